This design comes from an exercise in tuning for small area, a short achievable clock period and few clock cycles per item on the open sky130 flow, not from production work. Where RTL was checked, it was by simulation tests only, not by an equivalence proof against the original. Runs are listed by start time; runs that overlapped did not see each other's results, and the first one shown may already differ from the original design. The series may have gaps, and a smaller design here may also do less where the tests do not look. Only the layout flow was run in runs 1, 3 and 5; the RTL was not checked for function there. Power and IR drop assume default switching activity.

--- flow/design.v ---
package mics_pkg;
	localparam logic [31:0] ResetAddress = 32'hbfc00000;
	localparam logic [31:0] Poison = 32'hdeadbeef;
	localparam logic [1:0] KindNone = 2'd0;
	localparam logic [1:0] KindLoad = 2'd1;
	localparam logic [1:0] KindStore = 2'd2;
	localparam logic [1:0] SizeByte = 2'd0;
	localparam logic [1:0] SizeHalf = 2'd1;
	localparam logic [1:0] SizeWord = 2'd2;
	localparam logic [2:0] StOk = 3'd0;
	localparam logic [2:0] StBadOp = 3'd1;
	localparam logic [2:0] StOverflow = 3'd2;
	localparam logic [2:0] StBadCop = 3'd3;
	localparam logic [2:0] StHalted = 3'd4;
	localparam logic [1:0] PlNone = 2'd0;
	localparam logic [1:0] PlWord = 2'd1;
	localparam logic [1:0] PlSByte = 2'd2;
	localparam logic [1:0] PlUByte = 2'd3;
	localparam logic [5:0] OpSpecial = 6'h00;
	localparam logic [5:0] OpRegimm = 6'h01;
	localparam logic [5:0] OpJ = 6'h02;
	localparam logic [5:0] OpJal = 6'h03;
	localparam logic [5:0] OpBeq = 6'h04;
	localparam logic [5:0] OpBne = 6'h05;
	localparam logic [5:0] OpBlez = 6'h06;
	localparam logic [5:0] OpBgtz = 6'h07;
	localparam logic [5:0] OpAddi = 6'h08;
	localparam logic [5:0] OpAddiu = 6'h09;
	localparam logic [5:0] OpSlti = 6'h0a;
	localparam logic [5:0] OpSltiu = 6'h0b;
	localparam logic [5:0] OpAndi = 6'h0c;
	localparam logic [5:0] OpOri = 6'h0d;
	localparam logic [5:0] OpLui = 6'h0f;
	localparam logic [5:0] OpCop0 = 6'h10;
	localparam logic [5:0] OpLb = 6'h20;
	localparam logic [5:0] OpLw = 6'h23;
	localparam logic [5:0] OpLbu = 6'h24;
	localparam logic [5:0] OpSb = 6'h28;
	localparam logic [5:0] OpSh = 6'h29;
	localparam logic [5:0] OpSw = 6'h2b;
	localparam logic [5:0] FnSll = 6'h00;
	localparam logic [5:0] FnSrl = 6'h02;
	localparam logic [5:0] FnSra = 6'h03;
	localparam logic [5:0] FnJr = 6'h08;
	localparam logic [5:0] FnJalr = 6'h09;
	localparam logic [5:0] FnMfhi = 6'h10;
	localparam logic [5:0] FnMflo = 6'h12;
	localparam logic [5:0] FnDiv = 6'h1a;
	localparam logic [5:0] FnDivu = 6'h1b;
	localparam logic [5:0] FnAdd = 6'h20;
	localparam logic [5:0] FnAddu = 6'h21;
	localparam logic [5:0] FnSubu = 6'h23;
	localparam logic [5:0] FnAnd = 6'h24;
	localparam logic [5:0] FnOr = 6'h25;
	localparam logic [5:0] FnSlt = 6'h2a;
	localparam logic [5:0] FnSltu = 6'h2b;
	localparam logic [4:0] CopMt = 5'h04;
	localparam logic [4:0] CopMf = 5'h00;
	localparam logic [4:0] Cp0Sr = 5'd12;
	localparam logic [4:0] LinkReg = 5'd31;
endpackage
module mics_regfile (
	input  logic        clk,
	input  logic        arst_n,
	input  logic        we,
	input  logic [4:0]  waddr,
	input  logic [31:0] wdata,
	input  logic [4:0]  ra,
	input  logic [4:0]  rb,
	output logic [31:0] rd_a,
	output logic [31:0] rd_b
);
	logic [31:0] mem [1:31];
	logic [31:1] vld_q;
	always_ff @(posedge clk) begin
		if (we && waddr != '0) mem[waddr] <= wdata;
	end
	always_ff @(posedge clk or negedge arst_n) begin
		if (!arst_n) vld_q <= '0;
		else if (we && waddr != '0) vld_q[waddr] <= 1'b1;
	end
	logic [31:1] sa, sb;
	always_comb begin
		for (int i = 1; i < 32; i++) begin
			sa[i] = (ra == 5'(i));
			sb[i] = (rb == 5'(i));
		end
	end
	always_comb begin
		logic [31:0] a, b;
		logic va, vb;
		a = '0; b = '0; va = 1'b0; vb = 1'b0;
		for (int i = 1; i < 32; i++) begin
			a = a | ({32{sa[i]}} & mem[i]);
			b = b | ({32{sb[i]}} & mem[i]);
			va = va | (sa[i] & vld_q[i]);
			vb = vb | (sb[i] & vld_q[i]);
		end
		rd_a = (ra == '0) ? '0 : (va ? a : mics_pkg::Poison);
		rd_b = (rb == '0) ? '0 : (vb ? b : mics_pkg::Poison);
	end
endmodule
module mics_div (
	input  logic        clk,
	input  logic        arst_n,
	input  logic        start,
	input  logic        set,
	input  logic [31:0] a,       
	input  logic [31:0] b,       
	input  logic        neg_q,
	input  logic        neg_r,
	output logic        busy,
	output logic [31:0] rem,
	output logic [31:0] quot,
	output logic        rem_neg,
	output logic        quot_neg
);
	logic [31:0] r_q, q_q, d_q;
	logic [4:0]  cnt_q;
	logic        nq_q, nr_q;
	logic [1:0]  st_q;    
	function automatic logic [5:0] lzc(input logic [31:0] v);
		lzc = 6'd32;
		for (int i = 0; i < 32; i++) if (v[i]) lzc = 6'(31 - i);
	endfunction
	logic [5:0] la, lb;
	logic [5:0] sh;
	logic [32:0] diff;
	assign la = lzc(r_q);
	assign lb = lzc(d_q);
	assign sh = lb - la;
	assign diff = {1'b0, r_q} - {1'b0, d_q};
	always_ff @(posedge clk or negedge arst_n) begin
		if (!arst_n) begin
			st_q <= 2'd0;
			r_q <= mics_pkg::Poison;
			q_q <= mics_pkg::Poison;
			nq_q <= 1'b0;
			nr_q <= 1'b0;
		end else begin
			if (set) begin
				r_q <= a;
				q_q <= b;
				nq_q <= 1'b0;
				nr_q <= 1'b0;
			end else if (start) begin
				r_q <= a;
				q_q <= '0;
				nq_q <= neg_q;
				nr_q <= neg_r;
				st_q <= 2'd1;
			end else if (st_q == 2'd1) begin
				st_q <= (la > lb) ? 2'd0 : 2'd2;
			end else if (st_q == 2'd2) begin
				if (!diff[32]) r_q <= diff[31:0];
				q_q <= {q_q[30:0], !diff[32]};
				if (cnt_q == '0) st_q <= 2'd0;
			end
		end
	end
	always_ff @(posedge clk) begin
		if (start) d_q <= b;
		else if (st_q == 2'd1) begin
			d_q <= d_q << sh[4:0];
			cnt_q <= sh[4:0];
		end else if (st_q == 2'd2) begin
			d_q <= d_q >> 1;
			cnt_q <= cnt_q - 5'd1;
		end
	end
	assign busy = st_q != 2'd0;
	assign rem = r_q;
	assign quot = q_q;
	assign rem_neg = nr_q;
	assign quot_neg = nq_q;
endmodule
module mips_integer_core_step_top (
	input  logic        clk,
	input  logic        arst_n,
	input  logic        inst_valid,
	output logic        inst_ready,
	input  logic [63:0] inst_item,
	output logic        res_valid,
	input  logic        res_ready,
	output logic [102:0] res_item,
	input  logic        cfg_valid,
	output logic        cfg_ready,
	input  logic [31:0] cfg_data
);
	logic        dv_q;
	logic [31:0] dw_q;
	logic [31:0] ew_q, ea_q, eb_q, ei_q;
	logic [31:0] pc_q, sr_q;
	logic        halted_q;
	logic [4:0]  pend_t_q;
	logic [1:0]  pend_m_q;
	logic        pend_sr_q;
	logic        wb_v_q;
	logic [4:0]  wb_t_q;
	logic [31:0] wb_d_q;
	logic        res_valid_q;
	logic [102:0] res_q;
	logic        c_inv_q, c_sum_q, c_and_q, c_or_q, c_sh_q, c_slt_q, c_sltu_q, c_lui_q;
	logic        c_link_q, c_hi_q, c_lo_q, c_sll_q, c_sra_q;
	logic [5:0]  c_amt_q;
	logic fire, accept, stall;
	logic [5:0]  d_op, d_fn;
	logic        d_r;
	logic        d_inv, d_sum, d_and, d_or, d_sh, d_slt, d_sltu, d_lui, d_link, d_hi, d_lo, d_sll, d_sra;
	logic        d_imm;
	logic [5:0]  d_amt;
	logic [31:0] d_immv;
	assign d_op = dw_q[31:26];
	assign d_fn = dw_q[5:0];
	assign d_r = d_op == mics_pkg::OpSpecial;
	always_comb begin
		d_inv = (d_r && (d_fn == mics_pkg::FnSubu || d_fn == mics_pkg::FnSlt || d_fn == mics_pkg::FnSltu)) ||
			d_op == mics_pkg::OpSlti || d_op == mics_pkg::OpSltiu;
		d_sum = (d_r && (d_fn == mics_pkg::FnAdd || d_fn == mics_pkg::FnAddu || d_fn == mics_pkg::FnSubu)) ||
			d_op == mics_pkg::OpAddi || d_op == mics_pkg::OpAddiu;
		d_and = (d_r && d_fn == mics_pkg::FnAnd) || d_op == mics_pkg::OpAndi;
		d_or = (d_r && d_fn == mics_pkg::FnOr) || d_op == mics_pkg::OpOri;
		d_sll = d_r && d_fn == mics_pkg::FnSll;
		d_sra = d_r && d_fn == mics_pkg::FnSra;
		d_sh = d_r && (d_fn == mics_pkg::FnSll || d_fn == mics_pkg::FnSrl || d_fn == mics_pkg::FnSra);
		d_slt = (d_r && d_fn == mics_pkg::FnSlt) || d_op == mics_pkg::OpSlti;
		d_sltu = (d_r && d_fn == mics_pkg::FnSltu) || d_op == mics_pkg::OpSltiu;
		d_lui = d_op == mics_pkg::OpLui;
		d_link = (d_r && d_fn == mics_pkg::FnJalr) || d_op == mics_pkg::OpJal ||
			(d_op == mics_pkg::OpRegimm && dw_q[20]);
		d_hi = d_r && d_fn == mics_pkg::FnMfhi;
		d_lo = d_r && d_fn == mics_pkg::FnMflo;
		d_amt = d_sll ? (6'd32 - {1'b0, dw_q[10:6]}) : {1'b0, dw_q[10:6]};
		case (d_op)
			mics_pkg::OpAddi, mics_pkg::OpAddiu, mics_pkg::OpSlti, mics_pkg::OpSltiu,
			mics_pkg::OpLb, mics_pkg::OpLbu, mics_pkg::OpLw, mics_pkg::OpSb, mics_pkg::OpSh,
			mics_pkg::OpSw: begin d_imm = 1'b1; d_immv = {{16{dw_q[15]}}, dw_q[15:0]}; end
			mics_pkg::OpAndi, mics_pkg::OpOri: begin d_imm = 1'b1; d_immv = {16'h0, dw_q[15:0]}; end
			mics_pkg::OpLui: begin d_imm = 1'b1; d_immv = {dw_q[15:0], 16'h0}; end
			default: begin d_imm = 1'b0; d_immv = {{16{dw_q[15]}}, dw_q[15:0]}; end
		endcase
	end
	logic [5:0]  op, fn;
	logic [4:0]  rsi, rti, rdi;
	logic [31:0] rs, rt, simm, pc_inc, br_tgt, j_tgt, bx, sum, shres, hl, hlv;
	logic [32:0] s33;
	logic        isolated, sltv, sltuv, ovf, eq;
	logic [63:0] fun;
	assign rs = ea_q;
	assign rt = eb_q;
	assign op = ew_q[31:26];
	assign fn = ew_q[5:0];
	assign rsi = ew_q[25:21];
	assign rti = ew_q[20:16];
	assign rdi = ew_q[15:11];
	assign simm = {{16{ew_q[15]}}, ew_q[15:0]};
	assign pc_inc = pc_q + 32'd4;
	assign br_tgt = pc_q + {simm[29:0], 2'b00};
	assign j_tgt = {pc_q[31:28], ew_q[25:0], 2'b00};
	assign isolated = sr_q[16];
	assign bx = ei_q ^ {32{c_inv_q}};
	assign s33 = {1'b0, ea_q} + {1'b0, bx} + {32'h0, c_inv_q};
	assign sum = s33[31:0];
	assign sltuv = !s33[32];
	assign sltv = (ea_q[31] ^ ei_q[31]) ? ea_q[31] : sum[31];
	assign ovf = (ea_q[31] == ei_q[31]) && (sum[31] != ea_q[31]);
	assign eq = ea_q == eb_q;
	assign fun = {(c_sll_q ? eb_q : {32{c_sra_q & eb_q[31]}}), (c_sll_q ? 32'h0 : eb_q)} >> c_amt_q;
	assign shres = fun[31:0];
	logic [31:0] div_rem, div_quot;
	logic        div_busy, div_rn, div_qn;
	assign hl = c_hi_q ? div_rem : div_quot;
	assign hlv = (c_hi_q ? div_rn : div_qn) ? (32'h0 - hl) : hl;
	logic [31:0] wr_val;
	assign wr_val = ({32{c_sum_q}} & sum) | ({32{c_and_q}} & (ea_q & ei_q)) |
		({32{c_or_q}} & (ea_q | ei_q)) | ({32{c_sh_q}} & shres) |
		{31'h0, (c_slt_q & sltv) | (c_sltu_q & sltuv)} | ({32{c_lui_q}} & ei_q) |
		({32{c_link_q}} & pc_inc) | ({32{c_hi_q | c_lo_q}} & hlv);
	logic [31:0] nx_pc, sdata, maddr;
	logic [4:0]  wr_idx, new_t;
	logic [1:0]  kind, size, new_m;
	logic [2:0]  st;
	logic wr, new_sr, sr_we, div_set, div_go, div_signed, hilo_use;
	always_comb begin
		nx_pc = pc_inc;
		wr = 1'b0; wr_idx = rdi;
		st = mics_pkg::StOk; kind = mics_pkg::KindNone; size = mics_pkg::SizeByte; maddr = '0; sdata = '0;
		new_t = rti; new_m = mics_pkg::PlNone; new_sr = 1'b0; sr_we = 1'b0;
		div_set = 1'b0; div_go = 1'b0; div_signed = 1'b0; hilo_use = 1'b0;
		case (op)
			mics_pkg::OpSpecial: begin
				case (fn)
					mics_pkg::FnSll, mics_pkg::FnSrl, mics_pkg::FnSra, mics_pkg::FnAddu,
					mics_pkg::FnSubu, mics_pkg::FnAnd, mics_pkg::FnOr, mics_pkg::FnSlt,
					mics_pkg::FnSltu: wr = 1'b1;
					mics_pkg::FnJr: nx_pc = rs;
					mics_pkg::FnJalr: begin wr = 1'b1; nx_pc = rs; end
					mics_pkg::FnMfhi, mics_pkg::FnMflo: begin wr = 1'b1; hilo_use = 1'b1; end
					mics_pkg::FnDiv: begin
						hilo_use = 1'b1; div_signed = 1'b1;
						if (rt == '0) div_set = 1'b1;
						else div_go = 1'b1;
					end
					mics_pkg::FnDivu: begin
						hilo_use = 1'b1;
						if (rt == '0) div_set = 1'b1;
						else div_go = 1'b1;
					end
					mics_pkg::FnAdd: begin
						wr = 1'b1;
						if (ovf) st = mics_pkg::StOverflow;
					end
					default: st = mics_pkg::StBadOp;
				endcase
			end
			mics_pkg::OpRegimm: begin
				wr = ew_q[20]; wr_idx = mics_pkg::LinkReg;
				if (rs[31] ^ ew_q[16]) nx_pc = br_tgt;
			end
			mics_pkg::OpJal: begin
				wr = 1'b1; wr_idx = mics_pkg::LinkReg; nx_pc = j_tgt;
			end
			mics_pkg::OpJ: nx_pc = j_tgt;
			mics_pkg::OpBeq: if (eq) nx_pc = br_tgt;
			mics_pkg::OpBne: if (!eq) nx_pc = br_tgt;
			mics_pkg::OpBlez: if (rs == '0 || rs[31]) nx_pc = br_tgt;
			mics_pkg::OpBgtz: if (rs != '0 && !rs[31]) nx_pc = br_tgt;
			mics_pkg::OpAddi: begin
				wr = 1'b1; wr_idx = rti;
				if (ovf) st = mics_pkg::StOverflow;
			end
			mics_pkg::OpAddiu, mics_pkg::OpSlti, mics_pkg::OpSltiu, mics_pkg::OpAndi,
			mics_pkg::OpOri, mics_pkg::OpLui: begin wr = 1'b1; wr_idx = rti; end
			mics_pkg::OpCop0: begin
				if (rsi == mics_pkg::CopMt) begin
					if (rdi == mics_pkg::Cp0Sr) sr_we = 1'b1;
					else if (rdi == 5'd3 || rdi == 5'd5 || rdi == 5'd6 || rdi == 5'd7 ||
						rdi == 5'd9 || rdi == 5'd11 || rdi == 5'd13) begin
						if (rt != '0) st = mics_pkg::StBadCop;
					end else st = mics_pkg::StBadCop;
				end else if (rsi == mics_pkg::CopMf) begin
					if (rdi == mics_pkg::Cp0Sr) new_sr = 1'b1;
					else st = mics_pkg::StBadCop;
				end else st = mics_pkg::StBadCop;
			end
			mics_pkg::OpLb: begin kind = mics_pkg::KindLoad; maddr = sum; new_m = mics_pkg::PlSByte; end
			mics_pkg::OpLbu: begin kind = mics_pkg::KindLoad; maddr = sum; new_m = mics_pkg::PlUByte; end
			mics_pkg::OpLw: if (!isolated) begin
				kind = mics_pkg::KindLoad; size = mics_pkg::SizeWord; maddr = sum; new_m = mics_pkg::PlWord;
			end
			mics_pkg::OpSb: if (!isolated) begin
				kind = mics_pkg::KindStore; maddr = sum; sdata = {24'h0, rt[7:0]};
			end
			mics_pkg::OpSh: if (!isolated) begin
				kind = mics_pkg::KindStore; size = mics_pkg::SizeHalf; maddr = sum; sdata = {16'h0, rt[15:0]};
			end
			mics_pkg::OpSw: if (!isolated) begin
				kind = mics_pkg::KindStore; size = mics_pkg::SizeWord; maddr = sum; sdata = rt;
			end
			default: st = mics_pkg::StBadOp;
		endcase
	end
	assign stall = hilo_use && div_busy && !halted_q;
	assign fire = dv_q && !stall && (!res_valid_q || res_ready);
	assign inst_ready = !dv_q || fire;
	assign accept = inst_valid && inst_ready;
	assign cfg_ready = 1'b1;
	assign res_valid = res_valid_q;
	assign res_item = res_q;
	logic [31:0] div_a, div_b;
	always_comb begin
		if (div_set) begin
			div_a = rs;
			div_b = (div_signed && rs[31]) ? 32'd1 : 32'hffffffff;
		end else begin
			div_a = (div_signed && rs[31]) ? (32'h0 - rs) : rs;
			div_b = (div_signed && rt[31]) ? (32'h0 - rt) : rt;
		end
	end
	mics_div u_div (
		.clk(clk), .arst_n(arst_n),
		.start(fire && !halted_q && div_go),
		.set(fire && !halted_q && div_set),
		.a(div_a), .b(div_b),
		.neg_q(div_signed && (rs[31] ^ rt[31])),
		.neg_r(div_signed && rs[31]),
		.busy(div_busy), .rem(div_rem), .quot(div_quot), .rem_neg(div_rn), .quot_neg(div_qn)
	);
	logic        ex_we, wp_we, land_in;
	logic [4:0]  land_t;
	logic [1:0]  land_m;
	logic [31:0] land_val;
	assign ex_we = !halted_q && wr && wr_idx != '0;
	always_comb begin
		if (fire) begin
			land_t = new_t;
			land_m = (halted_q || st != mics_pkg::StOk) ? mics_pkg::PlNone : new_m;
			land_in = !halted_q && st == mics_pkg::StOk && (new_m != mics_pkg::PlNone || new_sr);
			if (new_sr) land_m = mics_pkg::PlNone;
		end else begin
			land_t = pend_t_q;
			land_m = pend_m_q;
			land_in = pend_sr_q || pend_m_q != mics_pkg::PlNone;
		end
		land_in = accept && land_in && land_t != '0;
		case (land_m)
			mics_pkg::PlSByte: land_val = {{24{inst_item[7]}}, inst_item[7:0]};
			mics_pkg::PlUByte: land_val = {24'h0, inst_item[7:0]};
			mics_pkg::PlWord: land_val = inst_item[31:0];
			default: land_val = sr_q;
		endcase
	end
	assign wp_we = (fire && ex_we) || wb_v_q;
	logic [31:0] rf_a, rf_b;
	mics_regfile u_rf (
		.clk(clk), .arst_n(arst_n),
		.we(wp_we), .waddr((fire && ex_we) ? wr_idx : wb_t_q), .wdata((fire && ex_we) ? wr_val : wb_d_q),
		.ra(dw_q[25:21]), .rb(dw_q[20:16]),
		.rd_a(rf_a), .rd_b(rf_b)
	);
	logic [31:0] opa, opb_o, opi;
	logic        fa, fb;
	assign fa = ex_we && wr_idx == dw_q[25:21];
	assign fb = ex_we && wr_idx == dw_q[20:16];
	always_comb begin
		if (wb_v_q && wb_t_q == dw_q[25:21] && dw_q[25:21] != '0) opa = wb_d_q;
		else opa = rf_a;
		if (wb_v_q && wb_t_q == dw_q[20:16] && dw_q[20:16] != '0) opb_o = wb_d_q;
		else opb_o = rf_b;
	end
	always_ff @(posedge clk or negedge arst_n) begin
		if (!arst_n) begin
			dv_q <= 1'b0;
			ew_q <= '0;
			{c_inv_q, c_sum_q, c_and_q, c_or_q, c_sh_q, c_slt_q, c_sltu_q, c_lui_q} <= '0;
			{c_link_q, c_hi_q, c_lo_q, c_sra_q} <= '0;
			c_sll_q <= 1'b1;
			pc_q <= mics_pkg::ResetAddress;
			sr_q <= '0;
			halted_q <= 1'b0;
			pend_t_q <= '0;
			pend_m_q <= mics_pkg::PlNone;
			pend_sr_q <= 1'b0;
			wb_v_q <= 1'b0;
			res_valid_q <= 1'b0;
		end else begin
			if (accept) dv_q <= 1'b1;
			else if (fire) dv_q <= 1'b0;
			if (fire) res_valid_q <= 1'b1;
			else if (res_ready) res_valid_q <= 1'b0;
			if (land_in) wb_v_q <= 1'b1;
			else if (fire && ex_we) wb_v_q <= wb_v_q && wb_t_q != wr_idx;
			else wb_v_q <= 1'b0;
			if (accept) begin
				pend_m_q <= mics_pkg::PlNone;
				pend_sr_q <= 1'b0;
			end else if (fire && !halted_q && st == mics_pkg::StOk) begin
				pend_t_q <= new_t;
				pend_m_q <= new_m;
				pend_sr_q <= new_sr;
			end
			if (fire) begin
				ew_q <= dw_q;
				{c_inv_q, c_sum_q, c_and_q, c_or_q, c_sh_q, c_slt_q, c_sltu_q, c_lui_q} <=
					{d_inv, d_sum, d_and, d_or, d_sh, d_slt, d_sltu, d_lui};
				{c_link_q, c_hi_q, c_lo_q, c_sll_q, c_sra_q} <= {d_link, d_hi, d_lo, d_sll, d_sra};
				if (!halted_q) begin
					pc_q <= nx_pc;
					if (st != mics_pkg::StOk) halted_q <= 1'b1;
					if (sr_we) sr_q <= rt;
				end
			end
		end
	end
	always_ff @(posedge clk) begin
		if (accept) dw_q <= inst_item[63:32];
		if (fire) begin
			c_amt_q <= d_amt;
			ea_q <= fa ? wr_val : opa;
			eb_q <= fb ? wr_val : opb_o;
			ei_q <= d_imm ? d_immv : (fb ? wr_val : opb_o);
		end
		if (land_in) begin
			wb_t_q <= land_t;
			wb_d_q <= land_val;
		end
		if (fire) begin
			if (halted_q) begin
				res_q <= {pc_q, mics_pkg::KindNone, mics_pkg::SizeByte, 32'h0, 32'h0, mics_pkg::StHalted};
			end else begin
				res_q <= {nx_pc, kind, size, maddr, sdata, st};
			end
		end
	end
endmodule
--- flow/run.sh ---
#!/bin/bash
# synth_recipe.tcl (not shown) runs the flow's synth.tcl, then flattens the netlist and writes it again
# the make line also repeats each setting of config.mk as NAME=value (left out here)
make -C /OpenROAD-flow-scripts/flow DESIGN_CONFIG=/design/flow/config.mk WORK_HOME=/design/flow/orfs CLKGATE_MAP_FILE= SYNTH_SCRIPT=/design/flow/synth_recipe.tcl finish
--- flow/config.mk ---
export PLATFORM = sky130hd
export DESIGN_NAME = mips_integer_core_step_top
export DESIGN_NICKNAME = mips_integer_core_step_top
export VERILOG_FILES = /design/flow/design.v
export SDC_FILE = /design/flow/constraint.sdc
export NUM_CORES = 4
export LEC_CHECK = 0
export CAP_MARGIN = 30
export CORE_MARGIN = 2
export CORE_UTILIZATION = 40
export SETUP_SLACK_MARGIN = 2.5
export SLEW_MARGIN = 30
--- flow/constraint.sdc ---
create_clock -name core_clock -period 7.0 [get_ports {clk}]
set_input_delay 1.4000 -clock core_clock [delete_from_list [all_inputs] [get_ports {clk}]]
set_output_delay 1.4000 -clock core_clock [all_outputs]
set_load 0.01 [all_outputs]
==> results of run 1 <==
## per-stage QoR
step           area (µm²)  hold slack [ns]  power [µW]   util
3_5_place_dp        90000            0.483       13200  0.434
6_report            98400            0.498       22400  0.474
2_1_floorplan       83700            0.423       11900      -
3_3_place_gp        89700            0.473       13200  0.432
5_1_grt             98400            0.513       22900  0.474
4_1_cts             97100            0.497       22200  0.468
## per-layer routing
| layer | vias up | GRT usage |
|---|---|---|
| li1 | 30300 | - |
| met1 | 37000 | 0.457 |
| met2 | 7246 | 0.547 |
| met3 | 1872 | 0.137 |
| met4 | 24 | 0.245 |
| met5 | - | 0.00207 |
## where the power goes
| part | switching, µW | internal, µW | leakage (µW) |
|---|---|---|---|
| clock network | 4030 | 5160 | 0.00271 |
| logic | 2080 | 1020 | 0.0179 |
| registers | 234 | 9910 | 0.0145 |
## sequential cells by signal (all words and copies together) (netlist names), 2 cells and up
signal and count:
wb_t_q 5, eb_q 32, u_div.q_q 32, dw_q 32
u_rf.mem 992, u_rf.vld_q 31, ew_q 32, wb_d_q 32
pend_m_q 2, u_div.d_q 32, pend_t_q 5, res_q 103
u_div.cnt_q 5, pc_q 32, u_div.r_q 32, c_amt_q 6
ei_q 32, sr_q 32, ea_q 32, u_div.st_q 2
## repair_timing
action	4_1_cts	5_1_grt
hold endpoints to repair	0	0
setup buffers	86	59
gates cloned	9	5
endpoints found under the setup margin	1749	1382
pin swaps	69	59
resized for setup	168	153
## area by class of cell
cell class,instances,area share
Tap cell,2788,0.0354
Multi-Input combinational cell,5367,0.388
Sequential cell,1523,0.454
Clock inverter,107,0.0126
Inverter,147,0.00576
Antenna cell,8,0.000203
Clock buffer,199,0.0442
Timing Repair Buffer,601,0.0589
## logic make-up (layout without fill, tap and decap cells)
logic type / Yosys count / count (layout)
xor gates and xnor gates: 275 / 275
AOI/OAI and AO/OA: 2415 / 2421
other: 1 / 9
DFF: 1523 / 1523
muxes: 344 / 344
buffers and inverters: 723 / 1054
adders and majority gates: 129 / 129
and+or+nand+nor: 2196 / 2197
## Yosys cell counts, types with 16 or more instances
library cell and instances:
nor4_1 55, nand4_1 137, dfstp_2 58, xnor2_1 125
o21bai_1 29, nor2_1 504, nor2b_1 32, a31oi_1 45
nand3_1 254, o211ai_1 51, a41o_1 16, o21a_1 37
a22o_1 16, and3_1 67, o22ai_1 29, o21ai_1 18
nor3_1 183, dfrtp_1 162, o31ai_1 49, edfxtp_1 1303
or4_1 20, mux2_2 97, clkbuf_1 468, a21o_1 102
a222oi_1 89, a21oi_1 424, and2_1 78, inv_1 139
buf_1 64, a211oi_1 58, o21ai_0 213, or3_1 39
mux2i_1 173, nand2b_1 45, or2_2 18, xor2_1 148
o221ai_1 34, nor3b_1 22, mux4_2 69, a221o_1 22
buf_2 39, nand2_1 656, a221oi_1 79, ha_1 125
a22oi_1 957
## critical path, cell delays in order (launching register included)
cell      delay, ns
edfxtp_1       0.40
buf_6          0.14
nor2_4         0.10
o311ai_4       0.09
a311oi_2       0.35
o31ai_2        0.12
a211oi_2       0.27
o311ai_2       0.12
a311oi_1       0.31
nor3_1         0.10
o31a_1         0.30
fa_2           0.56
buf_12         0.17
buf_6          0.13
mux2_4         0.33
nor2_4         0.09
a21oi_2        0.06
a21oi_2        0.28
mux2i_2        0.13
buf_4          0.16
a221oi_4       0.25
a21oi_1        0.07
## worst max path at each step
stage / startpoint / slack [ns] / cells after the start / endpoint
2_1_floorplan: res_ready / 2.15 / 12 / u_rf.mem[9][0]
3_5_place_dp: res_ready / 1.13 / 12 / u_rf.mem[27][27]
6_report: u_div.d_q[0] / 2.18 / 21 / u_div.d_q[12]
5_1_grt: u_div.d_q[0] / 2.01 / 22 / u_div.d_q[28]
4_1_cts: u_div.d_q[0] / 2.24 / 21 / u_div.d_q[27]
3_3_place_gp: res_ready / 1.06 / 12 / u_rf.mem[16][27]
==> impl_metrics.py, run 1 <==
metrics = {
    "routing": {
        "drt_first_iter_violations": 16400,
        "highest_layer": "met5",
        "drc": 0,
        "via_per_inst": 7.12,
        "wire_per_inst_um": 38.3,
        "drt-pass1-iter-count": 13,
        "wl_met1_um": 141000,
        "antenna_left": 0,
        "vias": 76500,
        "route.met2.wl_um": 173000,
        "dr_wl_met3_um": 62000,
        "drt_wl_total_um": 411000,
    },
    "synth": {
        "synth_edf_count": 1303,
        "synth_top_area_share": 0.467,
        "synth_comb_area_leader": "compound AO/OA/AOI/OAI gates",
        "synth-main-ff-cell": "edfxtp_1",
        "synthesis.area_um2": 83700,
        "ys_ff_latch": 1523,
        "yosysWarningCount": 3,
        "synth_cell_types": 108,
        "muxShareOfSynthArea": 0.0532,
        "synth_compound_area_frac": 0.205,
        "synth-xor-area-share": 0.0290,
        "synth_area_per_cell_um2": 11.0,
        "syn_inst": 7606,
        "async_reset_ff_frac": 0.144,
        "yosysSeqAreaShare": 0.534,
        "synth-adder-area-share": 0.0196,
        "synth.largest_area_cell": "edfxtp_1",
        "synth_area_leaders": "edfxtp_1 (47%), a22oi_1 (8.6%), dfrtp_1 (4.8%)",
        "syn-num-nets": 7836,
        "yosys.area_share.simple": 0.126,
    },
    "critical_path": {
        "worstPathRequired_ns": 7.58,
        "cp_max_fo": 7,
        "critical_path_class": "reg -> reg",
        "rrSetupSlack_ns": 2.18,
        "r2r-start": "u_div.d_q[0]",
        "start_kind": "flip-flop",
        "r2r_cells": 21,
        "cp-end-kind": "flip-flop",
        "reg2reg_to": "u_div.d_q[12]",
        "arrival_ns": 5.40,
    },
    "placement": {
        "dp_hpwl_um": 258000,
        "post-place-ws_ns": 1.13,
        "gp_congestion": 0.990,
        "portBuffers": 172,
        "placed_cells": 10300,
    },
    "timing": {
        "finClkSkew_ns": 0.0767,
        "tightest_slew_ns": 1.20,
        "fin_tns_setup_ns": 0,
        "slew_violations": 0,
        "max-slew-margin-rel": 0.198,
        "rsz0062_at_grt": "true",
        "finalCriticalPeriod_ns": 4.82,
        "hold_viol": 0,
        "setup_violations": 0,
        "layout_setup_ws_ns": 2.18,
        "period_share": 0.688,
        "max_freq_mhz": 207,
    },
    "cts": {
        "clock_sinks": 1523,
        "htree_levels": 4,
        "clk_latency_ns": 0.88,
        "cts_max_path_buffers": 3,
        "numCtsBuffers": 164,
        "cts-root-buf": "clkbuf_16",
        "cts_hold_buffers": 0,
        "tritoncts": "built",
        "clkTransAtPathRegs_ns": 0.07,
    },
    "run_status": {
        "status": "complete, no violations",
    },
    "finish": {
        "final_common_cell": "edfxtp_1",
        "multiInputGateArea_um2": 38200,
        "area_growth_pct": 17.6,
        "layout-drive-gt1-share": 0.164,
        "seqCellArea_um2": 44700,
        "fill_cells": 18700,
        "layout.cells.most_common_list": "edfxtp_1 (1303), a22oi_1 (957), nand2_1 (646)",
        "finalNetCount": 8034,
        "fin_cells": 10700,
    },
    "floorplanning": {
        "die_w_um": 461,
        "core_area_um2": 207000,
        "ios": 207,
        "dieArea_um2": 213000,
        "die_y_um": 461,
        "rows": 167,
        "start_util": 0.403,
    },
    "global_route": {
        "grt_max_degree": 126,
        "grt_pass1_wl_um": 558000,
        "grt-ovfl-total": 0,
        "grt_usage": 0.372,
        "antenna_found_initial": 19,
        "grt_pass1_vias": 71200,
    },
    "power_and_ir_drop": {
        "ir_worst_vdd_mv": 0.282,
        "leakage_uw": 0.0351,
        "power-per-cell-area_nw_per_um2": 228,
    },
    "hold_path": {
        "worst_hold_path_type": "reg -> reg",
        "hp-start": "u_div.q_q[31]",
        "whs_endpoint": "u_div.q_q[31]",
        "whs_path_depth": 2,
    },
    "flow_run": {
        "drv_cap": 0,
    },
}
==> inputs of run 2 (changes only) <==
--- a/flow/design.v
+++ b/flow/design.v
@@ -110,5 +110,5 @@
 	input  logic        neg_q,
 	input  logic        neg_r,
-	output logic        busy,
+	output logic        busy,     
 	output logic [31:0] rem,
 	output logic [31:0] quot,
@@ -124,11 +124,11 @@
 		for (int i = 0; i < 32; i++) if (v[i]) lzc = 6'(31 - i);
 	endfunction
-	logic [5:0] la, lb;
+	logic [5:0] la_q, lb_q;
 	logic [5:0] sh;
 	logic [32:0] diff;
-	assign la = lzc(r_q);
-	assign lb = lzc(d_q);
-	assign sh = lb - la;
+	logic [31:0] r1;
+	assign sh = lb_q - la_q;
 	assign diff = {1'b0, r_q} - {1'b0, d_q};
+	assign r1 = diff[32] ? r_q : diff[31:0];
 	always_ff @(posedge clk or negedge arst_n) begin
 		if (!arst_n) begin
@@ -151,14 +151,18 @@
 				st_q <= 2'd1;
 			end else if (st_q == 2'd1) begin
-				st_q <= (la > lb) ? 2'd0 : 2'd2;
+				st_q <= (la_q > lb_q) ? 2'd0 : 2'd2;
 			end else if (st_q == 2'd2) begin
-				if (!diff[32]) r_q <= diff[31:0];
+				r_q <= r1;
 				q_q <= {q_q[30:0], !diff[32]};
-				if (cnt_q == '0) st_q <= 2'd0;
+				if (cnt_q == 5'd0) st_q <= 2'd0;
 			end
 		end
 	end
 	always_ff @(posedge clk) begin
-		if (start) d_q <= b;
+		if (start) begin
+			d_q <= b;
+			la_q <= lzc(a);
+			lb_q <= lzc(b);
+		end
 		else if (st_q == 2'd1) begin
 			d_q <= d_q << sh[4:0];
@@ -169,5 +173,5 @@
 		end
 	end
-	assign busy = st_q != 2'd0;
+	assign busy = st_q == 2'd2 || (st_q == 2'd1 && la_q <= lb_q);
 	assign rem = r_q;
 	assign quot = q_q;
@@ -200,13 +204,16 @@
 	logic [31:0] wb_d_q;
 	logic        res_valid_q;
-	logic [102:0] res_q;
+	logic [70:0] res_q;    
 	logic        c_inv_q, c_sum_q, c_and_q, c_or_q, c_sh_q, c_slt_q, c_sltu_q, c_lui_q;
 	logic        c_link_q, c_hi_q, c_lo_q, c_sll_q, c_sra_q;
 	logic [5:0]  c_amt_q;
+	logic        c_wr_q, c_hilo_q;
+	logic [4:0]  c_widx_q;
 	logic fire, accept, stall;
 	logic [5:0]  d_op, d_fn;
 	logic        d_r;
 	logic        d_inv, d_sum, d_and, d_or, d_sh, d_slt, d_sltu, d_lui, d_link, d_hi, d_lo, d_sll, d_sra;
-	logic        d_imm;
+	logic        d_imm, d_wr, d_hilo;
+	logic [4:0]  d_widx;
 	logic [5:0]  d_amt;
 	logic [31:0] d_immv;
@@ -229,6 +236,25 @@
 		d_link = (d_r && d_fn == mics_pkg::FnJalr) || d_op == mics_pkg::OpJal ||
 			(d_op == mics_pkg::OpRegimm && dw_q[20]);
+		d_hilo = d_r && (d_fn == mics_pkg::FnMfhi || d_fn == mics_pkg::FnMflo ||
+			d_fn == mics_pkg::FnDiv || d_fn == mics_pkg::FnDivu);
 		d_hi = d_r && d_fn == mics_pkg::FnMfhi;
 		d_lo = d_r && d_fn == mics_pkg::FnMflo;
+		d_wr = 1'b0;
+		d_widx = dw_q[15:11];
+		case (d_op)
+			mics_pkg::OpSpecial:
+				case (d_fn)
+					mics_pkg::FnSll, mics_pkg::FnSrl, mics_pkg::FnSra, mics_pkg::FnJalr,
+					mics_pkg::FnMfhi, mics_pkg::FnMflo, mics_pkg::FnAdd, mics_pkg::FnAddu,
+					mics_pkg::FnSubu, mics_pkg::FnAnd, mics_pkg::FnOr, mics_pkg::FnSlt,
+					mics_pkg::FnSltu: d_wr = 1'b1;
+					default: ;
+				endcase
+			mics_pkg::OpRegimm: begin d_wr = dw_q[20]; d_widx = mics_pkg::LinkReg; end
+			mics_pkg::OpJal: begin d_wr = 1'b1; d_widx = mics_pkg::LinkReg; end
+			mics_pkg::OpAddi, mics_pkg::OpAddiu, mics_pkg::OpSlti, mics_pkg::OpSltiu,
+			mics_pkg::OpAndi, mics_pkg::OpOri, mics_pkg::OpLui: begin d_wr = 1'b1; d_widx = dw_q[20:16]; end
+			default: ;
+		endcase
 		d_amt = d_sll ? (6'd32 - {1'b0, dw_q[10:6]}) : {1'b0, dw_q[10:6]};
 		case (d_op)
@@ -272,20 +298,20 @@
 	assign hl = c_hi_q ? div_rem : div_quot;
 	assign hlv = (c_hi_q ? div_rn : div_qn) ? (32'h0 - hl) : hl;
-	logic [31:0] wr_val;
-	assign wr_val = ({32{c_sum_q}} & sum) | ({32{c_and_q}} & (ea_q & ei_q)) |
+	logic [31:0] wr_val, wr_oth;
+	assign wr_val = c_sum_q ? sum : wr_oth;
+	assign wr_oth = ({32{c_and_q}} & (ea_q & ei_q)) |
 		({32{c_or_q}} & (ea_q | ei_q)) | ({32{c_sh_q}} & shres) |
 		{31'h0, (c_slt_q & sltv) | (c_sltu_q & sltuv)} | ({32{c_lui_q}} & ei_q) |
 		({32{c_link_q}} & pc_inc) | ({32{c_hi_q | c_lo_q}} & hlv);
 	logic [31:0] nx_pc, sdata, maddr;
-	logic [4:0]  wr_idx, new_t;
+	logic [4:0]  new_t;
 	logic [1:0]  kind, size, new_m;
 	logic [2:0]  st;
-	logic wr, new_sr, sr_we, div_set, div_go, div_signed, hilo_use;
+	logic new_sr, sr_we, div_set, div_go, div_signed;
 	always_comb begin
 		nx_pc = pc_inc;
-		wr = 1'b0; wr_idx = rdi;
 		st = mics_pkg::StOk; kind = mics_pkg::KindNone; size = mics_pkg::SizeByte; maddr = '0; sdata = '0;
 		new_t = rti; new_m = mics_pkg::PlNone; new_sr = 1'b0; sr_we = 1'b0;
-		div_set = 1'b0; div_go = 1'b0; div_signed = 1'b0; hilo_use = 1'b0;
+		div_set = 1'b0; div_go = 1'b0; div_signed = 1'b0; 
 		case (op)
 			mics_pkg::OpSpecial: begin
@@ -293,32 +319,23 @@
 					mics_pkg::FnSll, mics_pkg::FnSrl, mics_pkg::FnSra, mics_pkg::FnAddu,
 					mics_pkg::FnSubu, mics_pkg::FnAnd, mics_pkg::FnOr, mics_pkg::FnSlt,
-					mics_pkg::FnSltu: wr = 1'b1;
+					mics_pkg::FnSltu: ;
 					mics_pkg::FnJr: nx_pc = rs;
-					mics_pkg::FnJalr: begin wr = 1'b1; nx_pc = rs; end
-					mics_pkg::FnMfhi, mics_pkg::FnMflo: begin wr = 1'b1; hilo_use = 1'b1; end
+					mics_pkg::FnJalr: nx_pc = rs;
+					mics_pkg::FnMfhi, mics_pkg::FnMflo: ;
 					mics_pkg::FnDiv: begin
-						hilo_use = 1'b1; div_signed = 1'b1;
+						div_signed = 1'b1;
 						if (rt == '0) div_set = 1'b1;
 						else div_go = 1'b1;
 					end
 					mics_pkg::FnDivu: begin
-						hilo_use = 1'b1;
 						if (rt == '0) div_set = 1'b1;
 						else div_go = 1'b1;
 					end
-					mics_pkg::FnAdd: begin
-						wr = 1'b1;
-						if (ovf) st = mics_pkg::StOverflow;
-					end
+					mics_pkg::FnAdd: if (ovf) st = mics_pkg::StOverflow;
 					default: st = mics_pkg::StBadOp;
 				endcase
 			end
-			mics_pkg::OpRegimm: begin
-				wr = ew_q[20]; wr_idx = mics_pkg::LinkReg;
-				if (rs[31] ^ ew_q[16]) nx_pc = br_tgt;
-			end
-			mics_pkg::OpJal: begin
-				wr = 1'b1; wr_idx = mics_pkg::LinkReg; nx_pc = j_tgt;
-			end
+			mics_pkg::OpRegimm: if (rs[31] ^ ew_q[16]) nx_pc = br_tgt;
+			mics_pkg::OpJal: nx_pc = j_tgt;
 			mics_pkg::OpJ: nx_pc = j_tgt;
 			mics_pkg::OpBeq: if (eq) nx_pc = br_tgt;
@@ -326,10 +343,7 @@
 			mics_pkg::OpBlez: if (rs == '0 || rs[31]) nx_pc = br_tgt;
 			mics_pkg::OpBgtz: if (rs != '0 && !rs[31]) nx_pc = br_tgt;
-			mics_pkg::OpAddi: begin
-				wr = 1'b1; wr_idx = rti;
-				if (ovf) st = mics_pkg::StOverflow;
-			end
+			mics_pkg::OpAddi: if (ovf) st = mics_pkg::StOverflow;
 			mics_pkg::OpAddiu, mics_pkg::OpSlti, mics_pkg::OpSltiu, mics_pkg::OpAndi,
-			mics_pkg::OpOri, mics_pkg::OpLui: begin wr = 1'b1; wr_idx = rti; end
+			mics_pkg::OpOri, mics_pkg::OpLui: ;
 			mics_pkg::OpCop0: begin
 				if (rsi == mics_pkg::CopMt) begin
@@ -361,5 +375,5 @@
 		endcase
 	end
-	assign stall = hilo_use && div_busy && !halted_q;
+	assign stall = c_hilo_q && div_busy && !halted_q;
 	assign fire = dv_q && !stall && (!res_valid_q || res_ready);
 	assign inst_ready = !dv_q || fire;
@@ -367,5 +381,5 @@
 	assign cfg_ready = 1'b1;
 	assign res_valid = res_valid_q;
-	assign res_item = res_q;
+	assign res_item = {pc_q, res_q};
 	logic [31:0] div_a, div_b;
 	always_comb begin
@@ -387,9 +401,10 @@
 		.busy(div_busy), .rem(div_rem), .quot(div_quot), .rem_neg(div_rn), .quot_neg(div_qn)
 	);
-	logic        ex_we, wp_we, land_in;
-	logic [4:0]  land_t;
+	logic        ex_we, land_in, land_hit;
+	logic [4:0]  land_t, wr_idx;
 	logic [1:0]  land_m;
 	logic [31:0] land_val;
-	assign ex_we = !halted_q && wr && wr_idx != '0;
+	assign wr_idx = c_widx_q;
+	assign ex_we = !halted_q && c_wr_q && c_widx_q != '0;
 	always_comb begin
 		if (fire) begin
@@ -398,10 +413,12 @@
 			land_in = !halted_q && st == mics_pkg::StOk && (new_m != mics_pkg::PlNone || new_sr);
 			if (new_sr) land_m = mics_pkg::PlNone;
+			land_hit = d_wr && d_widx == new_t;
 		end else begin
 			land_t = pend_t_q;
 			land_m = pend_m_q;
 			land_in = pend_sr_q || pend_m_q != mics_pkg::PlNone;
+			land_hit = c_wr_q && c_widx_q == pend_t_q;
 		end
-		land_in = accept && land_in && land_t != '0;
+		land_in = accept && land_in && land_t != '0 && !land_hit;
 		case (land_m)
 			mics_pkg::PlSByte: land_val = {{24{inst_item[7]}}, inst_item[7:0]};
@@ -411,9 +428,8 @@
 		endcase
 	end
-	assign wp_we = (fire && ex_we) || wb_v_q;
 	logic [31:0] rf_a, rf_b;
 	mics_regfile u_rf (
 		.clk(clk), .arst_n(arst_n),
-		.we(wp_we), .waddr((fire && ex_we) ? wr_idx : wb_t_q), .wdata((fire && ex_we) ? wr_val : wb_d_q),
+		.we(ex_we || wb_v_q), .waddr(ex_we ? wr_idx : wb_t_q), .wdata(ex_we ? wr_val : wb_d_q),
 		.ra(dw_q[25:21]), .rb(dw_q[20:16]),
 		.rd_a(rf_a), .rd_b(rf_b)
@@ -434,5 +450,5 @@
 			ew_q <= '0;
 			{c_inv_q, c_sum_q, c_and_q, c_or_q, c_sh_q, c_slt_q, c_sltu_q, c_lui_q} <= '0;
-			{c_link_q, c_hi_q, c_lo_q, c_sra_q} <= '0;
+			{c_link_q, c_hi_q, c_lo_q, c_sra_q, c_wr_q, c_hilo_q} <= '0;
 			c_sll_q <= 1'b1;
 			pc_q <= mics_pkg::ResetAddress;
@@ -450,5 +466,5 @@
 			else if (res_ready) res_valid_q <= 1'b0;
 			if (land_in) wb_v_q <= 1'b1;
-			else if (fire && ex_we) wb_v_q <= wb_v_q && wb_t_q != wr_idx;
+			else if (ex_we) wb_v_q <= wb_v_q && wb_t_q != wr_idx;
 			else wb_v_q <= 1'b0;
 			if (accept) begin
@@ -464,5 +480,6 @@
 				{c_inv_q, c_sum_q, c_and_q, c_or_q, c_sh_q, c_slt_q, c_sltu_q, c_lui_q} <=
 					{d_inv, d_sum, d_and, d_or, d_sh, d_slt, d_sltu, d_lui};
-				{c_link_q, c_hi_q, c_lo_q, c_sll_q, c_sra_q} <= {d_link, d_hi, d_lo, d_sll, d_sra};
+				{c_link_q, c_hi_q, c_lo_q, c_sll_q, c_sra_q, c_wr_q, c_hilo_q} <=
+					{d_link, d_hi, d_lo, d_sll, d_sra, d_wr, d_hilo};
 				if (!halted_q) begin
 					pc_q <= nx_pc;
@@ -477,4 +494,5 @@
 		if (fire) begin
 			c_amt_q <= d_amt;
+			c_widx_q <= d_widx;
 			ea_q <= fa ? wr_val : opa;
 			eb_q <= fb ? wr_val : opb_o;
@@ -487,7 +505,7 @@
 		if (fire) begin
 			if (halted_q) begin
-				res_q <= {pc_q, mics_pkg::KindNone, mics_pkg::SizeByte, 32'h0, 32'h0, mics_pkg::StHalted};
+				res_q <= {mics_pkg::KindNone, mics_pkg::SizeByte, 32'h0, 32'h0, mics_pkg::StHalted};
 			end else begin
-				res_q <= {nx_pc, kind, size, maddr, sdata, st};
+				res_q <= {kind, size, maddr, sdata, st};
 			end
 		end
--- a/flow/config.mk
+++ b/flow/config.mk
@@ -9,4 +9,5 @@
 export CORE_MARGIN = 2
 export CORE_UTILIZATION = 40
-export SETUP_SLACK_MARGIN = 2.5
+export CTS_BUF_LIST = sky130_fd_sc_hd__clkbuf_4 sky130_fd_sc_hd__clkbuf_8
+export SETUP_SLACK_MARGIN = 3.0
 export SLEW_MARGIN = 30
==> run 2 against run 1 <==
Cell count grew 2.0%. Critical path type is now reg -> out. Clock power down 6.8%. Clock skew grew 0.021 ns. Non-clock buffer count is 165 higher. Critical path depth fell by 13. Sequential cell count fell by 12. Design area rose by 1.8%. Largest power group unchanged.
==> impl_metrics.py, run 2 <==
metrics = {
    "floorplanning": {
        "die_w_um": 458,
        "rows": 166,
        "dieArea_um2": 210000,
        "start_util": 0.403,
        "core_area_um2": 205000,
        "ios": 207,
        "die_y_um": 458,
    },
    "cts": {
        "numCtsBuffers": 279,
        "clk_latency_ns": 1.09,
        "clock_sinks": 1511,
        "cts_hold_buffers": 0,
        "cts-root-buf": "clkbuf_8",
        "clkTransAtPathRegs_ns": 0.06,
        "htree_levels": 5,
        "tritoncts": "built",
        "cts_max_path_buffers": 4,
    },
    "synth": {
        "synth.largest_area_cell": "edfxtp_1",
        "yosysWarningCount": 3,
        "synth-xor-area-share": 0.0334,
        "muxShareOfSynthArea": 0.0466,
        "synth_area_leaders": "edfxtp_1 (47%), a22oi_1 (8.5%), dfrtp_1 (5.0%)",
        "synth_comb_area_leader": "compound AO/OA/AOI/OAI gates",
        "yosys.area_share.simple": 0.120,
        "synth_area_per_cell_um2": 10.9,
        "synth-main-ff-cell": "edfxtp_1",
        "yosys.cell_count.top_type": "edfxtp_1",
        "syn-num-nets": 7778,
        "synth_cell_types": 110,
        "yosys-top-cells-count": "edfxtp_1 (1288), a22oi_1 (936), nand2_1 (703), nor2_1 (507), clkbuf_1 (481)",
        "synth_compound_area_frac": 0.211,
        "synth_top_area_share": 0.469,
        "yosysSeqAreaShare": 0.537,
        "synth_edf_count": 1288,
        "syn_inst": 7551,
        "async_reset_ff_frac": 0.147,
        "synthesis.area_um2": 82500,
        "synth-adder-area-share": 0.0195,
        "ys_ff_latch": 1511,
    },
    "global_route": {
        "grt-ovfl-total": 0,
        "grt_pass1_vias": 72800,
        "antenna_found_initial": 19,
        "grt_max_degree": 151,
        "grt_usage": 0.390,
        "grt_pass1_wl_um": 575000,
    },
    "timing": {
        "fin_tns_setup_ns": 0,
        "period_share": 0.629,
        "setup_violations": 0,
        "finalCriticalPeriod_ns": 4.40,
        "max-slew-margin-rel": 0.239,
        "hold_slack_ns": 0.328,
        "slew_violations": 0,
        "hold_viol": 0,
        "max_freq_mhz": 227,
        "finClkSkew_ns": 0.0978,
        "rsz0062_at_grt": "true",
        "tightest_slew_ns": 1.14,
    },
    "critical_path": {
        "critical_path_class": "reg -> out",
        "start_kind": "flip-flop",
        "crit_chain": "ha_4 -> nor2b_4 -> o21a_1 -> o21ai_2 -> a21oi_4 -> a41oi_4 -> nand2_4 -> buf_6",
        "max_stage_delay_ns": 0.45,
        "cp_max_fo": 3,
        "slowest_stage": "edfxtp_1",
        "r2r_cells": 17,
        "worstPathRequired_ns": 5.60,
        "cp-end-kind": "primary output",
        "arrival_ns": 3.00,
    },
    "routing": {
        "via_per_inst": 7.16,
        "dr_wl_met3_um": 63800,
        "drt_wl_total_um": 433000,
        "drt_first_iter_violations": 16500,
        "wl_met1_um": 141000,
        "highest_layer": "met5",
        "antenna_left": 0,
        "route.met2.wl_um": 179000,
        "wire_per_inst_um": 39.5,
        "drt-pass1-iter-count": 14,
        "vias": 78500,
        "drc": 0,
    },
    "finish": {
        "top_register": "u_rf.mem",
        "layout-drive-gt1-share": 0.209,
        "final_common_cell": "edfxtp_1",
        "largest_registers": "u_rf.mem (992), res_q (71)",
        "finalNetCount": 8289,
        "layout.cells.most_common_list": "edfxtp_1 (1288), a22oi_1 (924), nand2_1 (685)",
        "largest_reg_flops": 992,
        "area_growth_pct": 21.4,
    },
    "power_and_ir_drop": {
        "leakage_uw": 0.0359,
        "ir_worst_vdd_mv": 0.237,
        "power.total_uw": 28600,
        "power-per-cell-area_nw_per_um2": 286,
    },
    "run_status": {
        "status": "complete, no violations",
    },
    "flow_run": {
        "drv_cap": 0,
    },
    "placement": {
        "portBuffers": 172,
        "gp_congestion": 1.03,
        "dp_hpwl_um": 265000,
    },
    "hold_path": {
        "worst_hold_path_type": "in -> async",
    },
}
## run 2: changes by cell type after synthesis, sizes merged, moves of 31 or more
cell,delta
nand3,-68
o21ai,+101
mux2i,+35
nand2,+47
inv,-35
mux4,-31
and2,-43
xnor2,+42
## run 2: metrics by stage
step / area (µm²) / setup slack, ns / std cells / utilization
2_1_floorplan: 82600 / 2.93 / 7551 / -
3_3_place_gp: 88400 / 1.43 / 10100 / 0.432
3_5_place_dp: 88700 / 1.73 / 10100 / 0.433
4_1_cts: 97200 / 2.43 / 10800 / 0.475
5_1_grt: 100000 / 2.52 / 10900 / 0.489
6_report: 100000 / 2.60 / 11000 / 0.489
## run 2: area by class of cell
class	count	area [µm²]
Fill cell	18400	105000
Sequential cell	1511	44300
Multi-Input combinational cell	5388	39100
Timing Repair Buffer	766	7530
Clock buffer	364	4570
Tap cell	2688	3360
Clock inverter	100	744
Inverter	116	468
Antenna cell	27	67.6
## run 2: worst max-delay path, delay by kind of cell (launching register included)
family                   cells  cell delay (ns)
buffers and inverters        1             0.18
AO/OA/AOI/OAI                4             0.84
adder cells (fa/ha/maj)      1             0.28
AND/OR/NAND/NOR              2             0.25
flip-flops                   1             0.45
## run 2: cells by family (layout without fill, tap and decap cells)
logic type / count (synthesis) / after routing
AO/OA/AOI/OAI: 2497 / 2512
XOR/XNOR: 314 / 314
adder cells (fa/ha/maj): 126 / 126
buffers and inverters: 682 / 1346
flip-flops: 1511 / 1511
multiplexers: 327 / 339
other: 1 / 28
AND/OR/NAND/NOR: 2093 / 2096
## run 2: routing by layer
metal  vias up  track usage
li1      30700            -
met1     37600        0.448
met2      7699        0.571
met3      2497        0.150
met4        29        0.331
met5         -      0.00666
## run 2: worst paths after layout
check | startpoint | endpoint | slack (ns)
worst min-delay path | arst_n | res_valid_q | 0.33
worst min register to register | c_sltu_q | c_sltu_q | 0.48
min in group core_clock | c_sltu_q | c_sltu_q | 0.48
max in group asynchronous | arst_n | ew_q[22] | 5.32
worst max register to register | c_inv_q | wb_d_q[14] | 2.70
worst max-delay path | u_div.la_q[1] | inst_ready | 2.60
## run 2: where the power goes
group	internal, µW	switching, µW
Sequential	10500	766
Combinational	3030	5760
Clock	4640	3920
Total	18200	10400
## run 2: what timing repair did
action,CTS,global route
resized for setup,252,340
setup buffers,197,99
pin swaps,121,73
setup endpoints to repair,2152,1772
gates cloned,22,25
endpoints found under the hold margin,0,0
Testbench counts for the RTL of run 2, summed over its fixed seeds: cycles 36,501, items 32,000.
==> inputs of run 3 (changes only) <==
--- a/flow/design.v
+++ b/flow/design.v
@@ -125,4 +125,5 @@
 	endfunction
 	logic [5:0] la_q, lb_q;
+	logic       zq_q;      
 	logic [5:0] sh;
 	logic [32:0] diff;
@@ -151,5 +152,5 @@
 				st_q <= 2'd1;
 			end else if (st_q == 2'd1) begin
-				st_q <= (la_q > lb_q) ? 2'd0 : 2'd2;
+				st_q <= zq_q ? 2'd0 : 2'd2;
 			end else if (st_q == 2'd2) begin
 				r_q <= r1;
@@ -164,4 +165,5 @@
 			la_q <= lzc(a);
 			lb_q <= lzc(b);
+			zq_q <= lzc(a) > lzc(b);
 		end
 		else if (st_q == 2'd1) begin
@@ -173,5 +175,5 @@
 		end
 	end
-	assign busy = st_q == 2'd2 || (st_q == 2'd1 && la_q <= lb_q);
+	assign busy = st_q == 2'd2 || (st_q == 2'd1 && !zq_q);
 	assign rem = r_q;
 	assign quot = q_q;
@@ -194,5 +196,5 @@
 	logic        dv_q;
 	logic [31:0] dw_q;
-	logic [31:0] ew_q, ea_q, eb_q, ei_q;
+	logic [31:0] ew_q, ea_q, ei_q;
 	logic [31:0] pc_q, sr_q;
 	logic        halted_q;
@@ -259,7 +261,7 @@
 		d_amt = d_sll ? (6'd32 - {1'b0, dw_q[10:6]}) : {1'b0, dw_q[10:6]};
 		case (d_op)
-			mics_pkg::OpAddi, mics_pkg::OpAddiu, mics_pkg::OpSlti, mics_pkg::OpSltiu,
-			mics_pkg::OpLb, mics_pkg::OpLbu, mics_pkg::OpLw, mics_pkg::OpSb, mics_pkg::OpSh,
-			mics_pkg::OpSw: begin d_imm = 1'b1; d_immv = {{16{dw_q[15]}}, dw_q[15:0]}; end
+			mics_pkg::OpAddi, mics_pkg::OpAddiu, mics_pkg::OpSlti, mics_pkg::OpSltiu: begin
+				d_imm = 1'b1; d_immv = {{16{dw_q[15]}}, dw_q[15:0]};
+			end
 			mics_pkg::OpAndi, mics_pkg::OpOri: begin d_imm = 1'b1; d_immv = {16'h0, dw_q[15:0]}; end
 			mics_pkg::OpLui: begin d_imm = 1'b1; d_immv = {dw_q[15:0], 16'h0}; end
@@ -269,10 +271,10 @@
 	logic [5:0]  op, fn;
 	logic [4:0]  rsi, rti, rdi;
-	logic [31:0] rs, rt, simm, pc_inc, br_tgt, j_tgt, bx, sum, shres, hl, hlv;
+	logic [31:0] rs, rt, simm, pc_inc, br_tgt, j_tgt, sum, addr, shres, hl, hlv;
 	logic [32:0] s33;
 	logic        isolated, sltv, sltuv, ovf, eq;
 	logic [63:0] fun;
 	assign rs = ea_q;
-	assign rt = eb_q;
+	assign rt = ei_q;    
 	assign op = ew_q[31:26];
 	assign fn = ew_q[5:0];
@@ -285,12 +287,12 @@
 	assign j_tgt = {pc_q[31:28], ew_q[25:0], 2'b00};
 	assign isolated = sr_q[16];
-	assign bx = ei_q ^ {32{c_inv_q}};
-	assign s33 = {1'b0, ea_q} + {1'b0, bx} + {32'h0, c_inv_q};
+	assign s33 = {1'b0, ea_q} + {1'b0, ei_q} + {32'h0, c_inv_q};
 	assign sum = s33[31:0];
 	assign sltuv = !s33[32];
-	assign sltv = (ea_q[31] ^ ei_q[31]) ? ea_q[31] : sum[31];
+	assign sltv = (ea_q[31] == ei_q[31]) ? ea_q[31] : sum[31];
 	assign ovf = (ea_q[31] == ei_q[31]) && (sum[31] != ea_q[31]);
-	assign eq = ea_q == eb_q;
-	assign fun = {(c_sll_q ? eb_q : {32{c_sra_q & eb_q[31]}}), (c_sll_q ? 32'h0 : eb_q)} >> c_amt_q;
+	assign eq = ea_q == ei_q;
+	assign addr = ea_q + simm;
+	assign fun = {(c_sll_q ? rt : {32{c_sra_q & rt[31]}}), (c_sll_q ? 32'h0 : rt)} >> c_amt_q;
 	assign shres = fun[31:0];
 	logic [31:0] div_rem, div_quot;
@@ -358,17 +360,17 @@
 				end else st = mics_pkg::StBadCop;
 			end
-			mics_pkg::OpLb: begin kind = mics_pkg::KindLoad; maddr = sum; new_m = mics_pkg::PlSByte; end
-			mics_pkg::OpLbu: begin kind = mics_pkg::KindLoad; maddr = sum; new_m = mics_pkg::PlUByte; end
+			mics_pkg::OpLb: begin kind = mics_pkg::KindLoad; maddr = addr; new_m = mics_pkg::PlSByte; end
+			mics_pkg::OpLbu: begin kind = mics_pkg::KindLoad; maddr = addr; new_m = mics_pkg::PlUByte; end
 			mics_pkg::OpLw: if (!isolated) begin
-				kind = mics_pkg::KindLoad; size = mics_pkg::SizeWord; maddr = sum; new_m = mics_pkg::PlWord;
+				kind = mics_pkg::KindLoad; size = mics_pkg::SizeWord; maddr = addr; new_m = mics_pkg::PlWord;
 			end
 			mics_pkg::OpSb: if (!isolated) begin
-				kind = mics_pkg::KindStore; maddr = sum; sdata = {24'h0, rt[7:0]};
+				kind = mics_pkg::KindStore; maddr = addr; sdata = {24'h0, rt[7:0]};
 			end
 			mics_pkg::OpSh: if (!isolated) begin
-				kind = mics_pkg::KindStore; size = mics_pkg::SizeHalf; maddr = sum; sdata = {16'h0, rt[15:0]};
+				kind = mics_pkg::KindStore; size = mics_pkg::SizeHalf; maddr = addr; sdata = {16'h0, rt[15:0]};
 			end
 			mics_pkg::OpSw: if (!isolated) begin
-				kind = mics_pkg::KindStore; size = mics_pkg::SizeWord; maddr = sum; sdata = rt;
+				kind = mics_pkg::KindStore; size = mics_pkg::SizeWord; maddr = addr; sdata = rt;
 			end
 			default: st = mics_pkg::StBadOp;
@@ -410,6 +412,6 @@
 		if (fire) begin
 			land_t = new_t;
-			land_m = (halted_q || st != mics_pkg::StOk) ? mics_pkg::PlNone : new_m;
-			land_in = !halted_q && st == mics_pkg::StOk && (new_m != mics_pkg::PlNone || new_sr);
+			land_m = new_m;
+			land_in = !halted_q && (new_m != mics_pkg::PlNone || new_sr);
 			if (new_sr) land_m = mics_pkg::PlNone;
 			land_hit = d_wr && d_widx == new_t;
@@ -471,5 +473,5 @@
 				pend_m_q <= mics_pkg::PlNone;
 				pend_sr_q <= 1'b0;
-			end else if (fire && !halted_q && st == mics_pkg::StOk) begin
+			end else if (fire && !halted_q) begin
 				pend_t_q <= new_t;
 				pend_m_q <= new_m;
@@ -496,6 +498,5 @@
 			c_widx_q <= d_widx;
 			ea_q <= fa ? wr_val : opa;
-			eb_q <= fb ? wr_val : opb_o;
-			ei_q <= d_imm ? d_immv : (fb ? wr_val : opb_o);
+			ei_q <= (d_imm ? d_immv : (fb ? wr_val : opb_o)) ^ {32{d_inv}};
 		end
 		if (land_in) begin
--- a/flow/config.mk
+++ b/flow/config.mk
@@ -8,6 +8,6 @@
 export CAP_MARGIN = 30
 export CORE_MARGIN = 2
-export CORE_UTILIZATION = 40
-export CTS_BUF_LIST = sky130_fd_sc_hd__clkbuf_4 sky130_fd_sc_hd__clkbuf_8
-export SETUP_SLACK_MARGIN = 3.0
+export CORE_UTILIZATION = 30
+export PLACE_DENSITY = 0.5
+export SETUP_SLACK_MARGIN = 2.5
 export SLEW_MARGIN = 30
==> run 3 against run 2 <==
Design area is 0.92% lower. Register-to-register slack worse by 0.41 ns. Sequential share of layout area is 0.58 points lower. Die area is 34% higher. First-iteration DRC count is 15% lower.
==> impl_metrics.py, run 3 <==
metrics = {
    "global_route": {
        "grt_usage": 0.312,
        "grt_max_degree": 125,
        "grt_pass1_wl_um": 611000,
        "grt-ovfl-total": 0,
        "grt_pass1_vias": 72600,
        "antenna_found_initial": 24,
    },
    "synth": {
        "yosys-top-cells-count": "edfxtp_1 (1255), a22oi_1 (691), nand2_1 (636), nor2_1 (506), clkbuf_1 (462)",
        "synth-main-ff-cell": "edfxtp_1",
        "ys_ff_latch": 1478,
        "synth_area_leaders": "edfxtp_1 (45%), a22oi_1 (6.3%), dfrtp_1 (4.9%)",
        "synth_top_area_share": 0.454,
        "synth_cell_types": 107,
        "yosys.cell_count.top_type": "edfxtp_1",
        "yosysSeqAreaShare": 0.522,
        "synth_edf_count": 1255,
        "synth_area_per_cell_um2": 10.8,
        "synthesis.area_um2": 82900,
        "syn_inst": 7659,
        "yosysWarningCount": 3,
        "syn-num-nets": 7950,
        "async_reset_ff_frac": 0.150,
        "synth.largest_area_cell": "edfxtp_1",
    },
    "floorplanning": {
        "rows": 193,
        "die_y_um": 530,
        "die_w_um": 530,
        "ios": 207,
        "core_area_um2": 276000,
        "dieArea_um2": 281000,
        "start_util": 0.301,
    },
    "critical_path": {
        "cpMostUsedCell": "o21ai_0",
        "slowest_stage": "edfxtp_1",
        "cp_max_fo": 9,
        "arrival_ns": 5.28,
        "cp_top_family": "compound AO/OA/AOI/OAI gates",
        "r2r-start": "ei_q[7]",
        "startpoint": "ei_q[7]",
        "max_stage_delay_ns": 0.73,
        "rrSetupSlack_ns": 2.29,
        "crit_chain": "inv_1 -> ha_1 -> o21ai_0 -> a21oi_1 -> o22a_1 -> o21ai_1 -> buf_4 -> o21ai_0 -> a31oi_1 -> o32a_1 -> o211ai_1 -> o31ai_1 -> xnor2_1",
        "cp-end-kind": "flip-flop",
        "worstPathRequired_ns": 7.57,
        "start_kind": "flip-flop",
        "worst-path-buf-inv": 2,
        "critical_path_class": "reg -> reg",
    },
    "power_and_ir_drop": {
        "ir_worst_vdd_mv": 0.170,
        "leakage_uw": 0.0347,
        "power-per-cell-area_nw_per_um2": 230,
        "power.total_uw": 22800,
    },
    "timing": {
        "fin_tns_setup_ns": 0,
        "setup_violations": 0,
        "max_freq_mhz": 212,
        "max-slew-margin-rel": 0.219,
        "layout_setup_ws_ns": 2.29,
        "slew_violations": 0,
        "rsz0062_at_grt": "true",
        "hold_viol": 0,
        "finClkSkew_ns": 0.115,
        "finalCriticalPeriod_ns": 4.71,
        "period_share": 0.673,
        "tightest_slew_ns": 1.16,
    },
    "cts": {
        "clock_sinks": 1478,
        "htree_levels": 4,
        "cts_max_path_buffers": 4,
        "numCtsBuffers": 175,
        "clk_latency_ns": 0.90,
        "cts-root-buf": "clkbuf_16",
        "clkTransAtPathRegs_ns": 0.06,
        "tritoncts": "built",
    },
    "routing": {
        "drt-pass1-iter-count": 11,
        "drt_first_iter_violations": 14000,
        "vias": 77100,
        "via_per_inst": 6.52,
        "drt_wl_total_um": 455000,
        "wire_per_inst_um": 38.5,
        "drc": 0,
        "antenna_left": 0,
    },
    "placement": {
        "dp_hpwl_um": 301000,
        "portBuffers": 172,
        "post-place-ws_ns": 1.31,
        "gp_congestion": 1.02,
    },
    "finish": {
        "layout.cells.most_common_list": "edfxtp_1 (1255), a22oi_1 (690), nand2_1 (629)",
        "fill_cells": 27200,
        "largest_registers": "u_rf.mem (992), res_q (71)",
        "area_growth_pct": 19.6,
        "top_register": "u_rf.mem",
        "finalNetCount": 8257,
        "final_common_cell": "edfxtp_1",
        "layout-drive-gt1-share": 0.162,
        "largest_reg_flops": 992,
    },
    "flow_run": {
        "drv_cap": 0,
    },
    "hold_path": {
        "worst_hold_path_type": "reg -> reg",
        "hp-start": "sr_q[3]",
    },
    "run_status": {
        "status": "complete, no violations",
    },
}
-- run 3: kinds of logic after synthesis --
family / Yosys count / synth area share
other: 1 / 0.0000452
adder cells (fa/ha/maj): 190 / 0.0292
multiplexers: 274 / 0.0423
flip-flops: 1478 / 0.522
buffers and inverters: 735 / 0.0351
XOR/XNOR: 304 / 0.0322
AND/OR/NAND/NOR: 2036 / 0.116
AO/OA/AOI/OAI: 2641 / 0.223
-- run 3: area by class of cell --
type	instances	area (µm²)	area share
clock inverters	92	963	0.00971
repair buffers	677	6100	0.0615
diodes	14	35.0	0.000353
clock buffers	223	4760	0.0479
multi-input cells	5455	38700	0.390
well taps	3705	4640	0.0467
flip-flops and latches	1478	43300	0.437
inverters	178	714	0.00720
repair inverters	1	5.00	0.0000504
-- run 3: per-layer routing --
| layer | share of wire | track usage |
|---|---|---|
| met1 | 0.36 | 0.381 |
| met2 | 0.43 | 0.470 |
| met3 | 0.12 | 0.0974 |
| met4 | 0.083 | 0.211 |
| met5 | 0.00084 | 0.000684 |
-- run 3: metrics by stage --
| step | utilization | hold slack, ns | cell area [µm²] | std cells |
|---|---|---|---|---|
| after global routing | 0.360 | 0.514 | 99200 | 11800 |
| final | 0.360 | 0.482 | 99200 | 11800 |
| after global placement | 0.329 | 0.462 | 90700 | 11300 |
| after floorplan | - | 0.423 | 83000 | 7659 |
| after detailed placement | 0.330 | 0.473 | 91000 | 11300 |
| after CTS | 0.356 | 0.487 | 98200 | 11800 |
-- run 3: final timing paths --
check	endpoint	depth (start not counted)
worst min-delay path	sr_q[3]	2
worst max-delay path	ei_q[0]	13
worst max register to register	ei_q[0]	13
max in group asynchronous	u_div.r_q[4]	2
min in group asynchronous	res_valid_q	1
worst min register to register	sr_q[3]	2
-- run 3: power breakdown --
part	internal, µW	switching, µW	total, µW
Clock	5490	3860	9350
Sequential	9650	227	9880
Combinational	1190	2430	3610
-- run 3: repair_timing --
| action | 4_1_cts | 5_1_grt |
|---|---|---|
| pin swaps | 24 | 28 |
| gates cloned | 7 | 4 |
| hold buffers | 0 | 0 |
| endpoints found under the hold margin | 0 | 0 |
| setup buffers | 103 | 54 |
| endpoints found under the setup margin | 1486 | 1227 |
| gates resized for setup | 117 | 110 |
-- run 3: tightest hold or removal path: cells and delay by family, from the launching register on --
family	cells	cell delay (ns)
compound gates	1	0.06
simple gates	1	0.05
flops	1	0.34
==> inputs of run 4 (changes only) <==
==> flow/design.v: back to that of run 2 <==
--- a/flow/config.mk
+++ b/flow/config.mk
@@ -8,6 +8,5 @@
 export CAP_MARGIN = 30
 export CORE_MARGIN = 2
-export CORE_UTILIZATION = 30
-export PLACE_DENSITY = 0.5
-export SETUP_SLACK_MARGIN = 2.5
+export CORE_UTILIZATION = 40
+export SETUP_SLACK_MARGIN = 3.0
 export SLEW_MARGIN = 30
==> run 4 against run 3 <==
Maximum frequency is 11% higher. First-iteration DRC count is 17% higher. Area after synthesis is 0.56% lower. Largest cell class unchanged.
==> impl_metrics.py, run 4 <==
metrics = {
    "timing": {
        "finClkSkew_ns": 0.0702,
        "finalCriticalPeriod_ns": 4.25,
        "fin_tns_setup_ns": 0,
        "hold_viol": 0,
        "max-slew-margin-rel": 0.236,
        "setup_violations": 0,
        "period_share": 0.607,
        "tightest_slew_ns": 1.14,
        "rsz0062_at_grt": "true",
        "max_freq_mhz": 235,
        "slew_violations": 0,
    },
    "floorplanning": {
        "rows": 166,
        "dieArea_um2": 210000,
        "ios": 207,
        "start_util": 0.403,
        "core_area_um2": 205000,
        "die_y_um": 458,
        "die_w_um": 458,
    },
    "synth": {
        "synth_area_per_cell_um2": 10.9,
        "syn_inst": 7551,
        "async_reset_ff_frac": 0.147,
        "ys_ff_latch": 1511,
        "synthesis.area_um2": 82500,
        "synth_top_area_share": 0.469,
        "yosysSeqAreaShare": 0.537,
        "synth_edf_count": 1288,
        "syn-num-nets": 7778,
        "yosys.cell_count.top_type": "edfxtp_1",
        "yosysWarningCount": 3,
        "synth-main-ff-cell": "edfxtp_1",
        "yosys-top-cells-count": "edfxtp_1 (1288), a22oi_1 (936), nand2_1 (703), nor2_1 (507), clkbuf_1 (481)",
        "synth_cell_types": 110,
        "synth_area_leaders": "edfxtp_1 (47%), a22oi_1 (8.5%), dfrtp_1 (5.0%)",
        "synth.largest_area_cell": "edfxtp_1",
    },
    "placement": {
        "dp_hpwl_um": 265000,
        "gp_congestion": 1.03,
        "placed_cell_area_um2": 88700,
        "portBuffers": 172,
    },
    "global_route": {
        "grt_usage": 0.389,
        "grt-ovfl-total": 0,
        "grt_pass1_vias": 71900,
        "antenna_found_initial": 26,
        "grt_max_degree": 151,
        "grt_pass1_wl_um": 574000,
    },
    "finish": {
        "area_growth_pct": 20.9,
        "fill_cells": 18400,
        "layout-drive-gt1-share": 0.185,
        "final_common_cell": "edfxtp_1",
        "multiInputGateArea_um2": 38800,
        "top_register": "u_rf.mem",
        "finalNetCount": 8147,
        "final_area_um2": 99800,
        "largest_reg_flops": 992,
        "largest_registers": "u_rf.mem (992), res_q (71)",
        "seqCellArea_um2": 44300,
        "layout.cells.most_common_list": "edfxtp_1 (1288), a22oi_1 (925), nand2_1 (686)",
    },
    "hold_path": {
        "worst_hold_path_type": "reg -> reg",
    },
    "critical_path": {
        "start_kind": "flip-flop",
        "cp_max_fo": 10,
        "worstPathRequired_ns": 7.59,
        "cp-end-kind": "flip-flop",
        "critical_path_class": "reg -> reg",
        "arrival_ns": 4.84,
    },
    "routing": {
        "drc": 0,
        "via_per_inst": 7.22,
        "antenna_left": 0,
        "wire_per_inst_um": 39.7,
        "drt_wl_total_um": 427000,
        "drt_first_iter_violations": 16300,
        "drt-pass1-iter-count": 14,
        "vias": 77800,
    },
    "cts": {
        "htree_levels": 4,
        "clock_sinks": 1511,
        "cts_max_path_buffers": 3,
        "cts_hold_buffers": 0,
        "clk_latency_ns": 0.88,
        "numCtsBuffers": 164,
        "tritoncts": "built",
        "clkTransAtPathRegs_ns": 0.07,
        "cts-root-buf": "clkbuf_16",
    },
    "power_and_ir_drop": {
        "power-per-cell-area_nw_per_um2": 290,
        "switching_share": 0.360,
        "power_switching_uw": 10400,
        "leakage_uw": 0.0355,
        "p_seq_frac": 0.391,
        "ir_worst_vdd_mv": 0.302,
        "power.internal_uw": 18500,
        "power_frac_clock": 0.314,
        "p_comb_frac": 0.295,
    },
    "flow_run": {
        "drv_cap": 0,
    },
    "run_status": {
        "status": "complete, no violations",
    },
}
-- run 4: changes by cell type after synthesis, moves of 42 or more --
cell      delta
ha_1        -62
xor2_1      +42
inv_1       -61
o21ai_0     -70
a221oi_1   -101
a22oi_1    +245
mux2i_1     +60
nand2_1     +67
a22o_1     -131
-- run 4: per-stage QoR --
stage | setup WS (ns) | power [µW] | cells | util | hold slack [ns]
2_1_floorplan | 2.93 | 14800 | 7551 | - | 0.423
4_1_cts | 2.58 | 27900 | 10600 | 0.476 | 0.489
3_3_place_gp | 1.43 | 18100 | 10100 | 0.432 | 0.474
3_5_place_dp | 1.73 | 18100 | 10100 | 0.433 | 0.475
5_1_grt | 2.72 | 29500 | 10800 | 0.487 | 0.517
6_report | 2.75 | 28900 | 10800 | 0.487 | 0.489
-- run 4: timing repair --
| action | 4_1_cts | 5_1_grt |
|---|---|---|
| pin swaps | 124 | 80 |
| endpoints found under the setup margin | 2187 | 1680 |
| gates resized for setup | 266 | 239 |
| gates cloned | 24 | 15 |
| setup buffers | 193 | 85 |
-- run 4: power by group through the flow --
stage	clock (µW)	sequential (µW)	combinational (µW)
floorplan	0	11100	3740
global placement	0	11500	6560
detailed placement	0	11500	6610
CTS	9060	11300	7550
global route	9420	11300	8720
finish	9070	11300	8550
-- run 4: layout make-up --
cell class	instances	area share
inverters	116	0.00465
clock buffers	197	0.0430
multi-input cells	5389	0.389
well taps	2688	0.0337
diodes	22	0.000552
clock inverters	109	0.0127
flip-flops and latches	1511	0.444
repair buffers	738	0.0723
-- run 4: cell families (layout without fill, tap and decap cells) --
kind of cell,count (synthesis),count (layout),share of synthesized area
AOI/OAI and AO/OA,2497,2511,0.211
and+or+nand+nor,2093,2096,0.120
DFF,1511,1511,0.537
buffers and inverters,682,1160,0.0321
muxes,327,341,0.0466
xor gates and xnor gates,314,314,0.0334
adders and majority gates,126,126,0.0195
other,1,23,0.0000455
-- run 4: critical path: stages, from the launching register on --
cell and delay [ns]:
edfxtp_1 0.37, buf_4 0.22, or4_4 0.58, nor4_4 0.23
buf_4 0.19, nand4_4 0.10, buf_12 0.19, o21ai_2 0.18
o211a_1 0.22, o311a_2 0.24, o211ai_4 0.13, o21ai_4 0.52
buf_4 0.22, buf_4 0.14, nor2_4 0.06, a221o_1 0.33
-- run 4: routing by layer --
layer / part of all wire / GRT usage / vias up
li1: - / - / 30400
met1: 0.33 / 0.450 / 37500
met2: 0.41 / 0.568 / 7566
met3: 0.15 / 0.149 / 2335
met4: 0.11 / 0.327 / 26
met5: 0.0016 / 0.00735 / -
-- run 4: path summary, 6_finish.rpt --
kind / startpoint / endpoint / slack [ns] / depth (start not counted)
max in group asynchronous: arst_n / ew_q[11] / 5.15 / 2
max: eb_q[12] / wb_d_q[19] / 2.75 / 15
min in group asynchronous: arst_n / u_div.r_q[24] / 0.54 / 1
min reg2reg: c_sltu_q / c_sltu_q / 0.49 / 2
max reg2reg: eb_q[12] / wb_d_q[19] / 2.75 / 15
min: c_sltu_q / c_sltu_q / 0.49 / 2
Testbench counts for the RTL of run 4, summed over its fixed seeds: cycles 36,501, items 32,000.
==> inputs of run 5 (changes only) <==
--- a/flow/design.v
+++ b/flow/design.v
@@ -110,4 +110,5 @@
 	input  logic        neg_q,
 	input  logic        neg_r,
+	input  logic        zq,      
 	output logic        busy,     
 	output logic [31:0] rem,
@@ -125,4 +126,5 @@
 	endfunction
 	logic [5:0] la_q, lb_q;
+	logic       zq_q;
 	logic [5:0] sh;
 	logic [32:0] diff;
@@ -164,4 +166,5 @@
 			la_q <= lzc(a);
 			lb_q <= lzc(b);
+			zq_q <= zq;
 		end
 		else if (st_q == 2'd1) begin
@@ -173,5 +176,5 @@
 		end
 	end
-	assign busy = st_q == 2'd2 || (st_q == 2'd1 && la_q <= lb_q);
+	assign busy = st_q == 2'd2 || (st_q == 2'd1 && !zq_q);
 	assign rem = r_q;
 	assign quot = q_q;
@@ -269,5 +272,5 @@
 	logic [5:0]  op, fn;
 	logic [4:0]  rsi, rti, rdi;
-	logic [31:0] rs, rt, simm, pc_inc, br_tgt, j_tgt, bx, sum, shres, hl, hlv;
+	logic [31:0] rs, rt, simm, pc_inc, br_tgt, j_tgt, sum, shres, hl, hlv;
 	logic [32:0] s33;
 	logic        isolated, sltv, sltuv, ovf, eq;
@@ -285,9 +288,8 @@
 	assign j_tgt = {pc_q[31:28], ew_q[25:0], 2'b00};
 	assign isolated = sr_q[16];
-	assign bx = ei_q ^ {32{c_inv_q}};
-	assign s33 = {1'b0, ea_q} + {1'b0, bx} + {32'h0, c_inv_q};
+	assign s33 = {1'b0, ea_q} + {1'b0, ei_q} + {32'h0, c_inv_q};
 	assign sum = s33[31:0];
 	assign sltuv = !s33[32];
-	assign sltv = (ea_q[31] ^ ei_q[31]) ? ea_q[31] : sum[31];
+	assign sltv = (ea_q[31] == ei_q[31]) ? ea_q[31] : sum[31];
 	assign ovf = (ea_q[31] == ei_q[31]) && (sum[31] != ea_q[31]);
 	assign eq = ea_q == eb_q;
@@ -392,4 +394,13 @@
 		end
 	end
+	logic [31:0] zq_a, zq_b, zq_m;
+	logic        zq;
+	always_comb begin
+		zq_a = (div_signed && rs[31]) ? {~rs[30:0], 1'b1} : rs;
+		zq_b = (div_signed && rt[31]) ? ~rt : rt;
+		zq_m[31] = zq_a[31];
+		for (int i = 30; i >= 0; i--) zq_m[i] = zq_m[i + 1] | zq_a[i];
+		zq = (zq_b & ~zq_m) != '0;
+	end
 	mics_div u_div (
 		.clk(clk), .arst_n(arst_n),
@@ -398,5 +409,5 @@
 		.a(div_a), .b(div_b),
 		.neg_q(div_signed && (rs[31] ^ rt[31])),
-		.neg_r(div_signed && rs[31]),
+		.neg_r(div_signed && rs[31]), .zq(zq),
 		.busy(div_busy), .rem(div_rem), .quot(div_quot), .rem_neg(div_rn), .quot_neg(div_qn)
 	);
@@ -410,6 +421,6 @@
 		if (fire) begin
 			land_t = new_t;
-			land_m = (halted_q || st != mics_pkg::StOk) ? mics_pkg::PlNone : new_m;
-			land_in = !halted_q && st == mics_pkg::StOk && (new_m != mics_pkg::PlNone || new_sr);
+			land_m = new_m;
+			land_in = !halted_q && (new_m != mics_pkg::PlNone || new_sr);
 			if (new_sr) land_m = mics_pkg::PlNone;
 			land_hit = d_wr && d_widx == new_t;
@@ -471,5 +482,5 @@
 				pend_m_q <= mics_pkg::PlNone;
 				pend_sr_q <= 1'b0;
-			end else if (fire && !halted_q && st == mics_pkg::StOk) begin
+			end else if (fire && !halted_q) begin
 				pend_t_q <= new_t;
 				pend_m_q <= new_m;
@@ -497,5 +508,5 @@
 			ea_q <= fa ? wr_val : opa;
 			eb_q <= fb ? wr_val : opb_o;
-			ei_q <= d_imm ? d_immv : (fb ? wr_val : opb_o);
+			ei_q <= (d_imm ? d_immv : (fb ? wr_val : opb_o)) ^ {32{d_inv}};
 		end
 		if (land_in) begin
==> run 5 against run 4 <==
Still clean on timing, DRC and antenna. Synthesized cell count is 5.4% higher. Critical path type unchanged. Critical endpoint is now u_rf.mem[15][10]. Largest cell class unchanged. Sequential cell count rose by 1. Die area grew 3.0%. Non-clock buffer count increased by 46. Worst setup slack better by 0.11 ns. Total power decreased by 18%. Combinational power is 48% lower. Cell count increased by 5.0%.
==> impl_metrics.py, run 5 <==
metrics = {
    "run_status": {
        "status": "complete, no violations",
    },
    "critical_path": {
        "crit_chain": "or2_4 -> o41ai_4 -> buf_4 -> nand2_1 -> and2_1 -> ha_4 -> a21oi_2 -> nand2_1 -> nor2_4 -> buf_4",
        "max_stage_delay_ns": 0.64,
        "slowest_stage": "buf_4",
        "critical_path_class": "reg -> reg",
        "r2r-start": "c_widx_q[1]",
        "r2r_cells": 10,
        "rrSetupSlack_ns": 2.86,
        "start_kind": "flip-flop",
        "reg2reg_to": "u_rf.mem[15][10]",
        "arrival_ns": 4.62,
        "worstPathRequired_ns": 7.48,
        "cp-end-kind": "flip-flop",
        "cp_max_fo": 24,
    },
    "cts": {
        "tritoncts": "built",
        "cts-root-buf": "clkbuf_16",
        "htree_levels": 4,
        "numCtsBuffers": 165,
        "cts_max_path_buffers": 3,
        "clkTransAtPathRegs_ns": 0.06,
        "clk_latency_ns": 0.89,
        "cts_hold_buffers": 0,
        "clock_sinks": 1512,
    },
    "synth": {
        "yosys-top-cells-count": "edfxtp_1 (1289), a22oi_1 (929), nand2_1 (860), nor2_1 (508), clkbuf_1 (442)",
        "syn-num-nets": 8218,
        "syn_inst": 7959,
        "yosys.cell_count.top_type": "edfxtp_1",
        "synth_edf_count": 1289,
        "synth_area_leaders": "edfxtp_1 (46%), a22oi_1 (8.2%), dfrtp_1 (4.8%)",
        "synth_top_area_share": 0.455,
        "ys_ff_latch": 1512,
        "synth_cell_types": 117,
        "async_reset_ff_frac": 0.147,
        "synth.largest_area_cell": "edfxtp_1",
        "synth_area_per_cell_um2": 10.7,
        "yosysSeqAreaShare": 0.522,
        "synthesis.area_um2": 85000,
        "yosysWarningCount": 3,
        "synth-main-ff-cell": "edfxtp_1",
    },
    "finish": {
        "final_area_um2": 102000,
        "final_util": 0.482,
        "largest_registers": "u_rf.mem (992), res_q (71)",
        "area_growth_pct": 19.9,
        "layout.cells.most_common_list": "edfxtp_1 (1289), a22oi_1 (923), nand2_1 (848)",
        "top_register": "u_rf.mem",
        "largest_reg_flops": 992,
        "fill_cells": 19100,
        "seqCellArea_um2": 44400,
        "final_common_cell": "edfxtp_1",
        "finalNetCount": 8593,
        "layout-drive-gt1-share": 0.183,
        "multiInputGateArea_um2": 40300,
    },
    "hold_path": {
        "worst_hold_path_type": "reg -> reg",
        "whs_path_depth": 2,
        "hp-start": "c_hilo_q",
        "whs_endpoint": "c_hilo_q",
    },
    "timing": {
        "max-slew-margin-rel": 0.252,
        "finalCriticalPeriod_ns": 4.14,
        "setup_violations": 0,
        "rsz0062_at_grt": "true",
        "fin_tns_setup_ns": 0,
        "finClkSkew_ns": 0.0832,
        "layout_setup_ws_ns": 2.86,
        "hold_viol": 0,
        "slew_violations": 0,
        "hold_slack_ns": 0.490,
        "max_freq_mhz": 241,
        "period_share": 0.592,
        "tightest_slew_ns": 1.12,
    },
    "power_and_ir_drop": {
        "leakage_uw": 0.0363,
        "power.internal_uw": 16600,
        "switching_share": 0.304,
        "p_comb_frac": 0.187,
        "ir_worst_vdd_mv": 0.267,
        "power_frac_clock": 0.378,
        "power-per-cell-area_nw_per_um2": 233,
        "p_seq_frac": 0.435,
        "power_switching_uw": 7230,
    },
    "routing": {
        "vias": 80500,
        "drt-pass1-iter-count": 12,
        "antenna_left": 0,
        "drc": 0,
        "via_per_inst": 7.12,
        "wire_per_inst_um": 38.6,
        "drt_wl_total_um": 437000,
        "drt_first_iter_violations": 17300,
    },
    "placement": {
        "dp_hpwl_um": 283000,
        "placed_cell_area_um2": 91600,
        "gp_congestion": 1.07,
        "post-place-ws_ns": 1.76,
        "portBuffers": 172,
    },
    "floorplanning": {
        "start_util": 0.402,
        "die_y_um": 465,
        "rows": 169,
        "dieArea_um2": 216000,
        "ios": 207,
        "core_area_um2": 212000,
        "die_w_um": 465,
    },
    "global_route": {
        "grt-ovfl-total": 0,
        "grt_pass1_wl_um": 591000,
        "antenna_found_initial": 15,
        "grt_max_degree": 112,
        "grt_usage": 0.387,
        "grt_pass1_vias": 74300,
    },
    "flow_run": {
        "drv_cap": 0,
    },
}
[run 5: logic make-up (layout without fill, tap and decap cells)]
| group | Yosys count | after routing | share of synthesized area |
|---|---|---|---|
| AO/OA/AOI/OAI | 2557 | 2567 | 0.211 |
| AND/OR/NAND/NOR | 2359 | 2360 | 0.132 |
| flip-flops | 1512 | 1512 | 0.522 |
| buffers and inverters | 777 | 1277 | 0.0371 |
| XOR/XNOR | 318 | 318 | 0.0328 |
| multiplexers | 277 | 278 | 0.0414 |
| adder cells (fa/ha/maj) | 158 | 158 | 0.0237 |
| other | 1 | 18 | 0.0000441 |
[run 5: layout make-up]
cell class                      count  share of cell area
Sequential cell                  1512               0.435
Multi-Input combinational cell   5682               0.395
Timing Repair Buffer              784              0.0733
Clock buffer                      199              0.0429
Tap cell                         2821              0.0346
Clock inverter                    105              0.0111
Inverter                          189             0.00752
Antenna cell                       17            0.000417
[run 5: worst max-delay path, delay by kind of cell, from the launching register on]
| kind | cells | cell delay [ns] |
|---|---|---|
| fa+ha+maj | 1 | 0.21 |
| buf+inv | 2 | 0.81 |
| compound gates | 2 | 0.65 |
| simple gates | 5 | 1.66 |
| flops | 1 | 0.43 |
[run 5: worst max-delay path by stage]
stage           startpoint               end  slack [ns]  depth (start not counted)
3_5_place_dp     res_ready      u_div.r_q[4]        1.76                         10
6_report       c_widx_q[1]  u_rf.mem[15][10]        2.86                         10
4_1_cts            pc_q[2]   u_rf.mem[2][22]        2.79                         12
5_1_grt        c_widx_q[1]  u_rf.mem[10][30]        2.80                         10
3_3_place_gp     res_ready      u_div.r_q[4]        1.79                         10
2_1_floorplan       c_hi_q  u_rf.mem[10][28]        2.95                         18
[run 5: what timing repair did]
action | 4_1_cts | 5_1_grt
setup buffers | 168 | 114
hold endpoints to repair | 0 | 0
resized for setup | 203 | 205
pin swaps | 72 | 74
cloned | 10 | 6
endpoints found under the setup margin | 2198 | 1143
[run 5: through the flow]
| step | std cells | total power (µW) |
|---|---|---|
| after floorplan | 7959 | 12600 |
| after global placement | 10700 | 14300 |
| after detailed placement | 10700 | 14400 |
| after CTS | 11200 | 23400 |
| after global routing | 11300 | 24300 |
| final | 11300 | 23800 |
[run 5: routing by layer]
metal,GRT usage,wire length [µm],vias to the layer above
met4,0.308,45700,20
met1,0.465,146000,38700
li1,-,-,31800
met3,0.148,66000,2277
met5,0.00439,326,-
met2,0.552,179000,7785
[run 5: power groups by stage]
stage,logic [µW],clock network (µW),registers [µW]
after detailed placement,3800,0,10600
after CTS,4060,8990,10300
after floorplan,2250,0,10400
after global placement,3770,0,10500
after global routing,4600,9380,10400
final,4440,9000,10400
==> inputs of run 6 (changes only) <==
--- a/flow/design.v
+++ b/flow/design.v
@@ -272,5 +272,5 @@
 	logic [5:0]  op, fn;
 	logic [4:0]  rsi, rti, rdi;
-	logic [31:0] rs, rt, simm, pc_inc, br_tgt, j_tgt, sum, shres, hl, hlv;
+	logic [31:0] rs, rt, simm, pc_inc, br_tgt, j_tgt, bx, sum, shres, hl, hlv;
 	logic [32:0] s33;
 	logic        isolated, sltv, sltuv, ovf, eq;
@@ -288,8 +288,9 @@
 	assign j_tgt = {pc_q[31:28], ew_q[25:0], 2'b00};
 	assign isolated = sr_q[16];
-	assign s33 = {1'b0, ea_q} + {1'b0, ei_q} + {32'h0, c_inv_q};
+	assign bx = ei_q ^ {32{c_inv_q}};
+	assign s33 = {1'b0, ea_q} + {1'b0, bx} + {32'h0, c_inv_q};
 	assign sum = s33[31:0];
 	assign sltuv = !s33[32];
-	assign sltv = (ea_q[31] == ei_q[31]) ? ea_q[31] : sum[31];
+	assign sltv = (ea_q[31] ^ ei_q[31]) ? ea_q[31] : sum[31];
 	assign ovf = (ea_q[31] == ei_q[31]) && (sum[31] != ea_q[31]);
 	assign eq = ea_q == eb_q;
@@ -508,5 +509,5 @@
 			ea_q <= fa ? wr_val : opa;
 			eb_q <= fb ? wr_val : opb_o;
-			ei_q <= (d_imm ? d_immv : (fb ? wr_val : opb_o)) ^ {32{d_inv}};
+			ei_q <= d_imm ? d_immv : (fb ? wr_val : opb_o);
 		end
 		if (land_in) begin
--- a/flow/config.mk
+++ b/flow/config.mk
@@ -9,4 +9,6 @@
 export CORE_MARGIN = 2
 export CORE_UTILIZATION = 40
+export CTS_CLUSTER_DIAMETER = 100
+export CTS_CLUSTER_SIZE = 24
 export SETUP_SLACK_MARGIN = 3.0
 export SLEW_MARGIN = 30
==> run 6 against run 5 <==
Sequential power hardly changed. Critical path depth stayed put. Non-clock buffer count is 140 lower. Total power is 17% lower. Design area is 5.5% lower. Cell count is 5.0% lower. Via count is 4.3% lower. Critical path type unchanged.
==> impl_metrics.py, run 6 <==
metrics = {
    "critical_path": {
        "slowest_stage": "or3b_2",
        "crit_chain": "or3b_2 -> nor2_4 -> buf_4 -> a22oi_1 -> nand3_1 -> or4_1 -> buf_8 -> nand3_1 -> a221oi_2 -> a221oi_1",
        "r2r-start": "dw_q[17]",
        "critical_path_class": "reg -> reg",
        "arrival_ns": 4.68,
        "r2r_cells": 10,
        "cp_top_family": "simple AND/OR/NAND/NOR gates",
        "startpoint": "dw_q[17]",
        "cpMostUsedCell": "nand3_1",
        "start_kind": "flip-flop",
        "path_depth": 10,
        "worstPathRequired_ns": 7.51,
        "max_stage_delay_ns": 0.65,
        "cp_max_fo": 24,
        "worst-path-buf-inv": 2,
        "cp-end-kind": "flip-flop",
    },
    "global_route": {
        "grt_pass1_vias": 70300,
        "grt_pass1_wl_um": 562000,
        "grt_max_degree": 119,
        "grt_usage": 0.375,
        "antenna_found_initial": 16,
        "grt-ovfl-total": 0,
    },
    "routing": {
        "drc": 0,
        "antenna_left": 0,
        "wire_per_inst_um": 38.6,
        "drt_first_iter_violations": 16600,
        "drt-pass1-iter-count": 17,
        "via_per_inst": 7.17,
        "vias": 77100,
        "drt_wl_total_um": 415000,
    },
    "floorplanning": {
        "core_area_um2": 207000,
        "die_w_um": 461,
        "rows": 167,
        "ios": 207,
        "start_util": 0.403,
        "dieArea_um2": 212000,
        "die_y_um": 461,
    },
    "finish": {
        "largest_registers": "u_rf.mem (992), res_q (71)",
        "fin_cells": 10700,
        "top_register": "u_rf.mem",
        "area_growth_pct": 15.3,
        "layout-drive-gt1-share": 0.156,
        "layout.cells.most_common_list": "edfxtp_1 (1289), nand2_1 (759), a22oi_1 (737)",
        "finalNetCount": 8123,
        "final_util": 0.465,
        "largest_reg_flops": 992,
        "final_common_cell": "edfxtp_1",
    },
    "cts": {
        "cts_hold_buffers": 0,
        "cts_max_path_buffers": 3,
        "tritoncts": "built",
        "htree_levels": 3,
        "cts-root-buf": "clkbuf_16",
        "clock_sinks": 1512,
        "numCtsBuffers": 79,
        "clkTransAtPathRegs_ns": 0.10,
        "clk_latency_ns": 0.81,
    },
    "placement": {
        "gp_congestion": 1.05,
        "dp_hpwl_um": 263000,
        "portBuffers": 172,
        "placed_cells": 10400,
    },
    "power_and_ir_drop": {
        "power-per-cell-area_nw_per_um2": 205,
        "ir_worst_vdd_mv": 0.264,
        "leakage_uw": 0.0332,
    },
    "synth": {
        "synth_area_per_cell_um2": 10.8,
        "synth_top_area_share": 0.463,
        "yosys-top-cells-count": "edfxtp_1 (1289), nand2_1 (776), a22oi_1 (741), nor2_1 (544), clkbuf_1 (470)",
        "syn-num-nets": 7949,
        "synth_cell_types": 109,
        "async_reset_ff_frac": 0.147,
        "yosysSeqAreaShare": 0.531,
        "synthesis.area_um2": 83500,
        "syn_inst": 7722,
        "synth_area_leaders": "edfxtp_1 (46%), a22oi_1 (6.7%), dfrtp_1 (4.9%)",
        "synth-main-ff-cell": "edfxtp_1",
        "ys_ff_latch": 1512,
        "synth.largest_area_cell": "edfxtp_1",
        "yosys.cell_count.top_type": "edfxtp_1",
        "synth_edf_count": 1289,
        "yosysWarningCount": 3,
    },
    "timing": {
        "finClkSkew_ns": 0.0698,
        "tightest_slew_ns": 1.22,
        "setup_violations": 0,
        "finalCriticalPeriod_ns": 4.16,
        "slew_violations": 0,
        "rsz0062_at_grt": "true",
        "max-slew-margin-rel": 0.187,
        "period_share": 0.595,
        "max_freq_mhz": 240,
        "fin_tns_setup_ns": 0,
        "hold_viol": 0,
    },
    "run_status": {
        "status": "complete, no violations",
    },
    "flow_run": {
        "drv_cap": 0,
    },
    "hold_path": {
        "worst_hold_path_type": "in -> async",
    },
}
run 6: worst paths after layout:
path	endpoint	slack, ns
max	ei_q[26]	2.84
min	pc_q[6]	0.50
max reg2reg	ei_q[26]	2.84
min reg2reg	c_hilo_q	0.50
max in group asynchronous	sr_q[30]	5.30
min in group core_clock	c_hilo_q	0.50
run 6: report_power, final:
| group | total, µW | switching [µW] | internal, µW | leakage, µW |
|---|---|---|---|---|
| Combinational | 3950 | 2540 | 1410 | 0.0177 |
| Clock | 5470 | 3230 | 2240 | 0.00119 |
| Sequential | 10300 | 401 | 9910 | 0.0143 |
run 6: cell families after synthesis:
family	Yosys count	synth area share
muxes	291	0.0451
buffers and inverters	711	0.0331
AOI/OAI and AO/OA	2481	0.209
other	1	0.0000449
DFF	1512	0.531
adders and majority gates	126	0.0192
and+or+nand+nor	2278	0.128
xor gates and xnor gates	322	0.0343
run 6: repair_timing:
action                                   CTS  global route
setup buffers                             92            67
resized for setup                        192           177
pin swaps                                 52            50
endpoints found under the setup margin  2285          1401
cloned                                    16             4
run 6: worst reg2reg max path: stages, from the launching register on:
cell and delay, ns:
edfxtp_1 0.56, or3b_2 0.66, nor2_4 0.11, buf_4 0.40, a22oi_1 0.17, nand3_1 0.11
or4_1 0.21, buf_8 0.40, nand3_1 0.61, a221oi_2 0.54, a221oi_1 0.13
run 6: layout make-up:
| cell class | count | area [µm²] |
|---|---|---|
| clock inverter | 21 | 349 |
| timing repair buffer | 644 | 6200 |
| clock buffer | 108 | 2130 |
| timing repair inverter | 1 | 7.51 |
| antenna | 16 | 40.0 |
| multi-input combinational | 5516 | 39200 |
| inverter | 142 | 567 |
| fill | 19000 | 111000 |
| tap | 2788 | 3490 |
| sequential | 1512 | 44400 |
run 6: per-layer routing:
layer / global-route usage / share of wire / wire length (µm) / up-vias
met3: 0.148 / 0.15 / 64000 / 2069
met4: 0.254 / 0.093 / 38500 / 24
met5: 0.0106 / 0.0017 / 717 / -
met1: 0.457 / 0.34 / 140000 / 37100
met2: 0.544 / 0.41 / 171000 / 7428
li1: - / - / - / 30400
run 6: metrics by stage:
stage / setup slack [ns] / total power (µW) / hold WS, ns / area (µm²)
4_1_cts: 2.82 / 19400 / 0.504 / 94600
6_report: 2.84 / 19700 / 0.499 / 96300
3_3_place_gp: 1.55 / 13900 / 0.471 / 89800
5_1_grt: 2.79 / 20200 / 0.498 / 96300
3_5_place_dp: 1.52 / 13900 / 0.479 / 90100
2_1_floorplan: 2.76 / 12400 / 0.423 / 83700
Testbench counts for the RTL of run 6, summed over its fixed seeds: cycles 36,537, items 32,000.
==> inputs of run 7 (changes only) <==
--- a/flow/config.mk
+++ b/flow/config.mk
@@ -13,2 +13,3 @@
 export SETUP_SLACK_MARGIN = 3.0
 export SLEW_MARGIN = 30
+export TNS_END_PERCENT = 20
==> run 7 against run 6 <==
Area after synthesis unchanged. Largest cell class unchanged. Via count up 0.12%. Total power up 0.13%. First-iteration DRC count down 0.95%. Largest power group unchanged. Clock-buffer cell count down 1. Sequential share of layout area up 0.38 points. Still clean.
==> impl_metrics.py, run 7 <==
metrics = {
    "synth": {
        "synth-xor-area-share": 0.0343,
        "synth_area_leaders": "edfxtp_1 (46%), a22oi_1 (6.7%), dfrtp_1 (4.9%)",
        "synth_comb_area_leader": "compound AO/OA/AOI/OAI gates",
        "syn-num-nets": 7949,
        "synth-main-ff-cell": "edfxtp_1",
        "yosysSeqAreaShare": 0.531,
        "synth_area_per_cell_um2": 10.8,
        "synth_top_area_share": 0.463,
        "ys_ff_latch": 1512,
        "synth_edf_count": 1289,
        "yosys.area_share.simple": 0.128,
        "synth-adder-area-share": 0.0192,
        "synth_cell_types": 109,
        "yosysWarningCount": 3,
        "yosys-top-cells-count": "edfxtp_1 (1289), nand2_1 (776), a22oi_1 (741), nor2_1 (544), clkbuf_1 (470)",
        "synthesis.area_um2": 83500,
        "synth.largest_area_cell": "edfxtp_1",
        "synth_compound_area_frac": 0.209,
        "async_reset_ff_frac": 0.147,
        "syn_inst": 7722,
        "yosys.cell_count.top_type": "edfxtp_1",
        "muxShareOfSynthArea": 0.0451,
    },
    "placement": {
        "dp_hpwl_um": 268000,
        "gp_congestion": 1.08,
        "portBuffers": 172,
    },
    "finish": {
        "finalNetCount": 8103,
        "top_register": "u_rf.mem",
        "largest_registers": "u_rf.mem (992), res_q (71)",
        "largest_reg_flops": 992,
        "layout.cells.most_common_list": "edfxtp_1 (1289), nand2_1 (763), a22oi_1 (737)",
        "final_util": 0.461,
        "final_common_cell": "edfxtp_1",
        "area_growth_pct": 14.4,
        "layout-drive-gt1-share": 0.144,
    },
    "floorplanning": {
        "core_area_um2": 207000,
        "rows": 167,
        "start_util": 0.403,
        "die_y_um": 461,
        "dieArea_um2": 212000,
        "die_w_um": 461,
        "ios": 207,
    },
    "critical_path": {
        "critical_path_class": "reg -> reg",
        "start_kind": "flip-flop",
        "arrival_ns": 4.89,
        "worstPathRequired_ns": 7.54,
        "cp_max_fo": 17,
        "cp-end-kind": "flip-flop",
    },
    "global_route": {
        "grt_pass1_wl_um": 563000,
        "use_met3": 0.140,
        "gr-usage-met1": 0.460,
        "grt_max_degree": 115,
        "busiest_layer": "met2",
        "grt-ovfl-total": 0,
        "grt_usage": 0.376,
        "grt_pass1_vias": 70800,
        "antenna_found_initial": 16,
        "use_met2": 0.546,
    },
    "timing": {
        "period_share": 0.622,
        "finalCriticalPeriod_ns": 4.35,
        "finClkSkew_ns": 0.0770,
        "fin_tns_setup_ns": 0,
        "setup_violations": 0,
        "rsz0062_at_grt": "true",
        "max_freq_mhz": 230,
        "hold_viol": 0,
        "tightest_slew_ns": 1.29,
        "max-slew-margin-rel": 0.139,
        "slew_violations": 0,
    },
    "cts": {
        "cts_max_path_buffers": 3,
        "cts-root-buf": "clkbuf_16",
        "clk_latency_ns": 0.82,
        "clkTransAtPathRegs_ns": 0.10,
        "clock_sinks": 1512,
        "cts_hold_buffers": 0,
        "htree_levels": 3,
        "numCtsBuffers": 79,
        "tritoncts": "built",
    },
    "routing": {
        "vias": 77200,
        "drt_wl_total_um": 415000,
        "drt-pass1-iter-count": 13,
        "drc": 0,
        "via_per_inst": 7.19,
        "wire_per_inst_um": 38.7,
        "drt_first_iter_violations": 16500,
        "antenna_left": 0,
    },
    "power_and_ir_drop": {
        "ir_worst_vdd_mv": 0.221,
        "power-per-cell-area_nw_per_um2": 207,
        "leakage_uw": 0.0330,
    },
    "run_status": {
        "status": "complete, no violations",
    },
    "hold_path": {
        "worst_hold_path_type": "reg -> reg",
    },
    "flow_run": {
        "drv_cap": 0,
    },
}
[run 7: cell count changes in the layout (fill, tap and decap cells not counted), moves of 6 or more]
cell	delta
buf_6	-23
nand3_2	-7
buf_4	+17
o21ai_4	-6
ha_1	+8
nor2_1	+6
nand3_1	+7
nor2_2	-6
[run 7: power breakdown]
part | internal [µW] | switching, µW | total (µW)
sequential | 9910 | 390 | 10300
combinational | 1380 | 2540 | 3920
clock | 2290 | 3260 | 5540
[run 7: cell type report]
class                   instances  area, µm²
repair buffers                629       5870
fillers                     19100     112000
multi-input cells            5512      38700
diodes                         14       35.0
clock inverters                22        394
inverters                     142        563
well taps                    2788       3490
clock buffers                 107       2110
flip-flops and latches       1512      44400
[run 7: path summary, 6_finish.rpt]
kind / from / to / slack [ns] / cells after the start
setup reg to reg: dw_q[16] / ei_q[6] / 2.65 / 12
min in group asynchronous: arst_n / ew_q[26] / 0.54 / 1
hold / removal: u_rf.vld_q[19] / u_rf.vld_q[19] / 0.50 / 2
hold reg to reg: u_rf.vld_q[19] / u_rf.vld_q[19] / 0.50 / 2
max in group asynchronous: arst_n / sr_q[0] / 5.29 / 2
setup / recovery: dw_q[16] / ei_q[6] / 2.65 / 12
[run 7: timing repair]
action | in CTS | in global routing
cloned | 10 | 7
pin swaps | 38 | 36
setup endpoints to repair | 2238 | 1745
setup buffers | 72 | 56
resized for setup | 128 | 125
[run 7: critical path, stage by stage (launching register included)]
cell and delay (ns):
edfxtp_1 0.57, nand3b_1 0.51, nor2_4 0.19, buf_4 0.52
a22oi_1 0.15, nand4_1 0.15, or4_1 0.15, buf_4 0.26
buf_4 0.34, nand3_1 0.41, a221oi_1 0.40, a21oi_1 0.18
a21o_1 0.24
[run 7: stage by stage]
| stage | hold slack [ns] | std cells | setup slack, ns | area, µm² | power (µW) |
|---|---|---|---|---|---|
| 2_1_floorplan | 0.423 | 7722 | 2.56 | 83600 | 12400 |
| 3_3_place_gp | 0.455 | 10400 | 1.40 | 89900 | 13900 |
| 3_5_place_dp | 0.464 | 10400 | 1.34 | 90300 | 14000 |
| 4_1_cts | 0.493 | 10600 | 2.65 | 94100 | 19400 |
| 5_1_grt | 0.511 | 10700 | 2.75 | 95500 | 20200 |
| 6_report | 0.505 | 10700 | 2.65 | 95500 | 19800 |
[run 7: cell families (layout without fill, tap and decap cells)]
family	count (synthesis)	in the layout
xor+xnor	322	322
buf+inv	711	900
simple gates	2278	2278
other cells	1	15
mux	291	291
flops	1512	1512
compound gates	2481	2494
fa+ha+maj	126	126
[run 7: routing by layer]
layer | up-vias | share of wire
met2 | 7372 | 0.41
li1 | 30400 | -
met1 | 37400 | 0.34
met4 | 16 | 0.093
met3 | 2009 | 0.15
met5 | - | 0.00070
==> inputs of run 8 (changes only) <==
--- a/flow/config.mk
+++ b/flow/config.mk
@@ -10,6 +10,5 @@
 export CORE_UTILIZATION = 40
 export CTS_CLUSTER_DIAMETER = 100
-export CTS_CLUSTER_SIZE = 24
+export CTS_CLUSTER_SIZE = 26
 export SETUP_SLACK_MARGIN = 3.0
 export SLEW_MARGIN = 30
-export TNS_END_PERCENT = 20
==> run 8 against run 7 <==
Maximum frequency grew 6.1%. Highest routed layer unchanged. Non-clock buffer count grew 10. Area after synthesis stayed put. Sequential share of layout area shrank 0.31 points. Largest cell class unchanged.
==> impl_metrics.py, run 8 <==
metrics = {
    "floorplanning": {
        "rows": 167,
        "start_util": 0.403,
        "dieArea_um2": 212000,
        "die_y_um": 461,
        "ios": 207,
        "die_w_um": 461,
        "core_area_um2": 207000,
    },
    "run_status": {
        "status": "complete, no violations",
    },
    "synth": {
        "yosysSeqAreaShare": 0.531,
        "synth_top_area_share": 0.463,
        "yosys-top-cells-count": "edfxtp_1 (1289), nand2_1 (776), a22oi_1 (741), nor2_1 (544), clkbuf_1 (470)",
        "syn-num-nets": 7949,
        "yosys.cell_count.top_type": "edfxtp_1",
        "yosys.area_share.simple": 0.128,
        "synth.largest_area_cell": "edfxtp_1",
        "synth_edf_count": 1289,
        "synth_area_leaders": "edfxtp_1 (46%), a22oi_1 (6.7%), dfrtp_1 (4.9%)",
        "synth-main-ff-cell": "edfxtp_1",
        "ys_ff_latch": 1512,
        "syn_inst": 7722,
        "synth_cell_types": 109,
        "synth_comb_area_leader": "compound AO/OA/AOI/OAI gates",
        "synth_compound_area_frac": 0.209,
        "yosysWarningCount": 3,
        "synth_area_per_cell_um2": 10.8,
        "synth-adder-area-share": 0.0192,
        "synth-xor-area-share": 0.0343,
        "muxShareOfSynthArea": 0.0451,
        "async_reset_ff_frac": 0.147,
        "synthesis.area_um2": 83500,
    },
    "critical_path": {
        "startpoint": "dw_q[20]",
        "reg2reg_to": "ei_q[0]",
        "cp_max_fo": 24,
        "r2r_cells": 11,
        "critical_path_class": "reg -> reg",
        "start_kind": "flip-flop",
        "arrival_ns": 4.64,
        "worstSetupEndpoint": "ei_q[0]",
        "r2r-start": "dw_q[20]",
        "rrSetupSlack_ns": 2.90,
        "worstPathRequired_ns": 7.54,
        "cp-end-kind": "flip-flop",
    },
    "cts": {
        "htree_levels": 3,
        "cts-root-buf": "clkbuf_16",
        "numCtsBuffers": 75,
        "clkTransAtPathRegs_ns": 0.11,
        "tritoncts": "built",
        "clk_latency_ns": 0.82,
        "clock_sinks": 1512,
        "cts_max_path_buffers": 3,
    },
    "power_and_ir_drop": {
        "switching_share": 0.313,
        "leakage_uw": 0.0331,
        "power.internal_uw": 13500,
        "power-per-cell-area_nw_per_um2": 205,
        "ir_worst_vdd_mv": 0.251,
        "power_switching_uw": 6160,
        "power_frac_clock": 0.275,
        "p_seq_frac": 0.524,
        "p_comb_frac": 0.201,
    },
    "hold_path": {
        "worst_hold_path_type": "in -> async",
    },
    "finish": {
        "area_growth_pct": 15.1,
        "fill_cells": 19000,
        "largest_reg_flops": 992,
        "layout.cells.most_common_list": "edfxtp_1 (1289), nand2_1 (759), a22oi_1 (738)",
        "final_common_cell": "edfxtp_1",
        "largest_registers": "u_rf.mem (992), res_q (71)",
        "top_register": "u_rf.mem",
        "finalNetCount": 8113,
        "layout-drive-gt1-share": 0.155,
        "multiInputGateArea_um2": 39200,
        "seqCellArea_um2": 44400,
    },
    "timing": {
        "finClkSkew_ns": 0.0615,
        "max_freq_mhz": 244,
        "setup_violations": 0,
        "max-slew-margin-rel": 0.199,
        "rsz0062_at_grt": "true",
        "finalCriticalPeriod_ns": 4.10,
        "tightest_slew_ns": 1.20,
        "fin_tns_setup_ns": 0,
        "slew_violations": 0,
        "layout_setup_ws_ns": 2.90,
        "hold_viol": 0,
        "period_share": 0.586,
    },
    "routing": {
        "drc": 0,
        "drt_wl_total_um": 413000,
        "vias": 76800,
        "wire_per_inst_um": 38.5,
        "drt_first_iter_violations": 16300,
        "drt-pass1-iter-count": 15,
        "antenna_left": 0,
        "via_per_inst": 7.16,
    },
    "global_route": {
        "grt_usage": 0.374,
        "grt-ovfl-total": 0,
        "grt_pass1_vias": 70200,
        "antenna_found_initial": 19,
        "grt_pass1_wl_um": 559000,
        "grt_max_degree": 119,
    },
    "placement": {
        "gp_congestion": 1.05,
        "post-place-ws_ns": 1.52,
        "dp_hpwl_um": 263000,
        "portBuffers": 172,
    },
    "flow_run": {
        "drv_cap": 0,
    },
}
## run 8: cell counts after synthesis
Identical to the previous run, type by type.
## run 8: per-layer routing
| metal | global-route usage | wire length (µm) |
|---|---|---|
| met4 | 0.252 | 37400 |
| met5 | 0.00390 | 469 |
| met1 | 0.459 | 141000 |
| met2 | 0.542 | 171000 |
| met3 | 0.148 | 63800 |
## run 8: metrics by stage
step           power (µW)   util  area [µm²]  hold slack [ns]  std cells
6_report            19700  0.464       96200            0.438      10700
5_1_grt             20100  0.464       96100            0.428      10700
4_1_cts             19300  0.456       94600            0.508      10700
3_5_place_dp        13900  0.435       90100            0.479      10400
3_3_place_gp        13900  0.433       89800            0.471      10400
2_1_floorplan       12400      -       83700            0.423       7722
## run 8: cell type report
type | instances | share of cell area
clock inverter | 23 | 0.00360
inverter | 142 | 0.00589
timing repair buffer | 639 | 0.0637
sequential | 1512 | 0.461
timing repair inverter | 1 | 0.0000781
tap | 2788 | 0.0363
clock buffer | 102 | 0.0216
antenna | 12 | 0.000312
multi-input combinational | 5515 | 0.407
## run 8: worst min-delay path by stage
stage                    from              to  slack, ns
2_1_floorplan        halted_q        res_q[2]       0.42
3_3_place_gp         c_hilo_q        c_hilo_q       0.47
3_5_place_dp         c_hilo_q        c_hilo_q       0.48
4_1_cts        u_rf.vld_q[22]  u_rf.vld_q[22]       0.51
5_1_grt                arst_n         pc_q[6]       0.43
6_report               arst_n         pc_q[6]       0.44
## run 8: what timing repair did
action / CTS / global route
pin swaps: 53 / 54
gates cloned: 16 / 3
setup buffers: 92 / 64
hold buffers: 0 / 0
setup endpoints to repair: 2305 / 1516
resized for setup: 195 / 177
## run 8: cells by family (layout without fill, tap and decap cells)
group | Yosys count | in the layout
buffers and inverters | 711 | 907
multiplexers | 291 | 291
other | 1 | 13
AO/OA/AOI/OAI | 2481 | 2496
AND/OR/NAND/NOR | 2278 | 2279
XOR/XNOR | 322 | 322
adder cells (fa/ha/maj) | 126 | 126
flip-flops | 1512 | 1512
## run 8: critical path, cell delays in order (launching register included)
cell	delay, ns
edfxtp_1	0.56
or3_1	0.54
nor2_4	0.54
a22oi_1	0.20
nand4_1	0.15
or4_1	0.24
buf_12	0.36
nand3_1	0.38
a22oi_1	0.29
nor2_1	0.09
a31o_4	0.28
a21o_1	0.18
## run 8: power by group through the flow
stage                     clock network, µW  logic [µW]  registers [µW]
final                                  5410        3960           10300
after global routing                   5670        4110           10300
after detailed placement                  0        3430           10500
after CTS                              5390        3660           10300
after floorplan                           0        2060           10300
after global placement                    0        3400           10500
==> inputs of run 9 (changes only) <==
--- a/flow/config.mk
+++ b/flow/config.mk
@@ -10,5 +10,5 @@
 export CORE_UTILIZATION = 40
 export CTS_CLUSTER_DIAMETER = 100
-export CTS_CLUSTER_SIZE = 26
+export CTS_CLUSTER_SIZE = 28
 export SETUP_SLACK_MARGIN = 3.0
 export SLEW_MARGIN = 30
==> run 9 against run 8 <==
Still clean on timing, DRC and antenna. Clock-buffer cell count fell by 9. Global-route usage fell by 0.14 points. Clock skew rose by 0.044 ns. Sequential cell count did not move. Total power fell by 0.23%. Synthesized cell count did not move.
==> impl_metrics.py, run 9 <==
metrics = {
    "run_status": {
        "status": "complete, no violations",
    },
    "finish": {
        "top_register": "u_rf.mem",
        "layout.cells.most_common_list": "edfxtp_1 (1289), nand2_1 (759), a22oi_1 (737)",
        "finalNetCount": 8102,
        "layout-drive-gt1-share": 0.153,
        "area_growth_pct": 14.9,
        "final_util": 0.463,
        "largest_registers": "u_rf.mem (992), res_q (71)",
        "largest_reg_flops": 992,
        "fin_cells": 10700,
        "final_common_cell": "edfxtp_1",
    },
    "synth": {
        "syn_inst": 7722,
        "yosys.cell_count.top_type": "edfxtp_1",
        "async_reset_ff_frac": 0.147,
        "synth_area_leaders": "edfxtp_1 (46%), a22oi_1 (6.7%), dfrtp_1 (4.9%)",
        "synthesis.area_um2": 83500,
        "synth_top_area_share": 0.463,
        "yosysSeqAreaShare": 0.531,
        "yosys-top-cells-count": "edfxtp_1 (1289), nand2_1 (776), a22oi_1 (741), nor2_1 (544), clkbuf_1 (470)",
        "synth_cell_types": 109,
        "synth_edf_count": 1289,
        "ys_ff_latch": 1512,
        "synth_area_per_cell_um2": 10.8,
        "syn-num-nets": 7949,
        "synth-main-ff-cell": "edfxtp_1",
        "yosysWarningCount": 3,
        "synth.largest_area_cell": "edfxtp_1",
    },
    "routing": {
        "vias": 76900,
        "drt_first_iter_violations": 15800,
        "drc": 0,
        "drt_wl_total_um": 412000,
        "via_per_inst": 7.17,
        "wire_per_inst_um": 38.4,
        "drt-pass1-iter-count": 17,
        "antenna_left": 0,
    },
    "timing": {
        "tightest_slew_ns": 1.22,
        "finalCriticalPeriod_ns": 4.15,
        "finClkSkew_ns": 0.105,
        "period_share": 0.593,
        "hold_viol": 0,
        "max-slew-margin-rel": 0.188,
        "setup_violations": 0,
        "max_freq_mhz": 241,
        "rsz0062_at_grt": "true",
        "slew_violations": 0,
        "fin_tns_setup_ns": 0,
    },
    "placement": {
        "portBuffers": 172,
        "dp_hpwl_um": 263000,
        "gp_congestion": 1.05,
        "placed_cells": 10400,
    },
    "floorplanning": {
        "ios": 207,
        "core_area_um2": 207000,
        "start_util": 0.403,
        "rows": 167,
        "dieArea_um2": 212000,
        "die_w_um": 461,
        "die_y_um": 461,
    },
    "cts": {
        "tritoncts": "built",
        "clk_latency_ns": 0.82,
        "numCtsBuffers": 72,
        "clock_sinks": 1512,
        "htree_levels": 3,
        "clkTransAtPathRegs_ns": 0.12,
        "cts_max_path_buffers": 3,
        "cts-root-buf": "clkbuf_16",
    },
    "critical_path": {
        "cp-end-kind": "flip-flop",
        "arrival_ns": 4.90,
        "start_kind": "flip-flop",
        "slowest_stage": "or4_4",
        "crit_chain": "or4_4 -> o21ai_4 -> buf_6 -> buf_12 -> mux2i_4 -> and3_4 -> nand2_2 -> inv_2 -> ha_4 -> or4_4 -> nor4_4 -> nand4_1 -> or3_4 -> or3_4 -> inv_2 -> a21o_1",
        "max_stage_delay_ns": 0.56,
        "cp_max_fo": 6,
        "worstPathRequired_ns": 7.75,
        "critical_path_class": "reg -> reg",
    },
    "global_route": {
        "grt-ovfl-total": 0,
        "grt_pass1_wl_um": 558000,
        "grt_max_degree": 119,
        "grt_pass1_vias": 70200,
        "grt_usage": 0.373,
        "antenna_found_initial": 20,
    },
    "power_and_ir_drop": {
        "power-per-cell-area_nw_per_um2": 205,
        "leakage_uw": 0.0330,
        "ir_worst_vdd_mv": 0.263,
        "power.total_uw": 19600,
    },
    "flow_run": {
        "drv_cap": 0,
    },
    "hold_path": {
        "worst_hold_path_type": "in -> async",
    },
}
-- run 9: critical path, delay by kind of cell, from the launching register on --
family	cells	cell delay, ns
and+or+nand+nor	8	2.52
DFF	1	0.46
buffers and inverters	4	0.39
AOI/OAI and AO/OA	2	0.33
muxes	1	0.22
adders and majority gates	1	0.20
-- run 9: area by class of cell --
type / count / area (µm²)
fill: 19000 / 111000
sequential: 1512 / 44400
multi-input combinational: 5515 / 39100
timing repair buffer: 631 / 6010
tap: 2788 / 3490
clock buffer: 93 / 1940
inverter: 142 / 569
clock inverter: 24 / 435
antenna: 12 / 30.0
timing repair inverter: 1 / 7.51
-- run 9: timing repair --
item                       in CTS  in global routing
pin swaps                      50                 50
resized for setup             178                184
setup endpoints to repair    2295               1423
setup buffers                  85                 62
hold buffers                    0                  0
gates cloned                   16                  3
-- run 9: through the flow --
step / hold slack (ns) / cell area (µm²) / worst slack [ns]
2_1_floorplan: 0.423 / 83700 / 2.76
3_3_place_gp: 0.471 / 89800 / 1.55
3_5_place_dp: 0.479 / 90100 / 1.52
4_1_cts: 0.509 / 94400 / 2.89
5_1_grt: 0.504 / 96000 / 2.71
6_report: 0.510 / 96000 / 2.85
-- run 9: worst paths after layout --
check                           cells past startpoint         from             end  slack, ns
worst max-delay path                               16  c_widx_q[3]  u_rf.vld_q[15]       2.85
max in group asynchronous                           2       arst_n        sr_q[30]       5.33
min in group core_clock                             2     c_hilo_q        c_hilo_q       0.51
worst min register to register                      2     c_hilo_q        c_hilo_q       0.51
worst min-delay path                                1       arst_n         pc_q[6]       0.51
worst max register to register                     16  c_widx_q[3]  u_rf.vld_q[15]       2.85
-- run 9: report_power, final --
part | switching [µW] | internal, µW | leakage [µW] | total [µW]
clock | 3210 | 2160 | 0.00113 | 5370
combinational | 2550 | 1410 | 0.0176 | 3960
sequential | 396 | 9910 | 0.0143 | 10300
-- run 9: kinds of logic after synthesis --
family	Yosys count	share of synthesized area
AO/OA/AOI/OAI	2481	0.209
AND/OR/NAND/NOR	2278	0.128
flip-flops	1512	0.531
buffers and inverters	711	0.0331
XOR/XNOR	322	0.0343
multiplexers	291	0.0451
adder cells (fa/ha/maj)	126	0.0192
other	1	0.0000449
-- run 9: per-layer routing --
metal,vias to the layer above,part of all wire,GRT usage
met5,-,0.00087,0.00184
met4,28,0.091,0.252
met3,2028,0.15,0.145
li1,30400,-,-
met2,7377,0.41,0.538
met1,37100,0.34,0.460

port drivers added, routing unchanged:
Ports are ideal in the flow. The routed layouts listed here were re-timed in OpenROAD. Step 1 (the two cells are an assumption about what drives the block):
set clk [get_ports {clk}]
set_driving_cell -lib_cell sky130_fd_sc_hd__clkbuf_16 $clk
set_driving_cell -lib_cell sky130_fd_sc_hd__buf_2 [delete_from_list [all_inputs] $clk]
Step 2 also shifts input and output timing later by t, the mid clock arrival at the registers, as if the neighbouring blocks saw the same clock. Three values: ideal, step 1, step 2; two values: the first two.
run | t, ns | setup slack, ns | latest minus earliest clock arrival (ns)
run 1 | 0.932 | 2.181 / 2.181 / 1.845 | 0.078 / 0.077
run 2 | 1.124 | 2.598 / 2.514 / 2.111 | 0.120 / 0.120
run 3 | 0.941 | 2.289 / 2.289 / 2.092 | 0.116 / 0.116
run 4 | 0.934 | 2.751 / 2.706 / 2.153 | 0.074 / 0.075
run 5 | 0.932 | 2.859 / 2.859 / 2.653 | 0.090 / 0.090
run 6 | 0.867 | 2.835 / 2.835 / 2.440 | 0.070 / 0.070
run 7 | 0.873 | 2.647 / 2.647 / 2.405 | 0.081 / 0.081
run 8 | 0.882 | 2.898 / 2.898 / 2.459 | 0.062 / 0.062
run 9 | 0.858 | 2.849 / 2.849 / 2.474 | 0.106 / 0.106
After both steps every run listed still meets setup and hold. The setup slack of run 4, which loses most, moves by -0.045 ns with the drivers and by -0.598 ns with both steps.
